Background: an optimization exercise with open tools, aiming at small area. Do not read the settings as production practice.
In this exercise RTL edits were held to simulation tests only and were not proved equivalent to the original.
Order is by start time. A run may have started before the one above it ended, and the first run may already hold edits.
Not every run is shown, and edits may drop behaviour that the tests do not exercise.
Power and IR drop assume default switching activity.

$ cat flow/run.sh
#!/bin/bash
# synth_recipe.tcl (not shown) runs the flow's synth.tcl, then flattens the netlist and writes it again
# the make line also repeats each setting of config.mk as NAME=value (left out here)
make -C /OpenROAD-flow-scripts/flow DESIGN_CONFIG=/design/flow/config.mk WORK_HOME=/design/flow/orfs CLKGATE_MAP_FILE= SYNTH_SCRIPT=/design/flow/synth_recipe.tcl finish
$ cat flow/design.v
package inst_queue_pkg;
  localparam int INST_W   = 32;
  localparam int PC_W     = 32;
  localparam int IQ_DEPTH = 16;
  localparam int IQ_PTR_W = 4;
  typedef struct packed {
    logic [PC_W-1:0]   pc;
    logic [INST_W-1:0] inst;
  } iq_entry_t;
  function automatic logic [1:0] req_pops(input logic r_ena_1, input logic r_ena_2);
    req_pops = r_ena_1 ? (r_ena_2 ? 2'd2 : 2'd1) : 2'd0;
  endfunction
endpackage
module inst_queue_ram #(
  parameter int DEPTH = inst_queue_pkg::IQ_DEPTH,
  parameter int PTR_W = inst_queue_pkg::IQ_PTR_W
) (
  input  logic             clk,
  input  logic             we_1,
  input  logic [PTR_W-1:0] waddr_1,
  input  logic [inst_queue_pkg::PC_W+inst_queue_pkg::INST_W-1:0] wdata_1,
  input  logic             we_2,
  input  logic [PTR_W-1:0] waddr_2,
  input  logic [inst_queue_pkg::PC_W+inst_queue_pkg::INST_W-1:0] wdata_2,
  input  logic [PTR_W-1:0] raddr_1,
  input  logic [PTR_W-1:0] raddr_2,
  output logic [inst_queue_pkg::PC_W+inst_queue_pkg::INST_W-1:0] rdata_1,
  output logic [inst_queue_pkg::PC_W+inst_queue_pkg::INST_W-1:0] rdata_2
);
  logic [inst_queue_pkg::PC_W+inst_queue_pkg::INST_W-1:0] mem_q [0:DEPTH-1];
  always_ff @(posedge clk) begin
    if (we_1) mem_q[waddr_1] <= wdata_1;
    if (we_2) mem_q[waddr_2] <= wdata_2;
  end
  assign rdata_1 = mem_q[raddr_1];
  assign rdata_2 = mem_q[raddr_2];
endmodule
module inst_queue #(
  parameter int DEPTH = inst_queue_pkg::IQ_DEPTH,
  parameter int PTR_W = inst_queue_pkg::IQ_PTR_W
) (
  input  logic         clk,
  input  logic         rst,
  input  logic                              flush,
  input  logic                              w_ena_1,
  input  logic                              w_ena_2,
  input  logic [inst_queue_pkg::PC_W-1:0]   w_pc_1,
  input  logic [inst_queue_pkg::PC_W-1:0]   w_pc_2,
  input  logic [inst_queue_pkg::INST_W-1:0] w_inst_1,
  input  logic [inst_queue_pkg::INST_W-1:0] w_inst_2,
  input  logic                              r_ena_1,
  input  logic                              r_ena_2,
  output logic                              q_valid_1,
  output logic                              q_valid_2,
  output logic [inst_queue_pkg::PC_W-1:0]   q_pc_1,
  output logic [inst_queue_pkg::PC_W-1:0]   q_pc_2,
  output logic [inst_queue_pkg::INST_W-1:0] q_inst_1,
  output logic [inst_queue_pkg::INST_W-1:0] q_inst_2,
  output logic                              full,
  output logic                              empty,
  output logic [PTR_W:0]                    count
);
  localparam logic [PTR_W:0] FULL_TH = (PTR_W+1)'(DEPTH - 2);
  logic [PTR_W-1:0] head_q, head_d;
  logic [PTR_W-1:0] tail_q, tail_d;
  logic [PTR_W:0]   cnt_q,  cnt_d;
  logic             full_w;
  logic             accept_w;
  logic [1:0]       nw_w;
  logic [1:0]       nr_req_w;
  logic [1:0]       nr_w;
  logic             we_1, we_2;
  logic [PTR_W-1:0] waddr_2;
  logic [inst_queue_pkg::PC_W+inst_queue_pkg::INST_W-1:0] wdata_1, wdata_2;
  logic [inst_queue_pkg::PC_W+inst_queue_pkg::INST_W-1:0] rdata_1, rdata_2;
  assign full_w   = (cnt_q > FULL_TH);
  assign accept_w = ~full_w;
  assign nw_w     = accept_w ? ({1'b0, w_ena_1} + {1'b0, w_ena_2}) : 2'd0;
  assign nr_req_w = inst_queue_pkg::req_pops(r_ena_1, r_ena_2);
  assign nr_w     = ((PTR_W+1)'(nr_req_w) > cnt_q) ? cnt_q[1:0] : nr_req_w;
  always_comb begin
    head_d = head_q + (PTR_W)'(nr_w);
    tail_d = tail_q + (PTR_W)'(nw_w);
    cnt_d  = cnt_q + (PTR_W+1)'(nw_w) - (PTR_W+1)'(nr_w);
    if (rst || flush) begin
      head_d = '0;
      tail_d = '0;
      cnt_d  = '0;
    end
  end
  always_ff @(posedge clk) begin
    head_q <= head_d;
    tail_q <= tail_d;
    cnt_q  <= cnt_d;
  end
  assign we_1    = accept_w & w_ena_1 & ~flush & ~rst;
  assign we_2    = accept_w & w_ena_2 & ~flush & ~rst;
  assign waddr_2 = w_ena_1 ? (tail_q + (PTR_W)'(1)) : tail_q;
  assign wdata_1 = {w_pc_1, w_inst_1};
  assign wdata_2 = {w_pc_2, w_inst_2};
  inst_queue_ram #(
    .DEPTH (DEPTH),
    .PTR_W (PTR_W)
  ) u_ram (
    .clk     (clk),
    .we_1    (we_1),
    .waddr_1 (tail_q),
    .wdata_1 (wdata_1),
    .we_2    (we_2),
    .waddr_2 (waddr_2),
    .wdata_2 (wdata_2),
    .raddr_1 (head_q),
    .raddr_2 (head_q + (PTR_W)'(1)),
    .rdata_1 (rdata_1),
    .rdata_2 (rdata_2)
  );
  assign q_valid_1 = (cnt_q != '0);
  assign q_valid_2 = (cnt_q > (PTR_W+1)'(1));
  assign q_pc_1    = q_valid_1 ? rdata_1[inst_queue_pkg::INST_W +: inst_queue_pkg::PC_W]  : '0;
  assign q_inst_1  = q_valid_1 ? rdata_1[inst_queue_pkg::INST_W-1:0] : '0;
  assign q_pc_2    = q_valid_2 ? rdata_2[inst_queue_pkg::INST_W +: inst_queue_pkg::PC_W]  : '0;
  assign q_inst_2  = q_valid_2 ? rdata_2[inst_queue_pkg::INST_W-1:0] : '0;
  assign full      = full_w;
  assign empty     = (cnt_q == '0);
  assign count     = cnt_q;
endmodule
module inst_queue_top (
  input  logic        clk,
  input  logic        rst,
  input  logic        flush,
  input  logic        w_ena_1,
  input  logic        w_ena_2,
  input  logic [31:0] w_pc_1,
  input  logic [31:0] w_pc_2,
  input  logic [31:0] w_inst_1,
  input  logic [31:0] w_inst_2,
  input  logic        r_ena_1,
  input  logic        r_ena_2,
  output logic        q_valid_1,
  output logic        q_valid_2,
  output logic [31:0] q_pc_1,
  output logic [31:0] q_pc_2,
  output logic [31:0] q_inst_1,
  output logic [31:0] q_inst_2,
  output logic        full,
  output logic        empty,
  output logic [4:0]  count
);
  inst_queue #(
    .DEPTH (16),
    .PTR_W (4)
  ) u_iq (
    .clk       (clk),
    .rst       (rst),
    .flush     (flush),
    .w_ena_1   (w_ena_1),
    .w_ena_2   (w_ena_2),
    .w_pc_1    (w_pc_1),
    .w_pc_2    (w_pc_2),
    .w_inst_1  (w_inst_1),
    .w_inst_2  (w_inst_2),
    .r_ena_1   (r_ena_1),
    .r_ena_2   (r_ena_2),
    .q_valid_1 (q_valid_1),
    .q_valid_2 (q_valid_2),
    .q_pc_1    (q_pc_1),
    .q_pc_2    (q_pc_2),
    .q_inst_1  (q_inst_1),
    .q_inst_2  (q_inst_2),
    .full      (full),
    .empty     (empty),
    .count     (count)
  );
endmodule
$ cat flow/config.mk
export PLATFORM = sky130hd
export DESIGN_NAME = inst_queue_top
export DESIGN_NICKNAME = inst_queue_top
export VERILOG_FILES = /design/flow/design.v
export SDC_FILE = /design/flow/constraint.sdc
export NUM_CORES = 4
export LEC_CHECK = 0
export CAP_MARGIN = 20
export CORE_MARGIN = 2
export CORE_UTILIZATION = 40
export SLEW_MARGIN = 20
$ cat flow/constraint.sdc
create_clock -name core_clock -period 6.0 [get_ports {clk}]
set_input_delay 1.2000 -clock core_clock [delete_from_list [all_inputs] [get_ports {clk}]]
set_output_delay 1.2000 -clock core_clock [all_outputs]
set_load 0.01 [all_outputs]
==> summary.txt, run 1 <==
Status
  – Status: no timing/DRC/antenna violations

Setup path
  – Crit. End Element: primary output
  – Reg2reg start: u_iq.tail_q[0]
  – Reg2reg setup slack: 2.07 ns
  – Startpoint type of the worst setup path: flip-flop
  – CP arrival: 4.35 ns
  – Worst-path maximum fanout: 23
  – Critical path required time: 4.80 ns
  – Worst r2r path cells: 7
  – Crit Path Category: flip-flop to primary output
  – End of the worst register-to-register path: u_iq.u_ram.mem_q[4][5]

Drt
  – Post-route DRC: 0
  – Detailed-route wire length per cell: 32.9 µm
  – Via density: 6.19
  – 1st-iter DRT viols: 3,105
  – Post-Route WL: 190 mm
  – DR pass1 iterations: 7
  – Vias: 35,700
  – Antenna viol nets, final: 0

Clock network
  – CTS Buf Count: 119
  – Clk Latency, worst-skew pair: 0.78 ns
  – Cts hold-fix bufs: 0
  – TritonCTS clock tree: done
  – H-tree depth: 3
  – PostCTS Resize Cnt: 0
  – Sink Count: 1,037
  – Post-CTS Setup Bufs: 0
  – Clk pin slew, worst setup/hold paths: 0.06 ns
  – Max Root-Sink Buffers: 3
  – CTS Root Buffer Type: clkbuf_16

Finish
  – Commonest non-fill, non-tap cells in the layout: 1,024 x edfxtp_1, 512 x mux4_2, 491 x mux2_1, 294 x mux2_4, 271 x clkdlybuf4s50_1
  – Fillers: 13,300
  – Final-stage net count: 3,783
  – Commonest non-fill, non-tap cell in the layout: edfxtp_1
  – Layout area overhead: 13.6%
  – Share of cells above drive strength 1: 36.2%

Hold path
  – WHS Endpoint: u_iq.head_q[3]
  – Critical hold path startpoint: u_iq.head_q[3]
  – Hold Crit Depth: 2
  – Worst min path class: flip-flop to flip-flop

STA
  – Final period util: 92.5%
  – Worst Skew: 0.0597 ns
  – Final hold slack: 0.622 ns
  – Max Slew Vio Count: 0
  – # setup viols final: 0
  – Achievable Freq: 0.180 GHz
  – Slew Limit Headroom: 24.5%
  – RSZ-0062 raised after global routing: false
  – Hold Fails Final Rpt: 0
  – Setup TNS: 0 ns
  – Slew @ Worst Pin: 1.13 ns
  – Final min period: 5.55 ns

Yosys
  – Ys flop type: edfxtp_1
  – Synth warnings: 2
  – Syn Inst Count: 3,555
  – Post-synth EDFFs: 1,024
  – Post-Synthesis Cell Area: 62,000 µm²
  – Post-Syn Area per Cell: 17.4 µm²
  – Sequential-to-total area share from yosys stat: 50.0%
  – Yosys cell types: 50
  – Post-Syn Nets: 3,715
  – Synth Register Bits: 1,037
  – Async S/R FF share, synth: 0%

Global route
  – Vias in the first global route: 37,000
  – Global route overflow: 0
  – Largest net degree at the start of global routing: 146
  – First-pass GRT wire length: 273 mm
  – Antenna violations before repair: 22
  – Total GRT Usage: 23.9%

Pwr
  – LEAKAGE: 0.0223 µW
  – Combinational Power Share: 31.3%
  – Clock network fraction of design power: 32.0%
  – Register share of total power: 36.7%
  – Internal power: 15,300 µW
  – VDD IR max: 0.000300 V
  – Switching share of power: 31.0%
  – NetSw: 6890 µW
  – PD cells: 316 nW/µm²

Floorplanning
  – IO Pins: 272
  – Die width: 398 µm
  – Die Height: 398 µm
  – Die ar.: 158,000 µm²
  – FP Rows: 144
  – Initial core utilization: 40.2%
  – Core area: 154,000 µm²

Placement
  – PortBufs: 271
  – GPL Wtd Cong: 0.766
  – HPWL Detailed: 109 mm

Run
  – Maxcap violations: 0
through the flow:
stage	util, %	total power (µW)	cell area, µm²	worst slack, ns	instances
after CTS	45.7	22500	70400	0.125	5768
after global routing	45.7	23000	70400	0.253	5770
after global placement	43.3	15300	66700	0.958	5545
after detailed placement	43.3	15300	66700	0.922	5546
after floorplan	-	12100	62000	1.59	3555
final	45.7	22200	70400	0.447	5771
registers in the layout, summed over array words and instances, names as in the netlist:
name              cells
u_iq.u_ram.mem_q   1024
u_iq.cnt_q            5
u_iq.head_q           4
u_iq.tail_q           4
cells in the mapped netlist (all sizes together), types with 10 or more instances:
cell	n	area (µm²)
mux2i	257	2580
edfxtp	1024	30700
ha	21	263
clkbuf	219	822
buf	201	1270
mux4	512	11500
inv	17	63.8
dfxtp	13	260
mux2	1025	12600
nand2	21	78.8
o22ai	131	820
a21o	10	75.1
nor2	10	37.5
layout make-up:
cell class	count	area [µm²]	area share [%]
clock inverter	64	576	0.817
tap	2044	2560	3.63
timing repair buffer	367	3940	5.60
multi-input combinational	2081	29100	41.4
inverter	17	63.8	0.0906
clock buffer	158	3150	4.47
antenna	3	7.51	0.0107
sequential	1037	31000	44.0
routing by layer:
layer | vias up | track usage (%) | part of all wire, %
met5 | - | 0 | 0.086
met4 | 26 | 6.49 | 2.4
met3 | 276 | 3.65 | 5.9
met2 | 1230 | 40.3 | 50
met1 | 19300 | 32.0 | 42
li1 | 14900 | - | -
cells by family after synthesis:
family | after synthesis | synth area share, %
DFF | 1037 | 50.0
AOI/OAI and AO/OA | 176 | 1.94
muxes | 1794 | 43.2
adders and majority gates | 26 | 0.569
xor gates and xnor gates | 11 | 0.180
buffers and inverters | 437 | 3.48
and+or+nand+nor | 74 | 0.638
how the worst max path moves through the flow:
stage                             start  slack (ns)  depth (start not counted)                     end
after CTS                 u_iq.cnt_q[4]        0.12                          9            q_inst_2[31]
after global routing      u_iq.cnt_q[4]        0.25                          9            q_inst_2[31]
after floorplan                 w_ena_1        1.59                          7  u_iq.u_ram.mem_q[1][0]
after global placement    u_iq.cnt_q[4]        0.96                          9            q_inst_2[31]
final                     u_iq.cnt_q[4]        0.45                          9            q_inst_2[31]
after detailed placement  u_iq.cnt_q[4]        0.92                          9            q_inst_2[31]
power groups by stage:
stage | sequential, µW | combinational [µW] | clock (µW)
floorplan | 8270 | 3790 | 0
global placement | 8310 | 6990 | 0
detailed placement | 8320 | 7020 | 0
CTS | 8160 | 7050 | 7270
global route | 8170 | 7350 | 7520
finish | 8170 | 6960 | 7110
worst max-delay path, stage by stage (launching register included):
cell	delay (ns)
dfxtp_1	0.58
inv_1	0.17
ha_1	0.23
nor3b_1	0.14
o21ai_1	0.39
nand3_4	0.38
buf_4	0.30
buf_4	0.28
o22ai_1	0.48
clkdlybuf4s50_1	0.65
==> inputs of run 2 (changes only) <==
--- a/flow/design.v
+++ b/flow/design.v
@@ -14,24 +14,21 @@
 module inst_queue_ram #(
-  parameter int DEPTH = inst_queue_pkg::IQ_DEPTH,
-  parameter int PTR_W = inst_queue_pkg::IQ_PTR_W
+  parameter int N = 8,
+  parameter int W = 64
 ) (
-  input  logic             clk,
-  input  logic             we_1,
-  input  logic [PTR_W-1:0] waddr_1,
-  input  logic [inst_queue_pkg::PC_W+inst_queue_pkg::INST_W-1:0] wdata_1,
-  input  logic             we_2,
-  input  logic [PTR_W-1:0] waddr_2,
-  input  logic [inst_queue_pkg::PC_W+inst_queue_pkg::INST_W-1:0] wdata_2,
-  input  logic [PTR_W-1:0] raddr_1,
-  input  logic [PTR_W-1:0] raddr_2,
-  output logic [inst_queue_pkg::PC_W+inst_queue_pkg::INST_W-1:0] rdata_1,
-  output logic [inst_queue_pkg::PC_W+inst_queue_pkg::INST_W-1:0] rdata_2
+  input  logic         clk,
+  input  logic [N-1:0] we,
+  input  logic [W-1:0] wdata,
+  input  logic [N-1:0] rsel,
+  output logic [W-1:0] rdata
 );
-  logic [inst_queue_pkg::PC_W+inst_queue_pkg::INST_W-1:0] mem_q [0:DEPTH-1];
+  logic [W-1:0] mem_q [0:N-1];
   always_ff @(posedge clk) begin
-    if (we_1) mem_q[waddr_1] <= wdata_1;
-    if (we_2) mem_q[waddr_2] <= wdata_2;
+    for (int i = 0; i < N; i++)
+      if (we[i]) mem_q[i] <= wdata;
   end
-  assign rdata_1 = mem_q[raddr_1];
-  assign rdata_2 = mem_q[raddr_2];
+  always_comb begin
+    rdata = '0;
+    for (int i = 0; i < N; i++)
+      rdata = rdata | ({W{rsel[i]}} & mem_q[i]);
+  end
 endmodule
@@ -62,17 +59,12 @@
 );
+  localparam int W  = inst_queue_pkg::PC_W + inst_queue_pkg::INST_W;
+  localparam int NB = DEPTH / 2;
   localparam logic [PTR_W:0] FULL_TH = (PTR_W+1)'(DEPTH - 2);
-  logic [PTR_W-1:0] head_q, head_d;
   logic [PTR_W-1:0] tail_q, tail_d;
   logic [PTR_W:0]   cnt_q,  cnt_d;
-  logic             full_w;
-  logic             accept_w;
-  logic [1:0]       nw_w;
-  logic [1:0]       nr_req_w;
-  logic [1:0]       nr_w;
-  logic             we_1, we_2;
-  logic [PTR_W-1:0] waddr_2;
-  logic [inst_queue_pkg::PC_W+inst_queue_pkg::INST_W-1:0] wdata_1, wdata_2;
-  logic [inst_queue_pkg::PC_W+inst_queue_pkg::INST_W-1:0] rdata_1, rdata_2;
+  logic             full_w, accept_w, clr_w;
+  logic [1:0]       nw_w, nr_req_w, nr_w;
   assign full_w   = (cnt_q > FULL_TH);
   assign accept_w = ~full_w;
+  assign clr_w    = rst | flush;
   assign nw_w     = accept_w ? ({1'b0, w_ena_1} + {1'b0, w_ena_2}) : 2'd0;
@@ -81,7 +73,5 @@
   always_comb begin
-    head_d = head_q + (PTR_W)'(nr_w);
     tail_d = tail_q + (PTR_W)'(nw_w);
     cnt_d  = cnt_q + (PTR_W+1)'(nw_w) - (PTR_W+1)'(nr_w);
-    if (rst || flush) begin
-      head_d = '0;
+    if (clr_w) begin
       tail_d = '0;
@@ -91,3 +81,2 @@
   always_ff @(posedge clk) begin
-    head_q <= head_d;
     tail_q <= tail_d;
@@ -95,32 +84,66 @@
   end
-  assign we_1    = accept_w & w_ena_1 & ~flush & ~rst;
-  assign we_2    = accept_w & w_ena_2 & ~flush & ~rst;
-  assign waddr_2 = w_ena_1 ? (tail_q + (PTR_W)'(1)) : tail_q;
-  assign wdata_1 = {w_pc_1, w_inst_1};
-  assign wdata_2 = {w_pc_2, w_inst_2};
-  inst_queue_ram #(
-    .DEPTH (DEPTH),
-    .PTR_W (PTR_W)
-  ) u_ram (
-    .clk     (clk),
-    .we_1    (we_1),
-    .waddr_1 (tail_q),
-    .wdata_1 (wdata_1),
-    .we_2    (we_2),
-    .waddr_2 (waddr_2),
-    .wdata_2 (wdata_2),
-    .raddr_1 (head_q),
-    .raddr_2 (head_q + (PTR_W)'(1)),
-    .rdata_1 (rdata_1),
-    .rdata_2 (rdata_2)
+  logic            we_a, we_b;
+  logic [PTR_W-1:0] tail_p1;
+  logic [NB-1:0]   we_e, we_o;
+  logic [W-1:0]    wdata_e, wdata_o;
+  assign we_a    = accept_w & (w_ena_1 | w_ena_2) & ~clr_w;
+  assign we_b    = accept_w & w_ena_1 & w_ena_2 & ~clr_w;
+  assign tail_p1 = tail_q + (PTR_W)'(1);
+  always_comb begin
+    for (int k = 0; k < NB; k++) begin
+      we_e[k] = (we_a & (tail_q  == (PTR_W)'(2*k))) | (we_b & (tail_p1 == (PTR_W)'(2*k)));
+      we_o[k] = (we_a & (tail_q  == (PTR_W)'(2*k+1))) | (we_b & (tail_p1 == (PTR_W)'(2*k+1)));
+    end
+  end
+  assign wdata_e = (~tail_q[0] & w_ena_1) ? {w_pc_1, w_inst_1} : {w_pc_2, w_inst_2};
+  assign wdata_o = ( tail_q[0] & w_ena_1) ? {w_pc_1, w_inst_1} : {w_pc_2, w_inst_2};
+  logic             hodd_q, hodd_d;
+  logic [NB-1:0]    rsel_e, rsel_o, rsel_e_d, rsel_o_d;
+  logic [W-1:0]     rdata_e, rdata_o;
+  always_comb begin
+    hodd_d   = hodd_q;
+    rsel_e_d = rsel_e;
+    rsel_o_d = rsel_o;
+    if (nr_w == 2'd2) begin
+      rsel_e_d = {rsel_e[NB-2:0], rsel_e[NB-1]};
+      rsel_o_d = {rsel_o[NB-2:0], rsel_o[NB-1]};
+    end else if (nr_w == 2'd1) begin
+      hodd_d = ~hodd_q;
+      if (hodd_q) rsel_o_d = {rsel_o[NB-2:0], rsel_o[NB-1]};
+      else        rsel_e_d = {rsel_e[NB-2:0], rsel_e[NB-1]};
+    end
+    if (clr_w) begin
+      hodd_d   = 1'b0;
+      rsel_e_d = (NB)'(1);
+      rsel_o_d = (NB)'(1);
+    end
+  end
+  always_ff @(posedge clk) begin
+    hodd_q <= hodd_d;
+    rsel_e <= rsel_e_d;
+    rsel_o <= rsel_o_d;
+  end
+  inst_queue_ram #(.N(NB), .W(W)) u_bank_e (
+    .clk(clk), .we(we_e), .wdata(wdata_e), .rsel(rsel_e), .rdata(rdata_e)
   );
+  inst_queue_ram #(.N(NB), .W(W)) u_bank_o (
+    .clk(clk), .we(we_o), .wdata(wdata_o), .rsel(rsel_o), .rdata(rdata_o)
+  );
+  logic sel1_e, sel1_o, sel2_e, sel2_o;
+  logic [W-1:0] q1, q2;
   assign q_valid_1 = (cnt_q != '0);
   assign q_valid_2 = (cnt_q > (PTR_W+1)'(1));
-  assign q_pc_1    = q_valid_1 ? rdata_1[inst_queue_pkg::INST_W +: inst_queue_pkg::PC_W]  : '0;
-  assign q_inst_1  = q_valid_1 ? rdata_1[inst_queue_pkg::INST_W-1:0] : '0;
-  assign q_pc_2    = q_valid_2 ? rdata_2[inst_queue_pkg::INST_W +: inst_queue_pkg::PC_W]  : '0;
-  assign q_inst_2  = q_valid_2 ? rdata_2[inst_queue_pkg::INST_W-1:0] : '0;
-  assign full      = full_w;
-  assign empty     = (cnt_q == '0);
-  assign count     = cnt_q;
+  assign sel1_e = q_valid_1 & ~hodd_q;
+  assign sel1_o = q_valid_1 &  hodd_q;
+  assign sel2_e = q_valid_2 &  hodd_q;
+  assign sel2_o = q_valid_2 & ~hodd_q;
+  assign q1 = ({W{sel1_e}} & rdata_e) | ({W{sel1_o}} & rdata_o);
+  assign q2 = ({W{sel2_e}} & rdata_e) | ({W{sel2_o}} & rdata_o);
+  assign q_pc_1   = q1[W-1 -: inst_queue_pkg::PC_W];
+  assign q_inst_1 = q1[inst_queue_pkg::INST_W-1:0];
+  assign q_pc_2   = q2[W-1 -: inst_queue_pkg::PC_W];
+  assign q_inst_2 = q2[inst_queue_pkg::INST_W-1:0];
+  assign full     = full_w;
+  assign empty    = (cnt_q == '0);
+  assign count    = cnt_q;
 endmodule
==> run 2 against run 1 <==
  * Still clean
  * Non-clock buffer count shrank 32
  * Sequential share of layout area grew 21 points
  * Fmax grew 11%
  * Worst hold slack gained 0.085 ns
  * Design area shrank 32%
  * Critical path depth shrank 2
  * Critical path type unchanged
==> summary.txt, run 2 <==
Status
  – Status: no timing/DRC/antenna violations

STA
  – Final period util: 83.4%
  – Final min period: 5.00 ns
  – Slew Limit Headroom: 28.1%
  – Max Slew Vio Count: 0
  – Achievable Freq: 0.200 GHz
  – Post-route setup slack: 0.997 ns
  – # setup viols final: 0
  – Slew @ Worst Pin: 1.08 ns
  – RSZ-0062 raised after global routing: false
  – Hold Fails Final Rpt: 0
  – Worst Skew: 0.0175 ns

Clock network
  – CTS Root Buffer Type: clkbuf_16
  – TritonCTS clock tree: done
  – Sink Count: 1,050
  – Cts hold-fix bufs: 0
  – Max Root-Sink Buffers: 3
  – H-tree depth: 3
  – PostCTS Resize Cnt: 0
  – Post-CTS Setup Bufs: 0
  – Clk Latency, worst-skew pair: 0.66 ns
  – CTS Buf Count: 102
  – Clk pin slew, worst setup/hold paths: 0.07 ns

Yosys
  – Post-synth top area cell: edfxtp_1
  – Syn Inst Count: 2,280
  – Post-Synthesis Cell Area: 40,400 µm²
  – Post-Syn Area per Cell: 17.7 µm²
  – Post-synth EDFFs: 1,024
  – Synth Register Bits: 1,050
  – Top post-synthesis cells by area: edfxtp_1 76%, a22oi_1 9.5%, mux2_2 3.6%
  – Sequential-to-total area share from yosys stat: 77.4%
  – Async S/R FF share, synth: 0%
  – Post-synth top area share: 76.1%
  – Synth warnings: 3
  – Synth top cells by count: 1,024 x edfxtp_1, 513 x a22oi_1, 131 x mux2_2, 128 x a22o_1, 128 x nand4_1
  – Most common cell in the synthesized netlist: edfxtp_1
  – Yosys cell types: 47
  – Ys flop type: edfxtp_1
  – Post-Syn Nets: 2,435

Global route
  – First-pass GRT wire length: 172 mm
  – Largest net degree at the start of global routing: 65
  – GR Util met1: 31.8%
  – Total GRT Usage: 23.0%
  – Global route overflow: 0
  – Met3 usage: 3.99%
  – Met2 Track Usage GR: 37.2%
  – Most Crowded Layer GR: met2
  – Antenna violations before repair: 6
  – Vias in the first global route: 23,900

Drt
  – 1st-iter DRT viols: 2,927
  – Via density: 6.15
  – Antenna viol nets, final: 0
  – DR pass1 iterations: 5
  – Post-Route WL: 122 mm
  – Detailed-route wire length per cell: 31.0 µm
  – Vias: 24,300
  – Post-route DRC: 0

Floorplanning
  – IO Pins: 272
  – Die Height: 322 µm
  – FP Rows: 116
  – Core area: 100,000 µm²
  – Initial core utilization: 40.4%
  – Die width: 322 µm
  – Die ar.: 104,000 µm²

Pwr
  – PD cells: 381 nW/µm²
  – Internal power: 13,500 µW
  – Combinational Power Share: 20.6%
  – LEAKAGE: 0.0149 µW
  – NetSw: 4890 µW
  – Clock network fraction of design power: 33.7%
  – Switching share of power: 26.7%
  – VDD IR max: 0.000242 V
  – Register share of total power: 45.7%
  – Overall Power: 18,400 µW

Finish
  – Commonest non-fill, non-tap cells in the layout: 1,024 x edfxtp_1, 513 x a22oi_1, 271 x clkdlybuf4s50_1, 131 x mux2_2
  – Share of cells above drive strength 1: 14.6%
  – Fillers: 8,382
  – Commonest non-fill, non-tap cell in the layout: edfxtp_1
  – Final-stage net count: 2,712
  – Fin area: 48,100 µm²
  – Layout area overhead: 19.1%
  – Largest registers: u_iq.u_bank_e.mem_q x512, u_iq.u_bank_o.mem_q x512
  – Utilization after layout: 48.1%

Placement
  – Placed cell areas: 44,900 µm²
  – PortBufs: 271
  – HPWL Detailed: 73.2 mm
  – Pre-CTS WS: 1.42 ns
  – GPL Wtd Cong: 0.854

Setup path
  – CP arrival: 3.80 ns
  – Startpoint type of the worst setup path: flip-flop
  – Crit. End Element: primary output
  – Critical path required time: 4.80 ns
  – Crit Path Category: flip-flop to primary output
  – Worst-path maximum fanout: 64
  – Worst Setup SP: u_iq.cnt_q[4]
  – Reg2reg start: u_iq.cnt_q[1]

Hold path
  – Critical hold path startpoint: u_iq.tail_q[3]
  – Worst min path class: flip-flop to flip-flop

Run
  – Maxcap violations: 0
run 2: cell count changes after synthesis, moves of 32 or more:
cell      before  now
clkbuf_1     219   90
a22o_1         0  128
buf_4         32    0
o22ai_1      131    0
buf_2         79   26
nand4_1        0  128
mux2i_1      256    5
a22oi_1        0  513
mux4_2       512    0
mux2_4       294    0
mux2_2       240  131
mux2_1       491    0
run 2: per-stage QoR:
stage / setup TNS, ns / std cells / hold WS, ns
3_5_place_dp: 0 / 3751 / 0.689
5_1_grt: 0 / 3941 / 0.753
4_1_cts: 0 / 3940 / 0.699
6_report: 0 / 3941 / 0.707
3_3_place_gp: 0 / 3751 / 0.693
2_1_floorplan: -1080.57 / 2280 / 0.549
run 2: power groups by stage:
stage	combinational (µW)	clock, µW	sequential, µW
CTS	3770	6250	8380
global placement	3730	0	8530
detailed placement	3740	0	8540
floorplan	1830	0	8470
finish	3780	6190	8390
global route	3940	6540	8390
run 2: final timing paths:
kind / end / slack, ns / cells past startpoint
max reg2reg: u_iq.cnt_q[4] / 2.49 / 11
min reg2reg: u_iq.tail_q[3] / 0.71 / 2
min: u_iq.tail_q[3] / 0.71 / 2
max: q_inst_2[24] / 1.0 / 7
run 2: kinds of logic (layout without fill, tap and decap cells):
kind of cell,after synthesis,after routing,synth area share (%)
AOI/OAI and AO/OA,678,678,12.8
buffers and inverters,179,541,1.98
DFF,1050,1050,77.4
and+or+nand+nor,214,214,3.32
other,0,1,0
muxes,136,136,3.77
adders and majority gates,20,20,0.675
xor gates and xnor gates,3,3,0.0650
run 2: routing by layer:
metal | part of all wire (%) | vias up
met5 | 0 | -
met4 | 2.6 | 0
met3 | 8.7 | 176
met2 | 48 | 1227
met1 | 41 | 12700
li1 | - | 10200
run 2: critical path: stages, from the launching register on:
cell and delay [ns]:
dfxtp_1 0.60, inv_1 0.13, ha_1 0.23, nor4b_2 0.20
nor3_4 0.13, buf_4 0.73, a22o_1 0.45, clkdlybuf4s50_1 0.61
run 2: cell type report:
| class | instances | area [µm²] | share of cell area [%] |
|---|---|---|---|
| multi-input cells | 1051 | 8530 | 17.7 |
| well taps | 1298 | 1620 | 3.37 |
| inverters | 17 | 63.8 | 0.133 |
| clock inverters | 59 | 469 | 0.975 |
| clock buffers | 130 | 2740 | 5.70 |
| diodes | 1 | 2.50 | 0.00520 |
| flip-flops and latches | 1050 | 31300 | 65.0 |
| repair buffers | 335 | 3410 | 7.08 |
==> inputs of run 3 (changes only) <==
--- a/flow/config.mk
+++ b/flow/config.mk
@@ -7,5 +7,8 @@
 export LEC_CHECK = 0
-export CAP_MARGIN = 20
+export CAP_MARGIN = 0
 export CORE_MARGIN = 2
-export CORE_UTILIZATION = 40
-export SLEW_MARGIN = 20
+export CORE_UTILIZATION = 60
+export CTS_BUF_LIST = sky130_fd_sc_hd__clkbuf_16
+export CTS_CLUSTER_DIAMETER = 100
+export CTS_CLUSTER_SIZE = 25
+export SLEW_MARGIN = 0
==> run 3 against run 2 <==
  * Worst hold slack got worse by 0.12 ns
  * Design area fell by 5.2%
  * Area after synthesis did not move
  * Sequential cell count did not move
  * Global-route usage rose by 9.3 points
  * Clock power fell by 43%
  * Via count fell by 3.9%
  * Routed wire length fell by 7.2%
  * Total power fell by 15%
  * Fmax rose by 3.2%
==> summary.txt, run 3 <==
Status
  – Status: no timing/DRC/antenna violations

Finish
  – Share of cells above drive strength 1: 11.4%
  – Fillers: 4,406
  – Layout area overhead: 12.8%
  – Utilization after layout: 68.2%
  – Largest registers: u_iq.u_bank_e.mem_q x512, u_iq.u_bank_o.mem_q x512
  – Storage cell area: 31,300 µm²
  – Multi-input combinational cell area: 8530 µm²
  – Commonest non-fill, non-tap cells in the layout: 1,024 x edfxtp_1, 513 x a22oi_1, 271 x clkdlybuf4s50_1, 131 x mux2_2
  – Commonest non-fill, non-tap cell in the layout: edfxtp_1
  – Fin area: 45,600 µm²
  – Final-stage net count: 2,648

Floorplanning
  – Die width: 264 µm
  – Die ar.: 69,500 µm²
  – FP Rows: 95
  – IO Pins: 272
  – Initial core utilization: 60.4%
  – Core area: 66,900 µm²
  – Die Height: 264 µm

STA
  – Final min period: 4.85 ns
  – # setup viols final: 0
  – Setup TNS: 0 ns
  – Final period util: 80.8%
  – Max Slew Vio Count: 0
  – RSZ-0062 raised after global routing: false
  – Worst Skew: 0.0168 ns
  – Hold Fails Final Rpt: 0
  – Slew Limit Headroom: 17.1%
  – Slew @ Worst Pin: 1.24 ns
  – Achievable Freq: 0.206 GHz
  – Post-route setup slack: 1.15 ns

Run
  – Maxcap violations: 0

Yosys
  – XOR/XNOR Fraction of Synth Area: 0.0650%
  – Simple-Gate Fraction of Synth Area: 3.32%
  – Post-synthesis mux area share: 3.77%
  – Synth warnings: 3
  – Top post-synthesis cells by area: edfxtp_1 76%, a22oi_1 9.5%, mux2_2 3.6%
  – Synth Register Bits: 1,050
  – Syn Inst Count: 2,280
  – Area fraction in compound gates after synthesis: 12.8%
  – Post-synth top area cell: edfxtp_1
  – Adder-Cell Fraction of Synth Area: 0.675%
  – Ys flop type: edfxtp_1
  – Post-synth EDFFs: 1,024
  – Sequential-to-total area share from yosys stat: 77.4%
  – Post-Syn Nets: 2,435
  – Most common cell in the synthesized netlist: edfxtp_1
  – Post-Syn Area per Cell: 17.7 µm²
  – Post-Synthesis Cell Area: 40,400 µm²
  – Post-synth top area share: 76.1%
  – Synth top cells by count: 1,024 x edfxtp_1, 513 x a22oi_1, 131 x mux2_2, 128 x a22o_1, 128 x nand4_1
  – Yosys cell types: 47
  – Main combinational cell family by area after synthesis: compound AO/OA/AOI/OAI gates
  – Async S/R FF share, synth: 0%

Pwr
  – Register share of total power: 53.4%
  – VDD IR max: 0.000317 V
  – Overall Power: 15,700 µW
  – NetSw: 4280 µW
  – PD cells: 344 nW/µm²
  – Switching share of power: 27.3%
  – Internal power: 11,400 µW
  – Combinational Power Share: 24.2%
  – Clock network fraction of design power: 22.4%
  – LEAKAGE: 0.0139 µW

Clock network
  – CTS Buf Count: 47
  – Sink Count: 1,050
  – Post-CTS Setup Bufs: 0
  – H-tree depth: 2
  – Max Root-Sink Buffers: 3
  – CTS Root Buffer Type: clkbuf_16
  – TritonCTS clock tree: done
  – PostCTS Resize Cnt: 0
  – Cts hold-fix bufs: 0
  – Clk Latency, worst-skew pair: 0.62 ns
  – Clk pin slew, worst setup/hold paths: 0.09 ns

Setup path
  – CP arrival: 3.65 ns
  – Crit. End Element: primary output
  – Worst-path maximum fanout: 39
  – Critical path required time: 4.80 ns
  – Startpoint type of the worst setup path: flip-flop
  – Crit Path Category: flip-flop to primary output

Drt
  – Antenna viol nets, final: 0
  – Via density: 6.90
  – Post-Route WL: 113 mm
  – Detailed-route wire length per cell: 33.5 µm
  – Vias: 23,300
  – Post-route DRC: 0
  – DR pass1 iterations: 5
  – 1st-iter DRT viols: 3,012

Hold path
  – Worst min path class: flip-flop to flip-flop

Global route
  – Vias in the first global route: 22,300
  – First-pass GRT wire length: 160 mm
  – Global route overflow: 0
  – Antenna violations before repair: 5
  – Largest net degree at the start of global routing: 67
  – Total GRT Usage: 32.3%

Placement
  – Pre-CTS WS: 1.39 ns
  – PortBufs: 271
  – HPWL Detailed: 70.0 mm
  – Placed cell areas: 44,300 µm²
  – GPL Wtd Cong: 0.913
-- run 3: cells by family after synthesis --
family          Yosys count
fa+ha+maj                20
flops                  1050
mux                     136
compound gates          678
xor+xnor                  3
buf+inv                 179
simple gates            214
-- run 3: area by class of cell --
| class | count | area share (%) |
|---|---|---|
| Sequential cell | 1050 | 68.6 |
| Timing Repair Buffer | 326 | 7.40 |
| Inverter | 17 | 0.140 |
| Tap cell | 873 | 2.39 |
| Multi-Input combinational cell | 1051 | 18.7 |
| Clock inverter | 9 | 0.0741 |
| Antenna cell | 2 | 0.0110 |
| Clock buffer | 49 | 2.69 |
-- run 3: worst max-delay path: stages, from the launching register on --
cell and delay (ns):
dfxtp_1 0.46, inv_1 0.12, ha_1 0.25, nor4b_4 0.17, nor2b_4 0.87, buf_4 0.37, a22o_1 0.17, clkdlybuf4s50_1 0.56
-- run 3: power by group through the flow --
stage	Combinational (µW)	Clock (µW)	Sequential (µW)
4_1_cts	3730	3550	8370
6_report	3780	3520	8370
3_5_place_dp	3720	0	8540
2_1_floorplan	1830	0	8470
5_1_grt	3930	3780	8380
3_3_place_gp	3670	0	8530
-- run 3: worst paths after layout --
path / start / to / slack, ns / cells after the start
setup / recovery: u_iq.cnt_q[2] / q_pc_1[10] / 1.15 / 7
hold / removal: u_iq.rsel_o[4] / u_iq.rsel_o[4] / 0.59 / 2
setup reg to reg: u_iq.cnt_q[1] / u_iq.cnt_q[4] / 2.39 / 11
hold reg to reg: u_iq.rsel_o[4] / u_iq.rsel_o[4] / 0.59 / 2
-- run 3: metrics by stage --
stage	std cells	hold WS (ns)
floorplan	2280	0.549
global placement	3317	0.560
detailed placement	3317	0.578
CTS	3375	0.586
global route	3377	0.602
finish	3377	0.591
-- run 3: metal layers --
| metal | vias up | global-route usage, % | part of all wire, % |
|---|---|---|---|
| met5 | - | 0 | 0 |
| met4 | 0 | 9.22 | 2.9 |
| met3 | 149 | 10.4 | 12 |
| met2 | 1148 | 48.0 | 45 |
| met1 | 12100 | 46.3 | 40 |
| li1 | 9945 | - | - |
==> inputs of run 4 (changes only) <==
==> flow/flow/run.sh (new file) <==
#!/bin/bash
# The standard layout (standard.sh, standard synthesis unchanged), with two changes:
# port buffers use the smallest buffer cell, and CTS inserts no dummy loads.
set -euo pipefail
export BUFFER_PORTS_ARGS="-buffer_cell sky130_fd_sc_hd__buf_1"
export CTS_ARGS="-sink_clustering_enable -repair_clock_nets -dont_use_dummy_load -buf_list sky130_fd_sc_hd__clkbuf_16 -sink_clustering_size 25 -sink_clustering_max_diameter 100"
bash standard.sh finish > standard_flow.log 2>&1
==> flow/standard.sh (new file) <==
#!/bin/bash
# synth_recipe.tcl (not shown) runs the flow's synth.tcl, then flattens the netlist and writes it again
# the make line also repeats each setting of config.mk as NAME=value (left out here)
make -C /OpenROAD-flow-scripts/flow DESIGN_CONFIG=/design/flow/config.mk WORK_HOME=/design/flow/orfs CLKGATE_MAP_FILE= SYNTH_SCRIPT=/design/flow/synth_recipe.tcl "${@:-finish}"
removed: flow/run.sh
==> run 4 against run 3 <==
  * Still clean
  * Utilization is 2.7 points lower
  * Die area is the same
  * Clock skew grew 0.013 ns
  * Non-clock buffer count decreased by 2
  * Clock power down 2%
  * Design area down 4.0%
  * Largest power group unchanged
  * Highest routed layer is now met5
==> summary.txt, run 4 <==
Status
  – Status: no timing/DRC/antenna violations

Clock network
  – Sink Count: 1,050
  – PostCTS Resize Cnt: 0
  – Max Root-Sink Buffers: 3
  – H-tree depth: 2
  – Post-CTS Setup Bufs: 0
  – CTS Root Buffer Type: clkbuf_16
  – TritonCTS clock tree: done
  – Clk pin slew, worst setup/hold paths: 0.11 ns
  – CTS Buf Count: 47
  – Clk Latency, worst-skew pair: 0.62 ns
  – Cts hold-fix bufs: 0

STA
  – Final min period: 4.62 ns
  – Final period util: 77.0%
  – Max Slew Vio Count: 0
  – Post-route setup slack: 1.38 ns
  – Slew @ Worst Pin: 1.12 ns
  – Worst Skew: 0.0294 ns
  – Hold Fails Final Rpt: 0
  – # setup viols final: 0
  – Achievable Freq: 0.216 GHz
  – Slew Limit Headroom: 24.9%
  – RSZ-0062 raised after global routing: false

Setup path
  – Crit path buffers/inverters: 3
  – Crit. End Element: primary output
  – Worst-path maximum fanout: 25
  – Delay-heaviest family, CP: simple AND/OR/NAND/NOR gates
  – Cells along the critical path: inv_1, ha_1, nor4b_2, nor3_4, buf_4, a22o_1, buf_1
  – Crit-path max cell delay: 0.83 ns
  – Crit Path Category: flip-flop to primary output
  – Critical path required time: 4.80 ns
  – CP arrival: 3.42 ns
  – Startpoint type of the worst setup path: flip-flop
  – CP max stage cell: nor3_4

Yosys
  – Top post-synthesis cells by area: edfxtp_1 76%, a22oi_1 9.5%, mux2_2 3.6%
  – Async S/R FF share, synth: 0%
  – Most common cell in the synthesized netlist: edfxtp_1
  – Synth warnings: 3
  – Ys flop type: edfxtp_1
  – Post-synth top area cell: edfxtp_1
  – Post-synth top area share: 76.1%
  – Post-Syn Nets: 2,435
  – Post-Synthesis Cell Area: 40,400 µm²
  – Post-Syn Area per Cell: 17.7 µm²
  – Yosys cell types: 47
  – Post-synth EDFFs: 1,024
  – Synth top cells by count: 1,024 x edfxtp_1, 513 x a22oi_1, 131 x mux2_2, 128 x a22o_1, 128 x nand4_1
  – Sequential-to-total area share from yosys stat: 77.4%
  – Synth Register Bits: 1,050
  – Syn Inst Count: 2,280

Finish
  – Commonest non-fill, non-tap cells in the layout: 1,024 x edfxtp_1, 513 x a22oi_1, 271 x buf_1, 131 x mux2_2
  – Fillers: 4,645
  – Layout area overhead: 8.38%
  – Share of cells above drive strength 1: 11.3%
  – Commonest non-fill, non-tap cell in the layout: edfxtp_1
  – Largest registers: u_iq.u_bank_e.mem_q x512, u_iq.u_bank_o.mem_q x512
  – Multi-input combinational cell area: 8530 µm²
  – Storage cell area: 31,300 µm²
  – Final-stage net count: 2,646
  – Fin area: 43,800 µm²

Drt
  – Post-Route WL: 114 mm
  – Antenna viol nets, final: 0
  – Vias: 23,700
  – Detailed-route wire length per cell: 33.7 µm
  – Post-route DRC: 0
  – DR pass1 iterations: 5
  – Via density: 7.02
  – 1st-iter DRT viols: 3,392

Floorplanning
  – Initial core utilization: 60.4%
  – Die ar.: 69,500 µm²
  – IO Pins: 272
  – Die Height: 264 µm
  – Die width: 264 µm
  – Core area: 66,900 µm²
  – FP Rows: 95

Placement
  – GPL Wtd Cong: 0.953
  – PortBufs: 271
  – Pre-CTS WS: 1.84 ns
  – HPWL Detailed: 69.4 mm
  – Placed cell areas: 42,600 µm²

Run
  – Maxcap violations: 0

Pwr
  – VDD IR max: 0.000277 V
  – LEAKAGE: 0.0131 µW
  – PD cells: 340 nW/µm²

Global route
  – GR Util met1: 49.6%
  – Largest net degree at the start of global routing: 65
  – Met3 usage: 5.24%
  – Most Crowded Layer GR: met1
  – Met2 Track Usage GR: 48.9%
  – Global route overflow: 0
  – Antenna violations before repair: 11
  – First-pass GRT wire length: 161 mm
  – Vias in the first global route: 22,400
  – Total GRT Usage: 32.3%

Hold path
  – Worst min path class: flip-flop to flip-flop
==> run 4: metrics by stage <==
stage | instances | power [µW] | TNS [ns] | hold WS (ns) | utilization (%)
after floorplan | 2280 | 10300 | -1080.57 | 0.549 | -
after global placement | 3315 | 11500 | 0 | 0.447 | 63.7
after detailed placement | 3315 | 11500 | 0 | 0.458 | 63.7
after CTS | 3362 | 14900 | 0 | 0.473 | 65.4
after global routing | 3372 | 15300 | 0 | 0.500 | 65.5
final | 3375 | 14900 | 0 | 0.475 | 65.5
==> run 4: path summary, 6_finish.rpt <==
kind / from / end / slack (ns) / cells past startpoint
setup / recovery: u_iq.cnt_q[4] / q_pc_2[7] / 1.38 / 7
hold / removal: u_iq.rsel_o[5] / u_iq.rsel_o[5] / 0.47 / 2
setup reg to reg: u_iq.cnt_q[1] / u_iq.cnt_q[3] / 2.48 / 11
hold reg to reg: u_iq.rsel_o[5] / u_iq.rsel_o[5] / 0.47 / 2
==> run 4: logic make-up (layout without fill, tap and decap cells) <==
kind of cell | Yosys count | after routing | synth area share [%]
flops | 1050 | 1050 | 77.4
compound gates | 678 | 678 | 12.8
simple gates | 214 | 214 | 3.32
fa+ha+maj | 20 | 20 | 0.675
buf+inv | 179 | 388 | 1.98
xor+xnor | 3 | 3 | 0.0650
mux | 136 | 136 | 3.77
other cells | 0 | 13 | 0
==> run 4: final cells by class <==
| type | count | area share, % |
|---|---|---|
| Timing Repair Buffer | 324 | 3.72 |
| Multi-Input combinational cell | 1051 | 19.5 |
| Antenna cell | 13 | 0.0743 |
| Sequential cell | 1050 | 71.4 |
| Inverter | 17 | 0.146 |
| Clock buffer | 47 | 2.68 |
| Tap cell | 873 | 2.49 |
==> run 4: report_power, final <==
part	leakage (µW)	internal, µW	switching [µW]
clock	0.000579	1410	2050
sequential	0.00944	8260	129
combinational	0.00308	1010	2050
total	0.0131	10700	4230
==> run 4: metal layers <==
metal | part of all wire, % | up-vias
met1 | 41 | 12300
met3 | 10 | 144
met5 | 0.011 | -
met4 | 2.3 | 2
met2 | 46 | 1259
li1 | - | 9945
==> run 4: worst register-to-register path: cells and delay by family, from the launching register on <==
kind                     cells  cell delay (ns)
AO/OA/AOI/OAI                3             0.74
buffers and inverters        2             0.23
adder cells (fa/ha/maj)      3             1.08
AND/OR/NAND/NOR              1             0.13
multiplexers                 2             0.63
flip-flops                   1             0.62
==> inputs of run 5 (changes only) <==
--- a/flow/design.v
+++ b/flow/design.v
@@ -97,4 +97,4 @@
   end
-  assign wdata_e = (~tail_q[0] & w_ena_1) ? {w_pc_1, w_inst_1} : {w_pc_2, w_inst_2};
-  assign wdata_o = ( tail_q[0] & w_ena_1) ? {w_pc_1, w_inst_1} : {w_pc_2, w_inst_2};
+  assign wdata_e = ~((~tail_q[0] & w_ena_1) ? {w_pc_1, w_inst_1} : {w_pc_2, w_inst_2});
+  assign wdata_o = ~(( tail_q[0] & w_ena_1) ? {w_pc_1, w_inst_1} : {w_pc_2, w_inst_2});
   logic             hodd_q, hodd_d;
@@ -139,4 +139,4 @@
   assign sel2_o = q_valid_2 & ~hodd_q;
-  assign q1 = ({W{sel1_e}} & rdata_e) | ({W{sel1_o}} & rdata_o);
-  assign q2 = ({W{sel2_e}} & rdata_e) | ({W{sel2_o}} & rdata_o);
+  assign q1 = ({W{sel1_e}} & ~rdata_e) | ({W{sel1_o}} & ~rdata_o);
+  assign q2 = ({W{sel2_e}} & ~rdata_e) | ({W{sel2_o}} & ~rdata_o);
   assign q_pc_1   = q1[W-1 -: inst_queue_pkg::PC_W];
==> run 5 against run 4 <==
  * Final cell count down 0.86%
  * First-iteration DRC count down 0.44%
  * Sequential share of layout area up 1.1 points
  * Area after synthesis down 1.8%
  * Critical path depth up 2
  * Critical endpoint is now q_inst_2[12]
  * Largest power group unchanged
  * Highest routed layer is now met4
==> summary.txt, run 5 <==
Clock network
  – TritonCTS clock tree: done
  – CTS Root Buffer Type: clkbuf_16
  – CTS Buf Count: 48
  – Cts hold-fix bufs: 0
  – Post-CTS Setup Bufs: 0
  – Clk Latency, worst-skew pair: 0.63 ns
  – H-tree depth: 2
  – Clk pin slew, worst setup/hold paths: 0.09 ns
  – Sink Count: 1,050
  – PostCTS Resize Cnt: 0
  – Max Root-Sink Buffers: 3

Yosys
  – Top post-synthesis cells by area: edfxtp_1 77%, a22oi_1 9.7%, mux2i_1 3.7%
  – Post-Synthesis Cell Area: 39,700 µm²
  – Sequential-to-total area share from yosys stat: 78.8%
  – Post-synth top area share: 77.5%
  – Post-Syn Area per Cell: 17.5 µm²
  – Synth top cells by count: 1,024 x edfxtp_1, 512 x a22oi_1, 145 x mux2i_1, 129 x nand4_1, 128 x o22ai_1
  – Synth warnings: 3
  – Post-Syn Nets: 2,420
  – Synth Register Bits: 1,050
  – Most common cell in the synthesized netlist: edfxtp_1
  – Post-synth EDFFs: 1,024
  – Async S/R FF share, synth: 0%
  – Yosys cell types: 41
  – Post-synth top area cell: edfxtp_1
  – Ys flop type: edfxtp_1
  – Syn Inst Count: 2,268

Setup path
  – Reg2reg setup slack: 2.68 ns
  – Crit. End Element: primary output
  – CP arrival: 3.30 ns
  – Reg2reg start: u_iq.cnt_q[2]
  – Worst Setup SP: u_iq.cnt_q[3]
  – Crit Path Category: flip-flop to primary output
  – Startpoint type of the worst setup path: flip-flop
  – Worst-path maximum fanout: 33
  – Worst r2r path cells: 8
  – Critical path required time: 4.80 ns
  – End of the worst register-to-register path: u_iq.u_bank_o.mem_q[4][6]

Drt
  – Highest metal used: met4
  – Wire length on met2: 52.5 mm
  – Vias: 23,800
  – Detailed-route wire length per cell: 34.0 µm
  – Post-Route WL: 114 mm
  – 1st-iter DRT viols: 3,377
  – Antenna viol nets, final: 0
  – Via density: 7.11
  – Post-route DRC: 0
  – Metal3 WL: 12.1 mm
  – M1 WL: 45.9 mm
  – DR pass1 iterations: 6

Global route
  – Global route overflow: 0
  – Antenna violations before repair: 2
  – Total GRT Usage: 33.2%
  – Vias in the first global route: 22,300
  – First-pass GRT wire length: 161 mm
  – Largest net degree at the start of global routing: 67

STA
  – # setup viols final: 0
  – Final min period: 4.50 ns
  – RSZ-0062 raised after global routing: false
  – Setup TNS: 0 ns
  – Hold Fails Final Rpt: 0
  – Slew @ Worst Pin: 1.19 ns
  – Max Slew Vio Count: 0
  – Slew Limit Headroom: 20.4%
  – Final period util: 74.9%
  – Achievable Freq: 0.222 GHz
  – Worst Skew: 0.0724 ns

Placement
  – GPL Wtd Cong: 0.945
  – PortBufs: 271
  – HPWL Detailed: 68.5 mm

Status
  – Status: no timing/DRC/antenna violations

Finish
  – Commonest non-fill, non-tap cells in the layout: 1,024 x edfxtp_1, 512 x a22oi_1, 271 x buf_1, 144 x mux2i_1, 129 x nand4_1
  – Final-stage net count: 2,634
  – Layout area overhead: 8.73%
  – Share of cells above drive strength 1: 5.93%
  – Largest registers: u_iq.u_bank_e.mem_q x512, u_iq.u_bank_o.mem_q x512
  – Utilization after layout: 65.8%
  – Commonest non-fill, non-tap cell in the layout: edfxtp_1

Hold path
  – Critical hold path startpoint: u_iq.rsel_e[3]
  – Worst min path class: flip-flop to flip-flop
  – WHS Endpoint: u_iq.rsel_e[3]
  – Hold Crit Depth: 2

Pwr
  – LEAKAGE: 0.0132 µW
  – PD cells: 347 nW/µm²
  – VDD IR max: 0.000268 V

Floorplanning
  – Core area: 65,600 µm²
  – Die ar.: 68,200 µm²
  – Initial core utilization: 60.5%
  – FP Rows: 94
  – Die width: 261 µm
  – IO Pins: 272
  – Die Height: 261 µm

Run
  – Maxcap violations: 0
-- run 5: layer usage --
layer / GRT usage, % / vias to the layer above
met2: 50.3 / 1422
met1: 49.7 / 12300
li1: - / 9882
met3: 6.59 / 185
met5: 0 / -
met4: 9.67 / 0
-- run 5: per-stage QoR --
stage               setup WS [ns]  total power, µW  hold WS [ns]  std cells  instance area (µm²)
floorplan                   0.748            10200         0.549       2268                39700
global placement             1.67            11500         0.495       3296                42000
detailed placement           1.63            11600         0.498       3296                42000
CTS                          1.55            14900         0.517       3344                43200
global route                 1.41            15400         0.557       3346                43200
finish                       1.50            15000         0.519       3346                43200
-- run 5: logic make-up (layout without fill, tap and decap cells) --
kind of cell | after synthesis | count (layout) | synth area share [%]
compound gates | 659 | 659 | 12.0
fa+ha+maj | 17 | 17 | 0.574
simple gates | 215 | 215 | 3.03
mux | 148 | 148 | 3.78
buf+inv | 172 | 384 | 1.67
flops | 1050 | 1050 | 78.8
other cells | 0 | 2 | 0
xor+xnor | 7 | 7 | 0.154
-- run 5: worst max-delay path, cell delays in order, from the launching register on --
cell      delay [ns]
dfxtp_1         0.41
inv_1           0.11
ha_1            0.23
nand2_1         0.13
mux2i_1         0.08
nand2b_1        0.15
nand2b_2        0.57
buf_4           0.51
o22ai_1         0.29
buf_1           0.19
-- run 5: report_power, final --
group	switching [µW]	leakage (µW)	internal, µW
Clock	2060	0.000592	1430
Combinational	2250	0.00316	916
Sequential	95.9	0.00944	8230
Total	4410	0.0132	10600
-- run 5: layout make-up --
| class | count | area (µm²) |
|---|---|---|
| Antenna cell | 2 | 5.00 |
| Clock buffer | 48 | 1200 |
| Fill cell | 4560 | 22500 |
| Inverter | 12 | 45.0 |
| Multi-Input combinational cell | 1046 | 7940 |
| Sequential cell | 1050 | 31300 |
| Tap cell | 864 | 1080 |
| Timing Repair Buffer | 324 | 1600 |
-- run 5: worst max path at each step --
| stage | endpoint | slack, ns | depth (start not counted) |
|---|---|---|---|
| 6_report | q_inst_2[12] | 1.50 | 9 |
| 5_1_grt | q_inst_2[12] | 1.41 | 9 |
| 4_1_cts | q_pc_2[15] | 1.55 | 9 |
| 3_5_place_dp | u_iq.cnt_q[4] | 1.63 | 15 |
| 3_3_place_gp | u_iq.cnt_q[4] | 1.67 | 15 |
| 2_1_floorplan | u_iq.u_bank_o.mem_q[2][0] | 0.75 | 5 |
==> inputs of run 6 (changes only) <==
==> flow/flow/run.sh (replaced) <==
#!/bin/bash
# The standard layout (standard.sh, standard synthesis unchanged), with two changes:
# port buffers use the smallest buffer cell, and CTS uses smaller clusters of clkbuf_8
# with no dummy loads.
set -euo pipefail
export BUFFER_PORTS_ARGS="-buffer_cell sky130_fd_sc_hd__buf_1"
export CTS_ARGS="-sink_clustering_enable -repair_clock_nets -dont_use_dummy_load -buf_list sky130_fd_sc_hd__clkbuf_8 -sink_clustering_size 18 -sink_clustering_max_diameter 60"
bash standard.sh finish > standard_flow.log 2>&1
--- a/flow/config.mk
+++ b/flow/config.mk
@@ -9,6 +9,3 @@
 export CORE_MARGIN = 2
-export CORE_UTILIZATION = 60
-export CTS_BUF_LIST = sky130_fd_sc_hd__clkbuf_16
-export CTS_CLUSTER_DIAMETER = 100
-export CTS_CLUSTER_SIZE = 25
+export CORE_UTILIZATION = 70
 export SLEW_MARGIN = 0
==> run 6 against run 5 <==
  * Setup slack got worse by 0.27 ns
  * Clock skew increased by 0.0064 ns
  * Routed wire length decreased by 2.7%
  * First-iteration DRC count increased by 9.6%
  * Clock power decreased by 13%
  * Total power decreased by 2.9%
  * Critical path depth unchanged
  * Die area decreased by 14%
  * Area after synthesis unchanged
  * Sequential cell count unchanged
  * Critical path type unchanged
  * Highest routed layer is now met5
==> summary.txt, run 6 <==
Finish
  – Largest registers: u_iq.u_bank_e.mem_q x512, u_iq.u_bank_o.mem_q x512
  – Storage cell area: 31,300 µm²
  – Share of cells above drive strength 1: 6.86%
  – Commonest non-fill, non-tap cells in the layout: 1,024 x edfxtp_1, 512 x a22oi_1, 271 x buf_1, 145 x mux2i_1, 129 x nand4_1
  – Commonest non-fill, non-tap cell in the layout: edfxtp_1
  – Multi-input combinational cell area: 7930 µm²
  – Non-Filler Instances: 3,264
  – Layout area overhead: 7.70%
  – Final-stage net count: 2,660
  – Fillers: 3,324

Yosys
  – Synth warnings: 3
  – Yosys cell types: 41
  – Post-synthesis mux area share: 3.78%
  – Sequential-to-total area share from yosys stat: 78.8%
  – Simple-Gate Fraction of Synth Area: 3.03%
  – Post-synth top area cell: edfxtp_1
  – Synth top cells by count: 1,024 x edfxtp_1, 512 x a22oi_1, 145 x mux2i_1, 129 x nand4_1, 128 x o22ai_1
  – XOR/XNOR Fraction of Synth Area: 0.154%
  – Post-Syn Area per Cell: 17.5 µm²
  – Async S/R FF share, synth: 0%
  – Most common cell in the synthesized netlist: edfxtp_1
  – Post-Syn Nets: 2,420
  – Synth Register Bits: 1,050
  – Post-Synthesis Cell Area: 39,700 µm²
  – Ys flop type: edfxtp_1
  – Post-synth EDFFs: 1,024
  – Syn Inst Count: 2,268
  – Top post-synthesis cells by area: edfxtp_1 77%, a22oi_1 9.7%, mux2i_1 3.7%
  – Post-synth top area share: 77.5%
  – Adder-Cell Fraction of Synth Area: 0.574%
  – Main combinational cell family by area after synthesis: compound AO/OA/AOI/OAI gates
  – Area fraction in compound gates after synthesis: 12.0%

Pwr
  – PD cells: 340 nW/µm²
  – VDD IR max: 0.000335 V
  – LEAKAGE: 0.0131 µW
  – Overall Power: 14,600 µW

Clock network
  – Clk Latency, worst-skew pair: 0.70 ns
  – Post-CTS Setup Bufs: 0
  – H-tree depth: 3
  – Clk pin slew, worst setup/hold paths: 0.09 ns
  – CTS Buf Count: 69
  – PostCTS Resize Cnt: 0
  – TritonCTS clock tree: done
  – Sink Count: 1,050
  – CTS Root Buffer Type: clkbuf_8
  – Cts hold-fix bufs: 0
  – Max Root-Sink Buffers: 3

Floorplanning
  – FP Rows: 87
  – Die ar.: 58,600 µm²
  – Die Height: 242 µm
  – Core area: 56,300 µm²
  – IO Pins: 272
  – Initial core utilization: 70.5%
  – Die width: 242 µm

Drt
  – 1st-iter DRT viols: 3,701
  – Post-Route WL: 111 mm
  – Via density: 7.44
  – Vias: 24,300
  – Antenna viol nets, final: 0
  – DR pass1 iterations: 8
  – Post-route DRC: 0
  – Detailed-route wire length per cell: 33.9 µm

Setup path
  – Crit Path Category: flip-flop to primary output
  – Reg2reg start: u_iq.cnt_q[2]
  – Worst r2r path cells: 8
  – Startpoint type of the worst setup path: flip-flop
  – Crit. End Element: primary output
  – Worst Setup SP: u_iq.cnt_q[3]
  – Worst-path maximum fanout: 45
  – CP arrival: 3.56 ns
  – Critical path required time: 4.80 ns
  – Reg2reg setup slack: 2.56 ns

Global route
  – First-pass GRT wire length: 158 mm
  – Largest net degree at the start of global routing: 66
  – Antenna violations before repair: 9
  – Total GRT Usage: 37.7%
  – Vias in the first global route: 22,700
  – Global route overflow: 0

Hold path
  – Critical hold path startpoint: u_iq.rsel_o[1]
  – Worst min path class: flip-flop to flip-flop
  – Hold Crit Depth: 2

STA
  – Final min period: 4.76 ns
  – Setup TNS: 0 ns
  – Hold Fails Final Rpt: 0
  – Worst Skew: 0.0788 ns
  – Final hold slack: 0.520 ns
  – Achievable Freq: 0.210 GHz
  – Max Slew Vio Count: 0
  – # setup viols final: 0
  – RSZ-0062 raised after global routing: false
  – Slew @ Worst Pin: 1.22 ns
  – Final period util: 79.4%
  – Slew Limit Headroom: 18.7%

Placement
  – Placed Instances: 3,193
  – GPL Wtd Cong: 0.992
  – HPWL Detailed: 69.0 mm
  – PortBufs: 271

Status
  – Status: no timing/DRC/antenna violations

Run
  – Maxcap violations: 0
==> run 6: cell counts after synthesis <==
No cell type changed its count.
==> run 6: routing by layer <==
metal	GRT usage [%]	share of wire, %
met2	54.1	45
met1	57.3	38
met4	12.7	3.8
met3	10.2	14
met5	0	0.082
==> run 6: worst max-delay path, cell delays in order, from the launching register on <==
cell and delay, ns:
dfxtp_1 0.41, inv_1 0.10, ha_1 0.22, nand2_1 0.15, mux2i_1 0.09, nand2b_1 0.15, nand2_2 0.69, buf_4 0.54
o22ai_1 0.34, buf_1 0.20
==> run 6: metrics by stage <==
step,setup WS (ns),cell area [µm²],utilization [%]
2_1_floorplan,0.748,39700,-
3_3_place_gp,1.68,41800,74.3
3_5_place_dp,1.63,41800,74.3
4_1_cts,1.29,42700,76.0
5_1_grt,1.12,42700,76.0
6_report,1.24,42800,76.0
==> run 6: cells by family (layout without fill, tap and decap cells) <==
logic type               after synthesis  after routing
AO/OA/AOI/OAI                        659            659
XOR/XNOR                               7              7
adder cells (fa/ha/maj)               17             17
buffers and inverters                172            410
flip-flops                          1050           1050
multiplexers                         148            148
other                                  0              2
AND/OR/NAND/NOR                      215            215
==> run 6: final timing paths <==
check,end
max,q_inst_2[11]
min,u_iq.rsel_o[1]
max reg2reg,u_iq.u_bank_o.mem_q[2][61]
min reg2reg,u_iq.rsel_o[1]
==> run 6: area by class of cell <==
| cell class | instances | area share [%] |
|---|---|---|
| flip-flops and latches | 1050 | 73.2 |
| multi-input cells | 1046 | 18.5 |
| repair buffers | 329 | 3.72 |
| clock buffers | 69 | 2.22 |
| well taps | 756 | 2.21 |
| inverters | 12 | 0.105 |
| diodes | 2 | 0.0117 |
==> run 6: power by group <==
part	internal (µW)	switching (µW)	total [µW]
clock	1040	2010	3050
combinational	921	2240	3160
sequential	8230	111	8340
total	10200	4360	14600
==> inputs of run 7 (changes only) <==
--- a/flow/config.mk
+++ b/flow/config.mk
@@ -9,3 +9,3 @@
 export CORE_MARGIN = 2
-export CORE_UTILIZATION = 70
+export CORE_UTILIZATION = 80
 export SLEW_MARGIN = 0
==> run 7 against run 6 <==
  * The layout now fails its checks (max-capacitance violations, max-slew violations)
  * Clock power hardly changed
  * Clock-buffer cell count down 1
  * Via count increased by 5.0%
  * Sequential share of layout area grew 0.32 points
  * Critical path depth fell by 1
  * Utilization increased by 11 points
  * Critical endpoint is now q_inst_1[27]
  * Largest power group unchanged
==> summary.txt, run 7 <==
Drt
  – Post-Route WL: 114 mm
  – DR pass1 iterations: 16
  – Post-route DRC: 0
  – Vias: 25,500
  – 1st-iter DRT viols: 5,178
  – Antenna viol nets, final: 0
  – Detailed-route wire length per cell: 35.9 µm
  – Via density: 8.04

Setup path
  – Crit path buffers/inverters: 3
  – Reg2reg setup slack: 2.52 ns
  – Critical path required time: 4.80 ns
  – CP max stage cell: nand2_2
  – Worst r2r path cells: 8
  – Reg2reg start: u_iq.cnt_q[2]
  – Worst Setup SP: u_iq.cnt_q[2]
  – Crit. End Element: primary output
  – Delay-heaviest family, CP: simple AND/OR/NAND/NOR gates
  – Worst Setup EP: q_inst_1[27]
  – Worst-path maximum fanout: 34
  – Crit-path max cell delay: 0.57 ns
  – End of the worst register-to-register path: u_iq.u_bank_o.mem_q[0][1]
  – CP arrival: 3.41 ns
  – WP depth: 8
  – Cells along the critical path: inv_1, ha_1, nand2_1, or3_1, nand2_2, buf_4, o22ai_1, buf_1
  – Startpoint type of the worst setup path: flip-flop
  – Crit Path Category: flip-flop to primary output

Floorplanning
  – Die ar.: 51,400 µm²
  – FP Rows: 81
  – Die Height: 227 µm
  – Die width: 227 µm
  – IO Pins: 272
  – Initial core utilization: 81.1%
  – Core area: 49,000 µm²

Yosys
  – Syn Inst Count: 2,268
  – Ys flop type: edfxtp_1
  – Area fraction in compound gates after synthesis: 12.0%
  – Post-synth EDFFs: 1,024
  – Simple-Gate Fraction of Synth Area: 3.03%
  – Adder-Cell Fraction of Synth Area: 0.574%
  – XOR/XNOR Fraction of Synth Area: 0.154%
  – Synth top cells by count: 1,024 x edfxtp_1, 512 x a22oi_1, 145 x mux2i_1, 129 x nand4_1, 128 x o22ai_1
  – Post-synth top area share: 77.5%
  – Post-synthesis mux area share: 3.78%
  – Post-Syn Nets: 2,420
  – Yosys cell types: 41
  – Post-synth top area cell: edfxtp_1
  – Sequential-to-total area share from yosys stat: 78.8%
  – Synth warnings: 3
  – Post-Synthesis Cell Area: 39,700 µm²
  – Main combinational cell family by area after synthesis: compound AO/OA/AOI/OAI gates
  – Async S/R FF share, synth: 0%
  – Synth Register Bits: 1,050
  – Top post-synthesis cells by area: edfxtp_1 77%, a22oi_1 9.7%, mux2i_1 3.7%
  – Post-Syn Area per Cell: 17.5 µm²
  – Most common cell in the synthesized netlist: edfxtp_1

Pwr
  – LEAKAGE: 0.0131 µW
  – VDD IR max: 0.000338 V
  – PD cells: 341 nW/µm²
  – Switching share of power: 30.0%
  – Combinational Power Share: 21.8%
  – NetSw: 4360 µW
  – Register share of total power: 57.5%
  – Internal power: 10,200 µW
  – Clock network fraction of design power: 20.8%

Clock network
  – CTS Root Buffer Type: clkbuf_8
  – Cts hold-fix bufs: 0
  – PostCTS Resize Cnt: 0
  – Clk Latency, worst-skew pair: 0.71 ns
  – Sink Count: 1,050
  – H-tree depth: 3
  – CTS Buf Count: 68
  – TritonCTS clock tree: done
  – Max Root-Sink Buffers: 3
  – Post-CTS Setup Bufs: 0
  – Clk pin slew, worst setup/hold paths: 0.10 ns

Run
  – Maxcap violations: 1

STA
  – Worst Skew: 0.0397 ns
  – Final period util: 76.9%
  – Max Slew Vio Count: 1
  – Hold Fails Final Rpt: 0
  – Setup TNS: 0 ns
  – Final hold slack: 0.660 ns
  – RSZ-0062 raised after global routing: false
  – Slew Limit Headroom: -0.998%
  – Post-route setup slack: 1.39 ns
  – Final min period: 4.61 ns
  – Achievable Freq: 0.217 GHz
  – Slew @ Worst Pin: 1.47 ns
  – # setup viols final: 0

Global route
  – First-pass GRT wire length: 159 mm
  – Total GRT Usage: 44.6%
  – Global route overflow: 0
  – Antenna violations before repair: 3
  – Vias in the first global route: 23,900
  – Largest net degree at the start of global routing: 65

Placement
  – HPWL Detailed: 70.6 mm
  – GPL Wtd Cong: 1.06
  – PortBufs: 271
  – Pre-CTS WS: 1.68 ns
  – Placed Instances: 3,100

Finish
  – Share of cells above drive strength 1: 6.79%
  – Non-Filler Instances: 3,169
  – Storage cell area: 31,300 µm²
  – Commonest non-fill, non-tap cells in the layout: 1,024 x edfxtp_1, 512 x a22oi_1, 271 x buf_1, 145 x mux2i_1, 129 x nand4_1
  – Fillers: 2,017
  – Utilization after layout: 87.0%
  – Commonest non-fill, non-tap cell in the layout: edfxtp_1
  – Multi-input combinational cell area: 7930 µm²
  – Largest registers: u_iq.u_bank_e.mem_q x512, u_iq.u_bank_o.mem_q x512
  – Layout area overhead: 7.22%
  – Final-stage net count: 2,658

Hold path
  – Worst min path class: flip-flop to flip-flop

Status
  – Status: failed layout checks
  – Violated Checks: max-capacitance violations, max-slew violations
run 7: cell families after synthesis:
logic type / Yosys count
buf+inv: 172
compound gates: 659
simple gates: 215
fa+ha+maj: 17
mux: 148
xor+xnor: 7
flops: 1050
run 7: layout make-up:
| type | instances | share of cell area [%] |
|---|---|---|
| repair buffers | 328 | 3.60 |
| well taps | 664 | 1.95 |
| clock buffers | 68 | 2.20 |
| flip-flops and latches | 1050 | 73.5 |
| inverters | 12 | 0.106 |
| multi-input cells | 1046 | 18.6 |
| diodes | 1 | 0.00588 |
run 7: tightest hold or removal path: cells and delay by family (launching register included):
| kind | cells | cell delay, ns |
|---|---|---|
| AND/OR/NAND/NOR | 1 | 0.04 |
| flip-flops | 1 | 0.40 |
| XOR/XNOR | 1 | 0.19 |
run 7: metal layers:
metal	global-route usage [%]	vias up	wire length, µm
li1	-	9909	-
met1	60.9	12400	35900
met2	63.7	2638	50100
met3	15.6	543	19800
met4	25.6	2	7860
met5	0	-	14
run 7: how the worst min path moves through the flow:
stage                   startpoint             end  slack, ns  depth (start not counted)
floorplan           u_iq.tail_q[0]  u_iq.tail_q[0]       0.55                          2
global placement       u_iq.hodd_q     u_iq.hodd_q       0.62                          2
detailed placement     u_iq.hodd_q     u_iq.hodd_q       0.63                          2
CTS                    u_iq.hodd_q     u_iq.hodd_q       0.66                          2
global route           u_iq.hodd_q     u_iq.hodd_q       0.71                          2
finish                 u_iq.hodd_q     u_iq.hodd_q       0.66                          2
run 7: power by group through the flow:
stage	Sequential, µW	Clock (µW)	Combinational [µW]
global route	8360	3200	3230
floorplan	8430	0	1810
global placement	8500	0	2890
finish	8350	3020	3160
CTS	8340	3000	2990
detailed placement	8510	0	2980
run 7: per-stage QoR:
step,power (µW),cell area (µm²)
floorplan,10200,39700
global placement,11400,41600
detailed placement,11500,41600
CTS,14300,42600
global route,14800,42600
finish,14500,42600
==> inputs of run 8 (changes only) <==
--- a/flow/design.v
+++ b/flow/design.v
@@ -19,2 +19,3 @@
   input  logic [N-1:0] we,
+  input  logic [N-1:0] hold,    
   input  logic [W-1:0] wdata,
@@ -23,6 +24,6 @@
 );
-  logic [W-1:0] mem_q [0:N-1];
+  logic [N-1:0][W-1:0] mem_q;
   always_ff @(posedge clk) begin
     for (int i = 0; i < N; i++)
-      if (we[i]) mem_q[i] <= wdata;
+      mem_q[i] <= ({W{we[i]}} & wdata) | ({W{hold[i]}} & mem_q[i]);
   end
@@ -63,2 +64,3 @@
   logic [PTR_W-1:0] tail_q, tail_d;
+  logic [PTR_W-1:0] tailn_q;    
   logic [PTR_W:0]   cnt_q,  cnt_d;
@@ -82,15 +84,25 @@
     tail_q <= tail_d;
+    tailn_q <= ~tail_d;
     cnt_q  <= cnt_d;
   end
-  logic            we_a, we_b;
-  logic [PTR_W-1:0] tail_p1;
-  logic [NB-1:0]   we_e, we_o;
-  logic [W-1:0]    wdata_e, wdata_o;
+  logic             we_a, we_b;
+  logic [DEPTH-1:0] at_tail, at_tailn, we_w, hold_w;
+  logic [NB-1:0]    we_e, we_o, hold_e, hold_o;
+  logic [W-1:0]     wdata_e, wdata_o;
   assign we_a    = accept_w & (w_ena_1 | w_ena_2) & ~clr_w;
   assign we_b    = accept_w & w_ena_1 & w_ena_2 & ~clr_w;
-  assign tail_p1 = tail_q + (PTR_W)'(1);
-  always_comb begin
+  always_comb begin
+    for (int p = 0; p < DEPTH; p++) begin
+      at_tail[p]  = (tail_q == (PTR_W)'(p));
+      at_tailn[p] = (tailn_q == (PTR_W)'(DEPTH-1-p));
+    end
+    for (int p = 0; p < DEPTH; p++) begin
+      we_w[p]   =  ((we_a & at_tail[p])  | (we_b & at_tail[(p+DEPTH-1)%DEPTH]));
+      hold_w[p] = ~((we_a & at_tailn[p]) | (we_b & at_tailn[(p+DEPTH-1)%DEPTH]));
+    end
     for (int k = 0; k < NB; k++) begin
-      we_e[k] = (we_a & (tail_q  == (PTR_W)'(2*k))) | (we_b & (tail_p1 == (PTR_W)'(2*k)));
-      we_o[k] = (we_a & (tail_q  == (PTR_W)'(2*k+1))) | (we_b & (tail_p1 == (PTR_W)'(2*k+1)));
+      we_e[k]   = we_w[2*k];
+      we_o[k]   = we_w[2*k+1];
+      hold_e[k] = hold_w[2*k];
+      hold_o[k] = hold_w[2*k+1];
     end
@@ -126,6 +138,6 @@
   inst_queue_ram #(.N(NB), .W(W)) u_bank_e (
-    .clk(clk), .we(we_e), .wdata(wdata_e), .rsel(rsel_e), .rdata(rdata_e)
+    .clk(clk), .we(we_e), .hold(hold_e), .wdata(wdata_e), .rsel(rsel_e), .rdata(rdata_e)
   );
   inst_queue_ram #(.N(NB), .W(W)) u_bank_o (
-    .clk(clk), .we(we_o), .wdata(wdata_o), .rsel(rsel_o), .rdata(rdata_o)
+    .clk(clk), .we(we_o), .hold(hold_o), .wdata(wdata_o), .rsel(rsel_o), .rdata(rdata_o)
   );
--- a/flow/config.mk
+++ b/flow/config.mk
@@ -9,3 +9,3 @@
 export CORE_MARGIN = 2
-export CORE_UTILIZATION = 80
+export CORE_UTILIZATION = 70
 export SLEW_MARGIN = 0
==> run 8 against run 7 <==
  * The run now finishes clean
  * Clock-buffer cell count grew 2
  * Routed wire length grew 34%
  * Clock power grew 7.6%
  * Critical path depth is the same
  * Total power grew 22%
  * Fmax shrank 5.4%
  * Sequential share of layout area shrank 23 points
  * Worst hold slack lost 0.17 ns
  * Final cell count grew 38%
  * Largest cell class unchanged
==> summary.txt, run 8 <==
Setup path
  – Crit-path max cell delay: 0.69 ns
  – Critical path required time: 4.80 ns
  – Startpoint type of the worst setup path: flip-flop
  – Crit Path Category: flip-flop to primary output
  – Reg2reg start: u_iq.cnt_q[2]
  – Worst r2r path cells: 8
  – Reg2reg setup slack: 2.01 ns
  – CP max stage cell: nand2_2
  – Worst-path maximum fanout: 32
  – CP arrival: 3.67 ns
  – Crit. End Element: primary output
  – Cells along the critical path: inv_1, ha_1, nor2b_1, nand3_1, nand2_2, buf_4, o22ai_1, buf_1
  – End of the worst register-to-register path: u_iq.u_bank_o.mem_q[94]

Hold path
  – Hold Crit Depth: 1
  – WHS Endpoint: u_iq.u_bank_e.mem_q[362]
  – Worst min path class: flip-flop to flip-flop
  – Critical hold path startpoint: u_iq.u_bank_e.mem_q[362]

Yosys
  – Synth top cells by count: 1,054 x dfxtp_1, 1,024 x a22o_1, 512 x a22oi_1, 222 x clkbuf_1, 148 x mux2i_1
  – Post-Synthesis Cell Area: 39,700 µm²
  – Async S/R FF share, synth: 0%
  – Synth warnings: 2
  – Main combinational cell family by area after synthesis: compound AO/OA/AOI/OAI gates
  – Top post-synthesis cells by area: dfxtp_1 53%, a22o_1 23%, a22oi_1 9.7%
  – Yosys cell types: 56
  – XOR/XNOR Fraction of Synth Area: 0.110%
  – Area fraction in compound gates after synthesis: 34.8%
  – Most common cell in the synthesized netlist: dfxtp_1
  – Post-synthesis mux area share: 3.73%
  – Post-synth top area share: 53.2%
  – Post-Syn Area per Cell: 11.2 µm²
  – Synth Register Bits: 1,054
  – Simple-Gate Fraction of Synth Area: 3.68%
  – Post-synth top area cell: dfxtp_1
  – Ys flop type: dfxtp_1
  – Post-synth EDFFs: 0
  – Adder-Cell Fraction of Synth Area: 0.624%
  – Sequential-to-total area share from yosys stat: 53.2%
  – Syn Inst Count: 3,546
  – Post-Syn Nets: 3,698

Pwr
  – LEAKAGE: 0.0154 µW
  – PD cells: 423 nW/µm²
  – VDD IR max: 0.000357 V

Finish
  – Layout area overhead: 6.05%
  – Non-Filler Instances: 4,379
  – Commonest non-fill, non-tap cells in the layout: 1,038 x dfxtp_1, 1,024 x a22o_1, 512 x a22oi_1, 271 x buf_1, 148 x mux2i_1
  – Fillers: 3,976
  – Commonest non-fill, non-tap cell in the layout: dfxtp_1
  – Fin area: 42,100 µm²
  – Final-stage net count: 3,767
  – Largest registers: u_iq.u_bank_e.mem_q x512, u_iq.u_bank_o.mem_q x512
  – Share of cells above drive strength 1: 5.90%

Placement
  – Placed Instances: 4,299
  – PortBufs: 271
  – Placed cell areas: 41,100 µm²
  – HPWL Detailed: 87.8 mm
  – GPL Wtd Cong: 0.975

Floorplanning
  – Die ar.: 58,600 µm²
  – Core area: 56,300 µm²
  – FP Rows: 87
  – Initial core utilization: 70.5%
  – Die width: 242 µm
  – IO Pins: 272
  – Die Height: 242 µm

Clock network
  – Post-CTS Setup Bufs: 0
  – CTS Buf Count: 70
  – CTS Root Buffer Type: clkbuf_8
  – TritonCTS clock tree: done
  – Sink Count: 1,054
  – Max Root-Sink Buffers: 3
  – H-tree depth: 3
  – Clk pin slew, worst setup/hold paths: 0.11 ns
  – Clk Latency, worst-skew pair: 0.73 ns
  – Cts hold-fix bufs: 0
  – PostCTS Resize Cnt: 0

Status
  – Status: no timing/DRC/antenna violations

STA
  – Slew @ Worst Pin: 1.29 ns
  – Max Slew Vio Count: 0
  – Achievable Freq: 0.205 GHz
  – Slew Limit Headroom: 13.9%
  – Hold Fails Final Rpt: 0
  – Worst Skew: 0.0539 ns
  – Final min period: 4.87 ns
  – RSZ-0062 raised after global routing: false
  – # setup viols final: 0
  – Final period util: 81.2%
  – Setup TNS: 0 ns

Global route
  – Vias in the first global route: 35,100
  – Global route overflow: 0
  – Antenna violations before repair: 13
  – First-pass GRT wire length: 222 mm
  – Total GRT Usage: 49.7%
  – Largest net degree at the start of global routing: 65

Drt
  – Post-route DRC: 0
  – Via density: 8.25
  – DR pass1 iterations: 9
  – Post-Route WL: 153 mm
  – Detailed-route wire length per cell: 34.8 µm
  – Vias: 36,100
  – Antenna viol nets, final: 0
  – 1st-iter DRT viols: 6,223

Run
  – Maxcap violations: 0
==> run 8: changes by cell type after synthesis, moves of 4 or more <==
cell	change
a22o_1	+1023
buf_1	+9
buf_2	+81
clkbuf_1	+109
dfxtp_1	+1028
edfxtp_1	-1024
inv_1	+11
nand2_1	+7
nand3_1	+5
nor2_1	-6
nor2b_1	+6
xnor2_1	-4
==> run 8: layout make-up <==
class | instances | area (µm²) | area share, %
sequential | 1054 | 21100 | 50.2
tap | 756 | 946 | 2.25
antenna | 10 | 25.0 | 0.0594
multi-input combinational | 2111 | 17200 | 40.9
inverter | 24 | 90.1 | 0.214
timing repair buffer | 354 | 1720 | 4.08
clock buffer | 70 | 963 | 2.29
==> run 8: layer usage <==
layer  vias up  track usage (%)  part of all wire, %
met5         -                0                0.047
met4        12             32.3                  7.4
met3       843             15.1                   15
met2      3541             72.6                   41
met1     17500             64.1                   36
li1      14300                -                    -
==> run 8: cell families after synthesis <==
group                    after synthesis
AO/OA/AOI/OAI                       1693
AND/OR/NAND/NOR                      246
XOR/XNOR                               5
adder cells (fa/ha/maj)               19
flip-flops                          1054
multiplexers                         148
buffers and inverters                381
==> run 8: worst max-delay path by stage <==
stage | from | cells after the start | end
floorplan | r_ena_1 | 16 | u_iq.cnt_q[4]
global placement | r_ena_1 | 17 | u_iq.cnt_q[4]
detailed placement | r_ena_1 | 17 | u_iq.cnt_q[4]
CTS | u_iq.cnt_q[2] | 8 | q_inst_1[19]
global route | u_iq.cnt_q[2] | 8 | q_inst_1[19]
finish | u_iq.cnt_q[2] | 8 | q_inst_1[19]
==> run 8: worst max-delay path: cells and delay by family (launching register included) <==
kind	cells	cell delay (ns)
AO/OA/AOI/OAI	1	0.33
adder cells (fa/ha/maj)	1	0.24
buffers and inverters	3	0.84
flip-flops	1	0.48
AND/OR/NAND/NOR	3	1.06
==> run 8: metrics by stage <==
step                      power [µW]  util [%]  hold WS [ns]  worst slack [ns]
after CTS                      17400      74.8         0.488              1.28
after detailed placement       14300      73.0         0.464              1.72
after global placement         14200      73.0         0.461              1.73
after floorplan                11900         -         0.450              2.24
final                          17800      74.8         0.490              1.13
after global routing           18200      74.8         0.498              1.06
==> run 8: power by group <==
group	leakage (µW)	switching, µW	internal (µW)
Clock	0.000503	2190	1060
Sequential	0.00858	592	7890
Combinational	0.00632	3920	2140
==> inputs of run 9 (changes only) <==
==> flow/flow/run.sh (replaced) <==
#!/bin/bash
# The standard layout (standard.sh, standard synthesis unchanged), with two changes:
# port buffers use the smallest buffer cell, and CTS uses smaller clusters of clkbuf_8
# with no dummy loads.
set -euo pipefail
export BUFFER_PORTS_ARGS="-buffer_cell sky130_fd_sc_hd__buf_1"
export CTS_ARGS="-sink_clustering_enable -repair_clock_nets -dont_use_dummy_load -buf_list sky130_fd_sc_hd__clkbuf_8 -sink_clustering_size 16 -sink_clustering_max_diameter 60"
bash standard.sh finish > standard_flow.log 2>&1
==> run 9 against run 8 <==
  * Synthesized cell count unchanged
  * Utilization rose by 0.13 points
  * Sequential power about the same
  * Clock-buffer cell count rose by 6
  * Clock power is 3% higher
  * Critical path depth grew 1
  * Register-to-register slack worse by 0.06 ns
  * Critical endpoint is now q_pc_2[13]
  * Largest cell class unchanged
  * Largest power group unchanged
  * Highest routed layer unchanged
==> summary.txt, run 9 <==
Global route
  – First-pass GRT wire length: 223 mm
  – Vias in the first global route: 35,300
  – Total GRT Usage: 49.9%
  – Antenna violations before repair: 11
  – Largest net degree at the start of global routing: 65
  – Global route overflow: 0

STA
  – Slew @ Worst Pin: 1.28 ns
  – Setup TNS: 0 ns
  – Achievable Freq: 0.204 GHz
  – Worst Skew: 0.0706 ns
  – RSZ-0062 raised after global routing: false
  – Hold Fails Final Rpt: 0
  – Post-route setup slack: 1.09 ns
  – Slew Limit Headroom: 14.6%
  – Final period util: 81.8%
  – # setup viols final: 0
  – Max Slew Vio Count: 0
  – Final min period: 4.91 ns

Clock network
  – PostCTS Resize Cnt: 0
  – CTS Root Buffer Type: clkbuf_8
  – TritonCTS clock tree: done
  – Clk Latency, worst-skew pair: 0.72 ns
  – H-tree depth: 3
  – Max Root-Sink Buffers: 3
  – Clk pin slew, worst setup/hold paths: 0.09 ns
  – CTS Buf Count: 76
  – Post-CTS Setup Bufs: 0
  – Sink Count: 1,054
  – Cts hold-fix bufs: 0

Pwr
  – PD cells: 424 nW/µm²
  – NetSw: 6700 µW
  – Register share of total power: 47.5%
  – LEAKAGE: 0.0154 µW
  – VDD IR max: 0.000349 V
  – Combinational Power Share: 33.8%
  – Overall Power: 17,900 µW
  – Clock network fraction of design power: 18.7%
  – Switching share of power: 37.5%
  – Internal power: 11,200 µW

Yosys
  – Ys flop type: dfxtp_1
  – Post-Syn Area per Cell: 11.2 µm²
  – Yosys cell types: 56
  – Top post-synthesis cells by area: dfxtp_1 53%, a22o_1 23%, a22oi_1 9.7%
  – Post-synth top area cell: dfxtp_1
  – Syn Inst Count: 3,546
  – Post-Synthesis Cell Area: 39,700 µm²
  – Post-synth top area share: 53.2%
  – Most common cell in the synthesized netlist: dfxtp_1
  – Synth warnings: 2
  – Synth top cells by count: 1,054 x dfxtp_1, 1,024 x a22o_1, 512 x a22oi_1, 222 x clkbuf_1, 148 x mux2i_1
  – Async S/R FF share, synth: 0%
  – Post-synth EDFFs: 0
  – Synth Register Bits: 1,054
  – Sequential-to-total area share from yosys stat: 53.2%
  – Post-Syn Nets: 3,698

Drt
  – Post-route DRC: 0
  – Post-Route WL: 153 mm
  – Antenna viol nets, final: 0
  – Vias: 36,300
  – Detailed-route wire length per cell: 34.8 µm
  – 1st-iter DRT viols: 6,445
  – Via density: 8.28
  – DR pass1 iterations: 9

Setup path
  – Cells along the critical path: inv_1, ha_1, nand2b_1, mux2i_1, nand2_1, nand2b_2, buf_4, o22ai_1, buf_1
  – Crit Path Category: flip-flop to primary output
  – CP arrival: 3.71 ns
  – Crit-path max cell delay: 0.75 ns
  – Worst-path maximum fanout: 27
  – CP max stage cell: o22ai_1
  – Critical path required time: 4.80 ns
  – Delay-heaviest family, CP: buffers and inverters
  – Crit. End Element: primary output
  – Crit path buffers/inverters: 3
  – Startpoint type of the worst setup path: flip-flop

Placement
  – Pre-CTS WS: 1.72 ns
  – Placed Instances: 4,299
  – HPWL Detailed: 87.8 mm
  – PortBufs: 271
  – GPL Wtd Cong: 0.975

Finish
  – Largest registers: u_iq.u_bank_e.mem_q x512, u_iq.u_bank_o.mem_q x512
  – Fillers: 3,983
  – Non-Filler Instances: 4,381
  – Utilization after layout: 74.9%
  – Share of cells above drive strength 1: 6.05%
  – Commonest non-fill, non-tap cells in the layout: 1,038 x dfxtp_1, 1,024 x a22o_1, 512 x a22oi_1, 271 x buf_1, 148 x mux2i_1
  – Layout area overhead: 6.23%
  – Final-stage net count: 3,773
  – Commonest non-fill, non-tap cell in the layout: dfxtp_1

Floorplanning
  – FP Rows: 87
  – IO Pins: 272
  – Initial core utilization: 70.5%
  – Die ar.: 58,600 µm²
  – Die Height: 242 µm
  – Die width: 242 µm
  – Core area: 56,300 µm²

Status
  – Status: no timing/DRC/antenna violations

Hold path
  – Worst min path class: flip-flop to flip-flop

Run
  – Maxcap violations: 0
-- run 9: cell type report --
| class | count | area [µm²] | share of cell area [%] |
|---|---|---|---|
| inverters | 24 | 90.1 | 0.214 |
| well taps | 756 | 946 | 2.24 |
| flip-flops and latches | 1054 | 21100 | 50.1 |
| diodes | 6 | 15.0 | 0.0356 |
| multi-input cells | 2111 | 17200 | 40.9 |
| repair buffers | 354 | 1720 | 4.07 |
| clock buffers | 76 | 1050 | 2.48 |
-- run 9: power groups by stage --
stage	Clock (µW)	Combinational, µW	Sequential (µW)
after floorplan	0	3550	8400
after global placement	0	5630	8530
after detailed placement	0	5740	8580
after CTS	3300	5760	8440
after global routing	3550	6180	8550
final	3350	6030	8480
-- run 9: path summary, 6_finish.rpt --
path,start,end,slack (ns),cells after the start
max,u_iq.cnt_q[2],q_pc_2[13],1.09,9
min,u_iq.u_bank_o.mem_q[84],u_iq.u_bank_o.mem_q[84],0.49,1
max reg2reg,u_iq.cnt_q[2],u_iq.u_bank_o.mem_q[41],1.95,8
min reg2reg,u_iq.u_bank_o.mem_q[84],u_iq.u_bank_o.mem_q[84],0.49,1
-- run 9: cells by family (layout without fill, tap and decap cells) --
| group | Yosys count | in the layout | synth area share [%] |
|---|---|---|---|
| compound gates | 1693 | 1693 | 34.8 |
| xor+xnor | 5 | 5 | 0.110 |
| fa+ha+maj | 19 | 19 | 0.624 |
| buf+inv | 381 | 454 | 3.88 |
| flops | 1054 | 1054 | 53.2 |
| mux | 148 | 148 | 3.73 |
| other cells | 0 | 6 | 0 |
| simple gates | 246 | 246 | 3.68 |
-- run 9: layer usage --
metal,routed length [µm],up-vias,global-route usage [%]
met2,63900,3604,72.7
met5,62,-,0
li1,-,14300,-
met1,54300,17500,64.1
met3,23200,825,15.2
met4,11100,12,32.8
-- run 9: through the flow --
step / cell area (µm²) / hold WS [ns]
final: 42200 / 0.489
after global routing: 42200 / 0.501
after CTS: 42200 / 0.490
after detailed placement: 41100 / 0.464
after global placement: 41100 / 0.461
after floorplan: 39700 / 0.450
==> inputs of run 10 (changes only) <==
==> flow/flow/run.sh (replaced) <==
#!/bin/bash
# The standard layout (standard.sh, standard synthesis unchanged), with two changes:
# port buffers use the smallest buffer cell, and CTS uses smaller clusters of clkbuf_8
# with no dummy loads.
set -euo pipefail
export BUFFER_PORTS_ARGS="-buffer_cell sky130_fd_sc_hd__buf_1"
export CTS_ARGS="-sink_clustering_enable -repair_clock_nets -dont_use_dummy_load -buf_list sky130_fd_sc_hd__clkbuf_8 -sink_clustering_size 14 -sink_clustering_max_diameter 60"
bash standard.sh finish > standard_flow.log 2>&1
==> run 10 against run 9 <==
  * Still clean
  * Clock-buffer cell count up 10
  * Clock power up 5%
  * Worst hold slack worse by 0.0024 ns
  * Area after synthesis unchanged
  * Largest cell class unchanged
  * Highest routed layer unchanged
==> summary.txt, run 10 <==
Global route
  – Largest net degree at the start of global routing: 65
  – First-pass GRT wire length: 223 mm
  – Total GRT Usage: 49.9%
  – Antenna violations before repair: 11
  – Vias in the first global route: 35,300
  – Global route overflow: 0

Placement
  – GPL Wtd Cong: 0.975
  – HPWL Detailed: 87.8 mm
  – PortBufs: 271

STA
  – Final period util: 81.2%
  – Hold Fails Final Rpt: 0
  – Setup TNS: 0 ns
  – Slew Limit Headroom: 15.2%
  – Slew @ Worst Pin: 1.27 ns
  – Final hold slack: 0.486 ns
  – Final min period: 4.87 ns
  – RSZ-0062 raised after global routing: false
  – Achievable Freq: 0.205 GHz
  – Max Slew Vio Count: 0
  – # setup viols final: 0
  – Worst Skew: 0.0878 ns

Pwr
  – LEAKAGE: 0.0155 µW
  – VDD IR max: 0.000332 V
  – PD cells: 426 nW/µm²

Drt
  – Detailed-route wire length per cell: 34.8 µm
  – Vias: 36,300
  – Post-Route WL: 153 mm
  – DR pass1 iterations: 7
  – Via density: 8.26
  – Post-route DRC: 0
  – 1st-iter DRT viols: 6,137
  – Antenna viol nets, final: 0

Yosys
  – Top post-synthesis cells by area: dfxtp_1 53%, a22o_1 23%, a22oi_1 9.7%
  – Post-Syn Nets: 3,698
  – XOR/XNOR Fraction of Synth Area: 0.110%
  – Most common cell in the synthesized netlist: dfxtp_1
  – Yosys cell types: 56
  – Synth top cells by count: 1,054 x dfxtp_1, 1,024 x a22o_1, 512 x a22oi_1, 222 x clkbuf_1, 148 x mux2i_1
  – Main combinational cell family by area after synthesis: compound AO/OA/AOI/OAI gates
  – Post-synth EDFFs: 0
  – Syn Inst Count: 3,546
  – Post-synth top area cell: dfxtp_1
  – Sequential-to-total area share from yosys stat: 53.2%
  – Synth warnings: 2
  – Synth Register Bits: 1,054
  – Ys flop type: dfxtp_1
  – Adder-Cell Fraction of Synth Area: 0.624%
  – Post-Syn Area per Cell: 11.2 µm²
  – Area fraction in compound gates after synthesis: 34.8%
  – Post-synthesis mux area share: 3.73%
  – Async S/R FF share, synth: 0%
  – Post-synth top area share: 53.2%
  – Post-Synthesis Cell Area: 39,700 µm²
  – Simple-Gate Fraction of Synth Area: 3.68%

Setup path
  – Reg2reg setup slack: 1.97 ns
  – Startpoint type of the worst setup path: flip-flop
  – CP arrival: 3.67 ns
  – Crit. End Element: primary output
  – Cells along the critical path: inv_1, ha_1, nor2b_1, nand3_1, nand2_2, buf_4, o22ai_1, buf_1
  – Crit-path max cell delay: 0.69 ns
  – Worst-path maximum fanout: 31
  – Critical path required time: 4.80 ns
  – CP max stage cell: nand2_2
  – Crit Path Category: flip-flop to primary output

Floorplanning
  – Die Height: 242 µm
  – FP Rows: 87
  – Die ar.: 58,600 µm²
  – Die width: 242 µm
  – Initial core utilization: 70.5%
  – IO Pins: 272
  – Core area: 56,300 µm²

Finish
  – Largest registers: u_iq.u_bank_e.mem_q x512, u_iq.u_bank_o.mem_q x512
  – Commonest non-fill, non-tap cells in the layout: 1,038 x dfxtp_1, 1,024 x a22o_1, 512 x a22oi_1, 271 x buf_1, 148 x mux2i_1
  – Commonest non-fill, non-tap cell in the layout: dfxtp_1
  – Share of cells above drive strength 1: 6.31%
  – Layout area overhead: 6.61%
  – Final-stage net count: 3,783

Clock network
  – CTS Root Buffer Type: clkbuf_8
  – TritonCTS clock tree: done
  – Sink Count: 1,054
  – Clk pin slew, worst setup/hold paths: 0.08 ns
  – CTS Buf Count: 86
  – Max Root-Sink Buffers: 3
  – Clk Latency, worst-skew pair: 0.74 ns
  – PostCTS Resize Cnt: 0
  – Post-CTS Setup Bufs: 0
  – H-tree depth: 3
  – Cts hold-fix bufs: 0

Run
  – Maxcap violations: 0

Hold path
  – Worst min path class: flip-flop to flip-flop

Status
  – Status: no timing/DRC/antenna violations
## run 10: cell counts after synthesis
Identical to the previous run, type by type.
## run 10: critical path, delay by kind of cell, from the launching register on
family / cells / cell delay (ns)
buf+inv: 3 / 0.83
compound gates: 1 / 0.32
fa+ha+maj: 1 / 0.24
flops: 1 / 0.48
simple gates: 3 / 1.06
## run 10: worst paths after layout
check,from,end,cells after the start
min reg2reg,u_iq.u_bank_o.mem_q[375],u_iq.u_bank_o.mem_q[375],1
min,u_iq.u_bank_o.mem_q[375],u_iq.u_bank_o.mem_q[375],1
max,u_iq.cnt_q[2],q_inst_1[19],8
max reg2reg,u_iq.cnt_q[2],u_iq.u_bank_o.mem_q[57],8
## run 10: area by class of cell
class	count	area, µm²
timing repair buffer	354	1720
sequential	1054	21100
inverter	24	90.1
fill	3941	14000
tap	756	946
multi-input combinational	2111	17200
antenna	11	27.5
clock buffer	86	1180
## run 10: per-stage QoR
step / std cells / total power, µW / area [µm²] / util [%] / setup WS [ns]
finish: 4396 / 18000 / 42300 / 75.2 / 1.13
global route: 4390 / 18500 / 42300 / 75.2 / 0.996
CTS: 4385 / 17700 / 42300 / 75.1 / 1.24
detailed placement: 4299 / 14300 / 41100 / 73.0 / 1.72
global placement: 4299 / 14200 / 41100 / 73.0 / 1.73
floorplan: 3546 / 11900 / 39700 / - / 2.24
## run 10: power breakdown
part / switching, µW / internal (µW)
sequential: 592 / 7890
combinational: 3900 / 2140
clock: 2240 / 1280
total: 6730 / 11300
## run 10: layer usage
| metal | wire, µm | track usage (%) | share of wire [%] |
|---|---|---|---|
| met5 | 64 | 0 | 0.042 |
| met4 | 10900 | 33.5 | 7.1 |
| met3 | 23000 | 15.7 | 15 |
| met2 | 64100 | 72.7 | 42 |
| met1 | 55000 | 63.6 | 36 |
## run 10: cell families (layout without fill, tap and decap cells)
family,Yosys count,in the layout
xor+xnor,5,5
fa+ha+maj,19,19
other cells,0,11
mux,148,148
buf+inv,381,464
compound gates,1693,1693
simple gates,246,246
flops,1054,1054
==> inputs of run 11 (changes only) <==
--- a/flow/config.mk
+++ b/flow/config.mk
@@ -9,3 +9,3 @@
 export CORE_MARGIN = 2
-export CORE_UTILIZATION = 70
+export CORE_UTILIZATION = 75
 export SLEW_MARGIN = 0
==> run 11 against run 10 <==
  * First-iteration DRC count increased by 16%
  * Global-route usage is 3.4 points higher
  * Fmax fell by 2.0%
  * Area after synthesis unchanged
  * Sequential cell count unchanged
  * Via count increased by 1.8%
  * Clock power about the same
  * Total power is 0.71% higher
  * Die area decreased by 6.6%
==> summary.txt, run 11 <==
Status
  – Status: no timing/DRC/antenna violations

Clock network
  – CTS Root Buffer Type: clkbuf_8
  – Cts hold-fix bufs: 0
  – Clk Latency, worst-skew pair: 0.74 ns
  – H-tree depth: 3
  – Max Root-Sink Buffers: 3
  – PostCTS Resize Cnt: 0
  – TritonCTS clock tree: done
  – Post-CTS Setup Bufs: 0
  – Clk pin slew, worst setup/hold paths: 0.09 ns
  – CTS Buf Count: 86
  – Sink Count: 1,054

Global route
  – Largest net degree at the start of global routing: 65
  – Global route overflow: 0
  – Total GRT Usage: 53.3%
  – Vias in the first global route: 35,600
  – Antenna violations before repair: 8
  – First-pass GRT wire length: 220 mm

Setup path
  – Worst Setup SP: u_iq.rsel_o[2]
  – Crit Path Category: flip-flop to primary output
  – Crit-path max cell delay: 1.10 ns
  – Reg2reg setup slack: 1.93 ns
  – CP max stage cell: dfxtp_2
  – Crit. End Element: primary output
  – Startpoint type of the worst setup path: flip-flop
  – Critical path required time: 4.80 ns
  – Reg2reg start: u_iq.cnt_q[2]
  – Cells along the critical path: buf_4, a22oi_1, nand4_1, o22ai_1, buf_1
  – Worst-path maximum fanout: 40
  – CP arrival: 3.77 ns

Finish
  – Layout area overhead: 6.37%
  – Non-Filler Instances: 4,316
  – Final-stage net count: 3,775
  – Commonest non-fill, non-tap cells in the layout: 1,038 x dfxtp_1, 1,024 x a22o_1, 512 x a22oi_1, 271 x buf_1, 148 x mux2i_1
  – Largest registers: u_iq.u_bank_e.mem_q x512, u_iq.u_bank_o.mem_q x512
  – Utilization after layout: 80.5%
  – Share of cells above drive strength 1: 6.10%
  – Commonest non-fill, non-tap cell in the layout: dfxtp_1
  – Fillers: 3,291

STA
  – RSZ-0062 raised after global routing: false
  – # setup viols final: 0
  – Hold Fails Final Rpt: 0
  – Final period util: 82.8%
  – Achievable Freq: 0.201 GHz
  – Slew Limit Headroom: 11.8%
  – Max Slew Vio Count: 0
  – Setup TNS: 0 ns
  – Slew @ Worst Pin: 1.32 ns
  – Worst Skew: 0.0495 ns
  – Final min period: 4.97 ns

Yosys
  – Post-synth top area share: 53.2%
  – Post-Syn Area per Cell: 11.2 µm²
  – Yosys cell types: 56
  – Async S/R FF share, synth: 0%
  – Post-synth EDFFs: 0
  – Synth warnings: 2
  – Synth Register Bits: 1,054
  – Synth top cells by count: 1,054 x dfxtp_1, 1,024 x a22o_1, 512 x a22oi_1, 222 x clkbuf_1, 148 x mux2i_1
  – Sequential-to-total area share from yosys stat: 53.2%
  – Syn Inst Count: 3,546
  – Top post-synthesis cells by area: dfxtp_1 53%, a22o_1 23%, a22oi_1 9.7%
  – Post-synth top area cell: dfxtp_1
  – Post-Syn Nets: 3,698
  – Ys flop type: dfxtp_1
  – Most common cell in the synthesized netlist: dfxtp_1
  – Post-Synthesis Cell Area: 39,700 µm²

Floorplanning
  – IO Pins: 272
  – Die width: 234 µm
  – Core area: 52,400 µm²
  – Die Height: 234 µm
  – Die ar.: 54,800 µm²
  – FP Rows: 84
  – Initial core utilization: 75.7%

Pwr
  – LEAKAGE: 0.0155 µW
  – PD cells: 430 nW/µm²
  – Overall Power: 18,200 µW
  – VDD IR max: 0.000431 V

Drt
  – Vias: 37,000
  – Post-Route WL: 152 mm
  – Detailed-route wire length per cell: 35.1 µm
  – Via density: 8.57
  – Post-route DRC: 0
  – DR pass1 iterations: 10
  – 1st-iter DRT viols: 7,143
  – Antenna viol nets, final: 0

Placement
  – HPWL Detailed: 87.6 mm
  – Placed Instances: 4,223
  – GPL Wtd Cong: 0.998
  – PortBufs: 271

Hold path
  – Critical hold path startpoint: u_iq.u_bank_o.mem_q[181]
  – Worst min path class: flip-flop to flip-flop

Run
  – Maxcap violations: 0
-- run 11: final cells by class --
| cell class | count | area [µm²] | share of cell area, % |
|---|---|---|---|
| Antenna cell | 7 | 17.5 | 0.0415 |
| Multi-Input combinational cell | 2111 | 17200 | 40.8 |
| Clock buffer | 86 | 1180 | 2.80 |
| Inverter | 24 | 90.1 | 0.213 |
| Sequential cell | 1054 | 21100 | 50.0 |
| Tap cell | 688 | 861 | 2.04 |
| Timing Repair Buffer | 346 | 1720 | 4.07 |
-- run 11: path summary, 6_finish.rpt --
kind,end,depth (start not counted)
worst min register to register,u_iq.u_bank_o.mem_q[181],1
worst max-delay path,q_pc_2[19],5
worst min-delay path,u_iq.u_bank_o.mem_q[181],1
worst max register to register,u_iq.u_bank_o.mem_q[184],8
-- run 11: metal layers --
| layer | up-vias | share of wire, % | GRT usage [%] |
|---|---|---|---|
| li1 | 14300 | - | - |
| met1 | 17700 | 34 | 66.2 |
| met2 | 3857 | 40 | 75.0 |
| met3 | 1032 | 17 | 21.8 |
| met4 | 10 | 8.3 | 37.0 |
| met5 | - | 0.11 | 2.23 |
-- run 11: through the flow --
step	worst slack [ns]	instance area [µm²]	hold WS [ns]
floorplan	2.24	39700	0.450
global placement	1.68	41000	0.462
detailed placement	1.61	41000	0.464
CTS	1.29	42200	0.483
global route	1.02	42200	0.495
finish	1.03	42200	0.488
-- run 11: where the power goes --
part | total, µW | switching [µW] | leakage [µW] | internal (µW)
Clock | 3520 | 2240 | 0.000618 | 1280
Sequential | 8540 | 645 | 0.00858 | 7890
Combinational | 6120 | 3960 | 0.00631 | 2160
Total | 18200 | 6840 | 0.0155 | 11300
-- run 11: worst max-delay path: cells and delay by family (launching register included) --
kind	cells	cell delay [ns]
AND/OR/NAND/NOR	1	0.38
AO/OA/AOI/OAI	2	0.58
flip-flops	1	1.10
buffers and inverters	2	0.99
-- run 11: kinds of logic (layout without fill, tap and decap cells) --
kind of cell | Yosys count | in the layout | synth area share [%]
compound gates | 1693 | 1693 | 34.8
other cells | 0 | 7 | 0
simple gates | 246 | 246 | 3.68
buf+inv | 381 | 456 | 3.88
mux | 148 | 148 | 3.73
flops | 1054 | 1054 | 53.2
fa+ha+maj | 19 | 19 | 0.624
xor+xnor | 5 | 5 | 0.110

## separate check: timing with driven ports
No port has a modelled driver above. Below, the same layouts with a new extraction and two added sets of constraints.
Step 1, drivers: a clkbuf_16 drives clk and a buf_2 each remaining input, both assumed.
Step 2, shift: input delay + t, output delay - t, t = (earliest + latest rising clock arrival at the registers) / 2. This alone moves slack from input paths to output paths.
Three values: no drivers, after step 1, after step 2; two values: the first two.
run | t (ns) | slack for setup (ns) | hold WS [ns] | worst setup path at the end | latest minus earliest clock arrival (ns)
run 1 | 0.819 | 0.447 / 0.371 / 1.093 | 0.622 / 0.622 / 0.622 | input to register | 0.065 / 0.066
run 2 | 0.710 | 0.997 / 0.931 / 1.392 | 0.707 / 0.707 / 0.707 | input to register | 0.023 / 0.023
run 3 | 0.685 | 1.150 / 1.081 / 1.349 | 0.591 / 0.591 / 0.591 | input to register | 0.018 / 0.017
run 4 | 0.672 | 1.379 / 1.311 / 1.816 | 0.475 / 0.475 / 0.475 | input to register | 0.033 / 0.033
run 5 | 0.661 | 1.504 / 1.439 / 1.568 | 0.519 / 0.519 / 0.519 | input to register | 0.072 / 0.072
run 6 | 0.726 | 1.236 / 1.170 / 1.520 | 0.520 / 0.520 / 0.520 | input to register | 0.080 / 0.079
run 7 | 0.750 | 1.388 / 1.330 / 1.586 | 0.660 / 0.660 / 0.660 | input to register | 0.041 / 0.041
run 8 | 0.760 | 1.126 / 1.062 / 1.585 | 0.490 / 0.490 / 0.490 | input to register | 0.059 / 0.059
run 9 | 0.748 | 1.091 / 1.027 / 1.603 | 0.489 / 0.489 / 0.489 | input to register | 0.071 / 0.071
run 10 | 0.758 | 1.128 / 1.067 / 1.591 | 0.486 / 0.486 / 0.486 | input to register | 0.088 / 0.088
run 11 | 0.776 | 1.029 / 0.961 / 1.409 | 0.488 / 0.488 / 0.488 | input to register | 0.067 / 0.067
